Background: an optimization exercise with open tools, aiming at a short achievable clock period and few clock cycles per item. Do not read the settings as production practice.
Where RTL was checked, it was by simulation tests only, not by an equivalence proof against the original.
The runs stand in the order in which they began. Some may have run side by side, so a run need not build on the results above it, and the first need not be the original design.
Not every run is shown, and edits may drop behaviour that the tests do not exercise.
Only the layout flow was run in run 2; the RTL was not checked for function there.
The flow treats the clock pin as an ideal source, which a real chip does not have.

==> flow/design.v <==
package cpu_pkg;
    typedef logic [32-1:0] word_t;
    typedef logic [4-1:0] reg_idx_t;
    typedef logic [5-1:0] opcode_t;
    typedef logic [19-1:0] offset_t;
    typedef enum logic [2:0] {
        st_fetch,
        st_decode,
        st_address,
        st_memory,
        st_writeback
    } cpu_state_t;
endpackage
`timescale 1ns/1ps
module control_unit (
    input  logic               clk,
    input  logic               rst_n,
    input  cpu_pkg::word_t     instr,
    input  logic               bus_done,
    output logic               bus_req,
    output logic               bus_we,
    output logic               mdr_load_reg,
    output logic               pc_advance,
    output logic               ea_load,
    output logic               mar_sel_pc,
    output logic               wr_en,
    output logic               wr_sel_ea,
    output cpu_pkg::reg_idx_t  ra,
    output cpu_pkg::reg_idx_t  rb,
    output cpu_pkg::offset_t   offset
);
    cpu_pkg::cpu_state_t state;
    cpu_pkg::cpu_state_t state_nxt;
    cpu_pkg::word_t      ir;
    cpu_pkg::opcode_t    opcode;
    logic                req_sent;
    logic                bus_state;
    logic                op_ld;
    logic                op_ldi;
    logic                op_st;
    assign opcode = ir[31:27];
    assign ra     = ir[26:23];
    assign rb     = ir[22:19];
    assign offset = ir[18:0];
    assign op_ld  = (opcode == cpu_pkg::opcode_t'(0));
    assign op_ldi = (opcode == cpu_pkg::opcode_t'(1));
    assign op_st  = (opcode == cpu_pkg::opcode_t'(2));
    always_ff @(posedge clk or negedge rst_n) begin
        if (!rst_n) begin
            state    <= cpu_pkg::st_fetch;
            ir       <= '0;
            req_sent <= 1'b0;
        end else begin
            state <= state_nxt;
            if (state == cpu_pkg::st_fetch && bus_done) begin
                ir <= instr;
            end
            if (bus_done) begin
                req_sent <= 1'b0;
            end else if (bus_req) begin
                req_sent <= 1'b1;
            end
        end
    end
    always_comb begin
        state_nxt = state;
        unique case (state)
            cpu_pkg::st_fetch: begin
                if (bus_done) begin
                    state_nxt = cpu_pkg::st_decode;
                end
            end
            cpu_pkg::st_decode: begin
                state_nxt = cpu_pkg::st_address;
            end
            cpu_pkg::st_address: begin
                if (op_ld || op_st) begin
                    state_nxt = cpu_pkg::st_memory;
                end else if (op_ldi) begin
                    state_nxt = cpu_pkg::st_writeback;
                end else begin
                    state_nxt = cpu_pkg::st_fetch;
                end
            end
            cpu_pkg::st_memory: begin
                if (bus_done) begin
                    state_nxt = op_ld ? cpu_pkg::st_writeback : cpu_pkg::st_fetch;
                end
            end
            cpu_pkg::st_writeback: begin
                state_nxt = cpu_pkg::st_fetch;
            end
            default: begin
                state_nxt = cpu_pkg::st_fetch;
            end
        endcase
    end
    assign bus_state    = (state == cpu_pkg::st_fetch) || (state == cpu_pkg::st_memory);
    assign bus_req      = bus_state && !req_sent;
    assign bus_we       = bus_req && (state == cpu_pkg::st_memory) && op_st;
    assign mdr_load_reg = (state == cpu_pkg::st_address) && op_st;
    assign pc_advance   = (state == cpu_pkg::st_fetch) && bus_done;
    assign ea_load      = (state == cpu_pkg::st_decode);
    assign mar_sel_pc   = !((state == cpu_pkg::st_address) && (op_ld || op_st));
    assign wr_en        = (state == cpu_pkg::st_writeback);
    assign wr_sel_ea    = op_ldi;
endmodule
`timescale 1ns/1ps
module reg_file (
    input  logic               clk,
    input  logic               rst_n,
    input  cpu_pkg::reg_idx_t  ra,
    input  cpu_pkg::reg_idx_t  rb,
    input  logic               wr_en,
    input  logic               wr_sel_ea,
    input  cpu_pkg::word_t     mdr,
    input  cpu_pkg::word_t     ea,
    output cpu_pkg::word_t     ra_data,
    output cpu_pkg::word_t     base_data
);
    cpu_pkg::word_t regs [16];
    always_ff @(posedge clk or negedge rst_n) begin
        if (!rst_n) begin
            for (int i = 0; i < 16; i++) begin
                regs[i] <= '0;
            end
        end else if (wr_en) begin
            regs[ra] <= wr_sel_ea ? ea : mdr;
        end
    end
    assign ra_data = regs[ra];
    assign base_data = (rb == '0) ? '0 : regs[rb];
endmodule
`timescale 1ns/1ps
module addr_unit (
    input  logic              clk,
    input  logic              rst_n,
    input  logic              pc_advance,
    input  logic              ea_load,
    input  logic              mar_sel_pc,
    input  cpu_pkg::offset_t  offset,
    input  cpu_pkg::word_t    base_data,
    output cpu_pkg::word_t    ea,
    output cpu_pkg::word_t    mar
);
    cpu_pkg::word_t pc;
    cpu_pkg::word_t offset_ext;
    assign offset_ext = {{(32 - 19){offset[19-1]}}, offset};
    always_ff @(posedge clk or negedge rst_n) begin
        if (!rst_n) begin
            pc  <= cpu_pkg::word_t'(0);
            mar <= '0;
        end else begin
            if (pc_advance) begin
                pc <= pc + cpu_pkg::word_t'(1);
            end
            mar <= mar_sel_pc ? pc : ea;
        end
    end
    always_ff @(posedge clk) begin
        if (ea_load) begin
            ea <= base_data + offset_ext;
        end
    end
endmodule
`timescale 1ns/1ps
module wb_master (
    input  logic            clk,
    input  logic            rst_n,
    input  logic            bus_req,
    input  logic            bus_we,
    input  logic            mdr_load_reg,
    input  cpu_pkg::word_t  ra_data,
    input  cpu_pkg::word_t  mar,
    input  cpu_pkg::word_t  wb_dat_i,
    input  logic            wb_ack,
    output logic            bus_done,
    output cpu_pkg::word_t  mdr,
    output logic            wb_cyc,
    output logic            wb_stb,
    output logic            wb_we,
    output cpu_pkg::word_t  wb_adr,
    output cpu_pkg::word_t  wb_dat_o
);
    logic ack_edge;
    assign ack_edge = wb_cyc && wb_ack;
    always_ff @(posedge clk or negedge rst_n) begin
        if (!rst_n) begin
            wb_cyc   <= 1'b0;
            wb_we    <= 1'b0;
            bus_done <= 1'b0;
        end else begin
            bus_done <= ack_edge;
            if (ack_edge) begin
                wb_cyc <= 1'b0;
                wb_we  <= 1'b0;
            end else if (bus_req) begin
                wb_cyc <= 1'b1;
                wb_we  <= bus_we;
            end
        end
    end
    always_ff @(posedge clk) begin
        if (bus_req && !wb_cyc) begin
            wb_adr <= mar;
        end
        if (ack_edge && !wb_we) begin
            mdr <= wb_dat_i;
        end else if (mdr_load_reg) begin
            mdr <= ra_data;
        end
    end
    assign wb_stb = wb_cyc;
    assign wb_dat_o = mdr;
endmodule
`timescale 1ns/1ps
module cpu_top (
    input  logic            clk,
    input  logic            rst_n,
    output logic            wb_cyc,
    output logic            wb_stb,
    output logic            wb_we,
    output cpu_pkg::word_t  wb_adr,
    output cpu_pkg::word_t  wb_dat_o,
    input  cpu_pkg::word_t  wb_dat_i,
    input  logic            wb_ack
);
    logic               bus_req;
    logic               bus_we;
    logic               bus_done;
    logic               mdr_load_reg;
    logic               pc_advance;
    logic               ea_load;
    logic               mar_sel_pc;
    logic               wr_en;
    logic               wr_sel_ea;
    cpu_pkg::reg_idx_t  ra;
    cpu_pkg::reg_idx_t  rb;
    cpu_pkg::offset_t   offset;
    cpu_pkg::word_t     mdr;
    cpu_pkg::word_t     ea;
    cpu_pkg::word_t     mar;
    cpu_pkg::word_t     ra_data;
    cpu_pkg::word_t     base_data;
    control_unit control_i (
        .clk          (clk),
        .rst_n        (rst_n),
        .instr        (mdr),
        .bus_done     (bus_done),
        .bus_req      (bus_req),
        .bus_we       (bus_we),
        .mdr_load_reg (mdr_load_reg),
        .pc_advance   (pc_advance),
        .ea_load      (ea_load),
        .mar_sel_pc   (mar_sel_pc),
        .wr_en        (wr_en),
        .wr_sel_ea    (wr_sel_ea),
        .ra           (ra),
        .rb           (rb),
        .offset       (offset)
    );
    reg_file regs_i (
        .clk       (clk),
        .rst_n     (rst_n),
        .ra        (ra),
        .rb        (rb),
        .wr_en     (wr_en),
        .wr_sel_ea (wr_sel_ea),
        .mdr       (mdr),
        .ea        (ea),
        .ra_data   (ra_data),
        .base_data (base_data)
    );
    addr_unit addr_i (
        .clk        (clk),
        .rst_n      (rst_n),
        .pc_advance (pc_advance),
        .ea_load    (ea_load),
        .mar_sel_pc (mar_sel_pc),
        .offset     (offset),
        .base_data  (base_data),
        .ea         (ea),
        .mar        (mar)
    );
    wb_master bus_i (
        .clk          (clk),
        .rst_n        (rst_n),
        .bus_req      (bus_req),
        .bus_we       (bus_we),
        .mdr_load_reg (mdr_load_reg),
        .ra_data      (ra_data),
        .mar          (mar),
        .wb_dat_i     (wb_dat_i),
        .wb_ack       (wb_ack),
        .bus_done     (bus_done),
        .mdr          (mdr),
        .wb_cyc       (wb_cyc),
        .wb_stb       (wb_stb),
        .wb_we        (wb_we),
        .wb_adr       (wb_adr),
        .wb_dat_o     (wb_dat_o)
    );
endmodule
==> flow/run.sh <==
#!/bin/bash
# synth_recipe.tcl (not shown) runs the flow's synth.tcl, then flattens the netlist and writes it again
# the make line also repeats each setting of config.mk as NAME=value (left out here)
make -C /OpenROAD-flow-scripts/flow DESIGN_CONFIG=/design/flow/config.mk WORK_HOME=/design/flow/orfs CLKGATE_MAP_FILE= SYNTH_SCRIPT=/design/flow/synth_recipe.tcl finish
==> flow/config.mk <==
export PLATFORM = sky130hd
export DESIGN_NAME = cpu_top
export DESIGN_NICKNAME = cpu_top
export VERILOG_FILES = /design/flow/design.v
export SDC_FILE = /design/flow/constraint.sdc
export NUM_CORES = 4
export LEC_CHECK = 0
export CAP_MARGIN = 20
export CORE_MARGIN = 2
export CORE_UTILIZATION = 30
export SLEW_MARGIN = 20
==> flow/constraint.sdc <==
create_clock -name core_clock -period 6.0 [get_ports {clk}]
set_input_delay 1.2000 -clock core_clock [delete_from_list [all_inputs] [get_ports {clk}]]
set_output_delay 1.2000 -clock core_clock [all_outputs]
set_load 0.01 [all_outputs]
==> out/qor.csv, run 1 <==
metric,value,unit
status,"complete, no violations",
synth_seq_cells,711,
design_area,39200,um^2
setup_violations,0,
synth_ff_type,dfrtp_1,
tns,0,ps
setup_ws,493,ps
place_ws,790,ps
drc,0,
cts_buffer_depth,3,
final_nets,3451,
fmax,182,MHz
dieArea,114000,um^2
cts-htree-levels,3,
arrival,5880,ps
antenna_found_initial,11,
first_pass_iters,13,
cts_sinks,711,
numCtsBuffers,76,
cts_tree,done,
cts-hold-fix-buffers,0,
slew-limit-headroom,17.2,%
num-fill-cells,11009,
worst_pin_slew,1240,ps
postCtsSetupBuffers,0,
ys_seq_area_share,54.5,%
synth_edf_count,96,
clock-root-buffer,clkbuf_16,
synth_most_common_cell,dfrtp_1,
yosys-top-cells-count,"dfrtp_1, a21oi_1, nor2_1",
synthTopCellsByArea,"dfrtp_1, a21oi_1, edfxtp_1",
post-synth-top-area-cell,dfrtp_1,
grt_setup_unrepaired,no,
dp_hpwl,86200,um
gp_congestion,0.969,
drt_iter0_markers,4690,
syn_inst,3342,
period_needed,5510,ps
fin_skew,24.8,ps
grt_overflow,0,
dpl_cell_area,36600,um^2
finalCritPeriodShare,91.8,%
ys_types,71,
hold_viol_final,0,
synth_top_area_share,45.9,%
syn_area_per_cell,10.0,um^2
cp_max_fo,20,
grt_max_degree,134,
via_count,29169,
core-area,111000,um^2
final_core_util,35.4,%
area_growth,17.0,%
required,6370,ps
viasPerCell,5.92,
clk_latency,640,ps
crit_path_end_kind,register,
synth_area,33500,um^2
portBuffers,101,
crit_path_start_kind,register,
synth_fp_nets,3410,
hp-class,reg -> reg,
slew_violations,0,
rows,122,
wl_per_cell,27.1,um
cts_resized,0,
grt_pass1_vias,27913,
path_class,reg -> reg,
synthArstFlopShare,86.5,%
grt.total_usage,22.8,%
wirelength,134000,um
clkTransAtPathRegs,60,ps
die-width,338,um
ys_warn_count,5,
fp.dieH,338,um
antenna_left,0,
drive_above_1_share,11.9,%
ios,102,
start_util,30.3,%
maxCapViolations,0,
grt_first_pass_wirelength,195000,um
## worst paths after layout
kind	start	endpoint	slack [ps]	cells after the start
min	addr_i.mar[27]	bus_i.wb_adr[27]	420	0
max	control_i.ir[20]	addr_i.ea[26]	490	14
max reg2reg	control_i.ir[20]	addr_i.ea[26]	490	14
min reg2reg	addr_i.mar[27]	bus_i.wb_adr[27]	420	0
max in group asynchronous	rst_n	regs_i.regs[1][27]	3930	2
min in group asynchronous	rst_n	addr_i.mar[29]	600	1
## cells by family after synthesis
family | share of synthesized area (%)
buffers and inverters | 3.75
XOR/XNOR | 1.62
flip-flops | 54.5
multiplexers | 3.73
AO/OA/AOI/OAI | 23.2
AND/OR/NAND/NOR | 11.9
adder cells (fa/ha/maj) | 1.25
## flip-flops by register name (all words and copies together), names as in the netlist
name and flops:
addr_i.ea 32, addr_i.mar 32, addr_i.pc 32, bus_i.bus_done 1, bus_i.mdr 32, bus_i.wb_adr 32, bus_i.wb_cyc 1, bus_i.wb_we 1
control_i.ir 32, control_i.req_sent 1, control_i.state 3, regs_i.regs 512
## per-layer routing
| metal | track usage (%) | wire length, um | share of wire, % | vias up |
|---|---|---|---|---|
| met4 | 10.9 | 7690 | 5.8 | 16 |
| met2 | 33.6 | 57000 | 43 | 2058 |
| li1 | - | - | - | 12374 |
| met1 | 29.6 | 51800 | 39 | 14161 |
| met5 | 0 | 103 | 0.077 | - |
| met3 | 8.15 | 17200 | 13 | 560 |
## worst max-delay path: stages (launching register included)
cell      delay [ps]
dfrtp_1          740
nand2b_1         360
nor2_4           870
a22oi_1          210
and3_1           210
a31oi_1          490
ha_1             400
and2_1           170
a221oi_1         450
nand3_1          140
nor3_1           470
nor3_1           230
o21ai_0          260
o21bai_1         100
xor2_1           150
## area by class of cell
type                    count  area (um^2)  share of cell area (%)
inverters                  18         67.6                   0.172
multi-input cells        2336        14300                    36.4
well taps                1488         1860                    4.75
flip-flops and latches    711        18300                    46.6
clock buffers             111         2280                    5.81
diodes                      1         2.50                 0.00639
repair buffers            240         2150                    5.48
clock inverters            25          290                   0.741
## through the flow
| step | std cells | hold slack, ps |
|---|---|---|
| floorplan | 3342 | 401 |
| global placement | 4792 | 402 |
| detailed placement | 4793 | 404 |
| CTS | 4929 | 418 |
| global route | 4929 | 422 |
| finish | 4930 | 416 |
## placed cells by master, fill, tap and decap left out, types with 74 or more instances in the layout
cell type	Yosys	routed
o21ai_0	89	89
nand2_1	137	136
a221oi_1	76	76
nor2_1	554	534
dfrtp_1	615	611
a21oi_1	601	601
edfxtp_1	96	96
buf_4	6	132
a22oi_1	158	158
clkdlybuf4s50_1	0	100
clkbuf_16	0	80
a22o_1	74	74
Testbench counts, summed over its fixed seeds: cycles 89,586, instructions 12,288.
Power of run 1 is not shown: the default activity estimate is doubtful for this run.
==> run 2, diff against run 1 <==
==> flow/design.v (replaced) <==
package cpu_pkg;
    typedef logic [32-1:0] word_t;
    typedef logic [4-1:0] reg_idx_t;
    typedef logic [5-1:0] opcode_t;
    typedef logic [19-1:0] offset_t;
    typedef enum logic [2:0] {
        st_fetch,
        st_decode,
        st_address,
        st_memory,
        st_writeback
    } cpu_state_t;
endpackage
`timescale 1ns/1ps
module cpu_top (
    input  logic            clk,
    input  logic            rst_n,
    output logic            wb_cyc,
    output logic            wb_stb,
    output logic            wb_we,
    output cpu_pkg::word_t  wb_adr,
    output cpu_pkg::word_t  wb_dat_o,
    input  cpu_pkg::word_t  wb_dat_i,
    input  logic            wb_ack
);
    localparam int NR = 16;
    localparam int QD = 4;
    localparam int QW = $clog2(QD);
    localparam int HW = 32 - 19;
    localparam int IW = 4 + 2*4 + 19;
    function automatic logic [NR-1:0] dec1h(input logic [4-1:0] r);
        for (int i = 0; i < NR; i++) dec1h[i] = (r == i);
    endfunction
    logic              b_ld;      
    logic              b_fetch;   
    logic              b_kill;    
    logic [NR-1:0]     b_w1h;     
    cpu_pkg::word_t    pc_f;      
    logic [QD-1:0]     occ;       
    logic              fetch_ok;
    logic free, ld_done, f_done;
    assign free    = !wb_cyc || wb_ack;
    assign ld_done = wb_cyc && wb_ack && b_ld && !b_kill;
    assign f_done  = wb_cyc && wb_ack && b_fetch;
    assign fetch_ok = !occ[QD-1];
    logic [IW-1:0] iq [QD];
    logic [QW:0]   iq_rp, iq_wp;
    logic          iq_empty;
    logic [IW-1:0] fin;
    cpu_pkg::opcode_t fop;
    assign fop = wb_dat_i[31:27];
    assign fin = {!(fop == cpu_pkg::opcode_t'(0) || fop == cpu_pkg::opcode_t'(1) ||
                    fop == cpu_pkg::opcode_t'(2)),
                  fop == cpu_pkg::opcode_t'(2),
                  fop == cpu_pkg::opcode_t'(1),
                  fop == cpu_pkg::opcode_t'(0),
                  wb_dat_i[26:0]};
    assign iq_empty = iq_rp == iq_wp;
    logic              ir_v, ir_nop, ir_st, ir_ldi, ir_ld;
    logic [NR-1:0]     ir_ra1h, ir_rb1h;
    cpu_pkg::offset_t  ir_off;
    logic              x2_v, x2_ld, x2_ldi, x2_st;
    logic [NR-1:0]     x2_ra1h, x2_w1h;
    cpu_pkg::word_t    x2_base;
    cpu_pkg::offset_t  x2_off;
    logic              x3_v, x3_mem, x3_ld, x3_st;
    logic [NR-1:0]     x3_ra1h;
    logic [NR-1:0]     x3_l1h;    
    logic [NR-1:0]     x3_d1h;    
    logic [19-1:0] x3_lo;
    logic [HW-1:0]     x3_h0, x3_hp, x3_hm;
    logic [2:0]        x3_hs;     
    cpu_pkg::word_t    x3_ea;
    cpu_pkg::word_t    regs [NR];
    cpu_pkg::word_t    st_rd;     
    cpu_pkg::word_t    base_rd;   
    always_comb begin
        st_rd   = '0;
        base_rd = '0;
        for (int i = 0; i < NR; i++) begin
            st_rd = st_rd | (regs[i] & {32{x3_ra1h[i]}});
            if (i != 0) base_rd = base_rd | (regs[i] & {32{ir_rb1h[i]}});
        end
    end
    assign x3_ea = {(x3_h0 & {HW{x3_hs[0]}}) | (x3_hp & {HW{x3_hs[1]}}) | (x3_hm & {HW{x3_hs[2]}}),
                    x3_lo};
    logic x3_out, x2_out, issue_data, issue_fetch, st_byp;
    cpu_pkg::word_t st_data;
    assign x3_out = !x3_mem || free;
    assign x2_out = !x2_v || x3_out;
    assign issue_data  = free && x3_mem;
    assign issue_fetch = free && !x3_mem && fetch_ok;
    assign st_byp      = !b_kill && ((b_w1h & x3_ra1h) != '0);
    assign st_data     = st_byp ? wb_dat_i : st_rd;
    logic   haz, x1_adv, x1_pop, ir_load, ir_take;
    logic [NR-1:0] pend;
    assign pend    = x2_w1h | x3_l1h | x3_d1h | b_w1h;
    assign haz     = (ir_rb1h[NR-1:1] & pend[NR-1:1]) != '0;
    assign x1_adv  = ir_v && !ir_nop && x2_out && !haz;
    assign x1_pop  = ir_v && (ir_nop || (x2_out && !haz));
    assign ir_load = !ir_v || x1_pop;
    assign ir_take = ir_load && (!iq_empty || f_done);
    logic [IW-1:0]     ir_nxt;
    cpu_pkg::reg_idx_t ir_nxt_ra, ir_nxt_rb;
    assign ir_nxt    = iq_empty ? fin : iq[iq_rp[QW-1:0]];
    assign ir_nxt_ra = ir_nxt[26:23];
    assign ir_nxt_rb = ir_nxt[22:19];
    logic [19:0] lo_sum;
    logic                   lo_c, off_s;
    assign lo_sum = {1'b0, x2_base[19-1:0]} + {1'b0, x2_off};
    assign lo_c   = lo_sum[19];
    assign off_s  = x2_off[19-1];
    always_ff @(posedge clk or negedge rst_n) begin
        if (!rst_n) begin
            for (int i = 0; i < NR; i++) regs[i] <= '0;
        end else begin
            for (int i = 0; i < NR; i++) begin
                if (x3_l1h[i])
                    regs[i] <= x3_ea;
                else if (ld_done && b_w1h[i])
                    regs[i] <= wb_dat_i;
            end
        end
    end
    always_ff @(posedge clk or negedge rst_n) begin
        if (!rst_n) begin
            wb_cyc   <= 1'b0;
            wb_we    <= 1'b0;
            b_ld     <= 1'b0;
            b_fetch  <= 1'b0;
            b_kill   <= 1'b0;
            b_w1h    <= '0;
            pc_f     <= cpu_pkg::word_t'(0);
            occ      <= '0;
            iq_rp    <= '0;
            iq_wp    <= '0;
            ir_v     <= 1'b0;
            x2_v     <= 1'b0;
            x2_w1h   <= '0;
            x3_v     <= 1'b0;
            x3_mem   <= 1'b0;
            x3_l1h   <= '0;
            x3_d1h   <= '0;
        end else begin
            if (free) begin
                wb_cyc  <= issue_data || issue_fetch;
                wb_we   <= issue_data && x3_st;
                b_ld    <= issue_data && x3_ld;
                b_fetch <= issue_fetch;
                b_kill  <= 1'b0;
                b_w1h   <= issue_data ? x3_d1h : '0;
            end else if ((x3_l1h & b_w1h) != '0) begin
                b_kill  <= 1'b1;
            end
            if (issue_fetch) pc_f <= pc_f + cpu_pkg::word_t'(1);
            if (issue_fetch && !ir_take)
                occ <= {occ[QD-2:0], 1'b1};
            else if (ir_take && !issue_fetch)
                occ <= {1'b0, occ[QD-1:1]};
            if (f_done && !(ir_load && iq_empty)) iq_wp <= iq_wp + (QW+1)'(1);
            if (ir_load && !iq_empty) iq_rp <= iq_rp + (QW+1)'(1);
            if (ir_load) ir_v <= ir_take;
            if (x2_out) begin
                x2_v   <= x1_adv;
                x2_w1h <= (x1_adv && (ir_ld || ir_ldi)) ? ir_ra1h : '0;
            end
            if (x3_out) begin
                x3_v   <= x2_v;
                x3_mem <= x2_v && (x2_ld || x2_st);
                x3_l1h <= (x2_v && x2_ldi) ? x2_ra1h : '0;
                x3_d1h <= (x2_v && x2_ld)  ? x2_ra1h : '0;
            end
        end
    end
    always_ff @(posedge clk) begin
        if (free) begin
            wb_adr   <= x3_mem ? x3_ea : pc_f;
            wb_dat_o <= st_data;
        end
        if (f_done) iq[iq_wp[QW-1:0]] <= fin;
        if (ir_load) begin
            {ir_nop, ir_st, ir_ldi, ir_ld} <= ir_nxt[IW-1:IW-4];
            ir_off  <= ir_nxt[18:0];
            ir_ra1h <= dec1h(ir_nxt_ra);
            ir_rb1h <= dec1h(ir_nxt_rb);
        end
        if (x1_adv) begin
            x2_ld   <= ir_ld;
            x2_ldi  <= ir_ldi;
            x2_st   <= ir_st;
            x2_ra1h <= ir_ra1h;
            x2_off  <= ir_off;
            x2_base <= base_rd;
        end
        if (x3_out) begin
            x3_ld   <= x2_ld;
            x3_st   <= x2_st;
            x3_ra1h <= x2_ra1h;
            x3_lo   <= lo_sum[19-1:0];
            x3_h0   <= x2_base[32-1:19];
            x3_hp   <= x2_base[32-1:19] + HW'(1);
            x3_hm   <= x2_base[32-1:19] - HW'(1);
            x3_hs   <= {off_s && !lo_c, !off_s && lo_c, off_s == lo_c};
        end
    end
    assign wb_stb = wb_cyc;
endmodule
--- a/flow/config.mk
+++ b/flow/config.mk
@@ -5,7 +5,9 @@
 export SDC_FILE = /design/flow/constraint.sdc
 export NUM_CORES = 4
 export LEC_CHECK = 0
+export ABC_CLOCK_PERIOD_IN_PS = 2000
 export CAP_MARGIN = 20
 export CORE_MARGIN = 2
 export CORE_UTILIZATION = 30
+export SETUP_SLACK_MARGIN = 3.5
 export SLEW_MARGIN = 20
==> out/qor.csv, run 2 <==
metric,value,unit
fin_skew,29.6,ps
ys_warn_count,2,
cts_buffer_depth,3,
start_util,30.2,%
period_needed,2700,ps
tns,0,ps
core-area,163000,um^2
largest-register,regs,
wirelength,197000,um
clk_latency,750,ps
syn_inst,4432,
grt_setup_unrepaired,yes,
num-fill-cells,16031,
grt_overflow,0,
antenna_found_initial,10,
cts-hold-fix-buffers,0,
final_common_cell,nand2_1,
ios,102,
diodes,0,
setup_violations,0,
required,4800,ps
arrival,1500,ps
fmax,371,MHz
final_cell_mix,"nand2_1, dfrtp_1, o21ai_0, mux2i_1, edfxtp_1",
synth_edf_count,390,
grt.total_usage,22.7,%
r2r-start,x3_ra1h[9],
critPathLaunch,wb_dat_o[5],
slew-limit-headroom,22.9,%
status,"complete, no violations",
syn_area_per_cell,11.1,um^2
drc,0,
gp_congestion,0.883,
ys_seq_area_share,55.7,%
rows,148,
wl_per_cell,29.7,um
multi_input_area,20600,um^2
cts_sinks,1015,
min_from,ir_off[17],
crit_buf_inv,1,
path_class,reg -> out,
antenna_left,0,
hold_viol_final,0,
grt_pass1_vias,38032,
hp-class,reg -> reg,
synthTopCellsByArea,"dfrtp_1, edfxtp_1, mux2i_1",
crit_path_start_kind,register,
crit_family,flip-flops,
portBuffers,101,
synth_area,49100,um^2
synth_top_area_share,31.9,%
drive_above_1_share,13.8,%
slowest_delay,540,ps
worst_pin_slew,1160,ps
cp_cell_sequence,buf_2,
regArea,27400,um^2
synth_most_common_cell,nand2_1,
final_nets,4452,
grt_first_pass_wirelength,278000,um
dieArea,167000,um^2
die-width,409,um
maxCapViolations,0,
viasPerCell,5.92,
ys_types,60,
fp.dieH,409,um
slew_violations,0,
cp_max_fo,1,
area_growth,15.9,%
drt_iter0_markers,6153,
cpMaxStageDelayCell,edfxtp_1,
crit_path_end_kind,output pin,
grt_max_degree,128,
cts-htree-levels,3,
cts_tree,done,
dp_hpwl,104000,um
largest_reg_flops,512,
post-synth-top-area-cell,dfrtp_1,
first_pass_iters,10,
synth_seq_cells,1015,
clkTransAtPathRegs,60,ps
clock-root-buffer,clkbuf_16,
yosys-top-cells-count,"nand2_1, dfrtp_1, o21ai_0",
numCtsBuffers,106,
synth_fp_nets,4498,
via_count,39333,
synth_ff_type,dfrtp_1,
finalCritPeriodShare,44.9,%
synthArstFlopShare,61.6,%
[run 2: cell types whose count changed after synthesis, sizes merged, moves of 47 or more]
cell,previous run,this run
a21oi,604,31
a22oi,158,268
clkbuf,161,343
edfxtp,96,390
mux2i,45,518
nand2,139,737
nand3,48,95
nand4,16,77
nor2,561,70
o21ai,93,538
[run 2: routing by layer]
metal / vias to the layer above / wire, um / GRT usage [%]
met5: - / 47 / 0.259
met4: 6 / 12900 / 12.2
met3: 717 / 24100 / 6.54
met2: 2926 / 84500 / 34.0
met1: 19381 / 75700 / 29.6
li1: 16303 / - / -
[run 2: logic make-up (layout without fill, tap and decap cells)]
| family | after synthesis | count (layout) | share of synthesized area, % |
|---|---|---|---|
| XOR/XNOR | 75 | 75 | 1.34 |
| flip-flops | 1015 | 1015 | 55.7 |
| multiplexers | 595 | 595 | 13.0 |
| AND/OR/NAND/NOR | 1094 | 1098 | 9.56 |
| AO/OA/AOI/OAI | 1155 | 1155 | 15.6 |
| buffers and inverters | 467 | 505 | 3.92 |
| adder cells (fa/ha/maj) | 31 | 31 | 0.805 |
[run 2: stage by stage]
stage	setup WS, ps	cell area (um^2)	hold slack, ps	utilization, %	cells
final	3300	56900	411	35.0	6649
after global routing	3300	56900	418	35.0	6649
after CTS	3310	56500	419	34.7	6634
after floorplan	3120	49200	400	-	4432
after detailed placement	1410	52100	405	32.0	6381
after global placement	1500	52000	401	32.0	6379
[run 2: timing repair]
item                        CTS  global route
pin swaps                    26            21
setup buffers                45            12
gates resized for setup     418            58
setup endpoints to repair  1114           368
cloned                       12             3
hold endpoints to repair      0             0
[run 2: path summary, 6_finish.rpt]
check	slack, ps	endpoint	cells after the start
hold / removal	410	x2_off[17]	0
hold reg to reg	410	x2_off[17]	0
setup reg to reg	3360	wb_dat_o[11]	8
max in group asynchronous	4250	x3_mem	2
min in group asynchronous	480	regs[2][27]	1
setup / recovery	3300	wb_dat_o[5]	1
[run 2: layout make-up]
class,count,area share (%)
Sequential cell,1015,48.1
Clock inverter,44,0.903
Timing Repair Buffer,273,4.46
Tap cell,2175,4.78
Timing Repair inverter,2,0.0308
Multi-Input combinational cell,2954,36.2
Clock buffer,152,5.29
Inverter,34,0.277
Power of run 2 is not shown: the default activity estimate is doubtful for this run.
==> run 3, diff against run 2 <==
--- a/flow/design.v
+++ b/flow/design.v
@@ -25,7 +25,7 @@
 );
     localparam int NR = 16;
     localparam int QD = 4;
-    localparam int QW = $clog2(QD);
+    localparam int QW = 2;   
     localparam int HW = 32 - 19;
     localparam int IW = 4 + 2*4 + 19;
     function automatic logic [NR-1:0] dec1h(input logic [4-1:0] r);
==> out/qor.csv, run 3 <==
metric,value,unit
ios,102,
required,4800,ps
drc,0,
ys_types,60,
synthArstFlopShare,61.6,%
crit_family,flip-flops,
cts-hold-fix-buffers,0,
drive_above_1_share,13.8,%
hold_viol_final,0,
grt_first_pass_wirelength,278000,um
rows,148,
cpMaxStageDelayCell,edfxtp_1,
crit_path_start_kind,register,
largest-register,regs,
area_growth,15.9,%
synth_most_common_cell,nand2_1,
cts_buffer_depth,3,
dp_hpwl,104000,um
numCtsBuffers,106,
final_nets,4452,
clock-root-buffer,clkbuf_16,
synth_seq_cells,1015,
num-fill-cells,16031,
cp.depth,1,
portBuffers,101,
yosys-top-cells-count,"nand2_1, dfrtp_1, o21ai_0",
largest_reg_flops,512,
path_class,reg -> out,
fin_skew,29.6,ps
synth_area,49100,um^2
grt.total_usage,22.7,%
antenna_left,0,
grt_setup_unrepaired,yes,
status,"complete, no violations",
tns,0,ps
clkTransAtPathRegs,60,ps
start_util,30.2,%
cts_tree,done,
finalCritPeriodShare,44.9,%
via_count,39333,
slew_violations,0,
grt_max_degree,128,
maxCapViolations,0,
synth_ff_type,dfrtp_1,
wirelength,197000,um
critical_path.endpoint,wb_dat_o[5],
arrival,1500,ps
diodes,0,
crit_path_end_kind,output pin,
worst_pin_slew,1160,ps
synth_fp_nets,4498,
fp.dieH,409,um
synth_edf_count,390,
r2r-start,x3_ra1h[9],
die-width,409,um
synth_top_area_share,31.9,%
dieArea,167000,um^2
ys_warn_count,2,
antenna_found_initial,10,
critPathLaunch,wb_dat_o[5],
viasPerCell,5.92,
fmax,371,MHz
hp-class,reg -> reg,
core-area,163000,um^2
grt_pass1_vias,38032,
syn_area_per_cell,11.1,um^2
setup_violations,0,
cp_cell_sequence,buf_2,
cp_max_fo,1,
synthTopCellsByArea,"dfrtp_1, edfxtp_1, mux2i_1",
ys_seq_area_share,55.7,%
final_cell_mix,"nand2_1, dfrtp_1, o21ai_0, mux2i_1, edfxtp_1",
grt_overflow,0,
r2r_end,wb_dat_o[11],
r2r.worst_path.cells,8,
cts_sinks,1015,
period_needed,2700,ps
gp_congestion,0.883,
syn_inst,4432,
slowest_delay,540,ps
slew-limit-headroom,22.9,%
first_pass_iters,10,
drt_iter0_markers,6153,
r2r_setup_slack,3360,ps
cts-htree-levels,3,
post-synth-top-area-cell,dfrtp_1,
wl_per_cell,29.7,um
final_common_cell,nand2_1,
clk_latency,750,ps
crit_buf_inv,1,
==> run 3: logic make-up (layout without fill, tap and decap cells) <==
| family | Yosys count | in the layout | synth area share (%) |
|---|---|---|---|
| flops | 1015 | 1015 | 55.7 |
| compound gates | 1155 | 1155 | 15.6 |
| xor+xnor | 75 | 75 | 1.34 |
| mux | 595 | 595 | 13.0 |
| fa+ha+maj | 31 | 31 | 0.805 |
| buf+inv | 467 | 505 | 3.92 |
| simple gates | 1094 | 1098 | 9.56 |
==> run 3: worst min-delay path by stage <==
stage                     startpoint          to  slack (ps)  cells after the start
after floorplan            ir_off[0]   x2_off[0]         400                      0
after global placement    ir_off[17]  x2_off[17]         400                      0
after detailed placement  ir_ra1h[0]  x2_ra1h[0]         410                      0
after CTS                  ir_off[0]   x2_off[0]         420                      0
after global routing      ir_off[18]  x2_off[18]         420                      0
final                     ir_off[17]  x2_off[17]         410                      0
==> run 3: routing by layer <==
layer / track usage (%) / wire length (um) / up-vias
met2: 34.0 / 84500 / 2926
met3: 6.54 / 24100 / 717
met1: 29.6 / 75700 / 19381
li1: - / - / 16303
met5: 0.259 / 47 / -
met4: 12.2 / 12900 / 6
==> run 3: area by class of cell <==
| type | instances | area [um^2] | share of cell area (%) |
|---|---|---|---|
| flip-flops and latches | 1015 | 27400 | 48.1 |
| well taps | 2175 | 2720 | 4.78 |
| multi-input cells | 2954 | 20600 | 36.2 |
| repair inverters | 2 | 17.5 | 0.0308 |
| repair buffers | 273 | 2540 | 4.46 |
| clock buffers | 152 | 3010 | 5.29 |
| clock inverters | 44 | 514 | 0.903 |
| inverters | 34 | 158 | 0.277 |
==> run 3: through the flow <==
| stage | cells | utilization [%] | setup slack (ps) | area, um^2 | hold slack (ps) |
|---|---|---|---|---|---|
| 6_report | 6649 | 35.0 | 3300 | 56900 | 411 |
| 3_3_place_gp | 6379 | 32.0 | 1500 | 52000 | 401 |
| 3_5_place_dp | 6381 | 32.0 | 1410 | 52100 | 405 |
| 5_1_grt | 6649 | 35.0 | 3300 | 56900 | 418 |
| 2_1_floorplan | 4432 | - | 3120 | 49200 | 400 |
| 4_1_cts | 6634 | 34.7 | 3310 | 56500 | 419 |
==> run 3: worst register-to-register path, cell delays in order (launching register included) <==
cell	delay (ps)
edfxtp_1	420
buf_12	200
a221oi_1	450
and3_1	240
a31oi_4	160
buf_4	210
buf_8	230
nor3_4	410
a21oi_1	80
==> run 3: repair_timing <==
item	CTS	global route
setup buffers	45	12
cloned	12	3
gates resized for setup	418	58
pin swaps	26	21
endpoints found under the setup margin	1114	368
Testbench counts for the RTL of run 3, summed over its fixed seeds: cycles 19,517, instructions 12,288.
Power of run 3 is not shown: the default activity estimate is doubtful for this run.
==> run 4, diff against run 3 <==
==> flow/design.v (replaced) <==
package cpu_pkg;
    typedef logic [32-1:0] word_t;
    typedef logic [4-1:0] reg_idx_t;
    typedef logic [5-1:0] opcode_t;
    typedef logic [19-1:0] offset_t;
    typedef enum logic [2:0] {
        st_fetch,
        st_decode,
        st_address,
        st_memory,
        st_writeback
    } cpu_state_t;
endpackage
`timescale 1ns/1ps
module cpu_top (
    input  logic            clk,
    input  logic            rst_n,
    output logic            wb_cyc,
    output logic            wb_stb,
    output logic            wb_we,
    output cpu_pkg::word_t  wb_adr,
    output cpu_pkg::word_t  wb_dat_o,
    input  cpu_pkg::word_t  wb_dat_i,
    input  logic            wb_ack
);
    localparam int NR = 16;
    localparam int QD = 5;
    localparam int OW = 19;
    localparam int HW = 32 - 19;
    localparam int LA = 10;         
    localparam int LB = OW - LA;    
    localparam int IW = 4 + 2*4 + OW;
    function automatic logic [NR-1:0] dec1h(input logic [4-1:0] r);
        for (int i = 0; i < NR; i++) dec1h[i] = (r == i);
    endfunction
    logic              b_idle;    
    logic              b_ld;      
    logic              b_fetch;   
    logic              b_kill;    
    cpu_pkg::reg_idx_t b_ra;      
    logic [NR-1:0]     b_w1h;     
    cpu_pkg::word_t    pc_f;      
    logic [QD-1:0]     occ;       
    logic              fetch_ok;
    logic              taken;     
    logic free, ld_done, f_done;
    assign free     = b_idle || wb_ack;
    assign ld_done  = wb_ack && b_ld && !b_kill;
    assign f_done   = wb_ack && b_fetch;
    assign fetch_ok = !occ[QD-1];
    logic [IW-1:0] iq [QD];
    logic [QD-1:0] iq_rp, iq_wp;    
    logic [QD-1:0] iq_val;          
    logic          iq_empty;
    logic [IW-1:0] fin;
    cpu_pkg::opcode_t fop;
    assign fop = wb_dat_i[31:27];
    assign fin = {!(fop == cpu_pkg::opcode_t'(0) || fop == cpu_pkg::opcode_t'(1) ||
                    fop == cpu_pkg::opcode_t'(2)),
                  fop == cpu_pkg::opcode_t'(2),
                  fop == cpu_pkg::opcode_t'(1),
                  fop == cpu_pkg::opcode_t'(0),
                  wb_dat_i[26:0]};
    assign iq_empty = (iq_val & iq_rp) == '0;
    logic              ir_v, ir_nop, ir_st, ir_ldi, ir_ld, ir_rbz;
    cpu_pkg::reg_idx_t ir_ra, ir_rb;
    logic [NR-1:0]     ir_rb1h;
    cpu_pkg::offset_t  ir_off;
    logic              x2_v, x2_ld, x2_ldi, x2_st;
    cpu_pkg::reg_idx_t x2_ra;
    cpu_pkg::word_t    x2_base;
    cpu_pkg::offset_t  x2_off;
    logic              x3_v, x3_mem, x3_ld, x3_ldi, x3_st;
    cpu_pkg::reg_idx_t x3_ra;
    logic [NR-1:0]     x3_ra1h;
    logic [NR-1:0]     x3_l1h;    
    logic [NR-1:0]     x3_d1h;    
    logic [OW-1:0]     x3_p;
    logic [LA-1:0]     x3_ca;             
    logic [LB-2:0]     x3_gb, x3_pb;      
    logic [HW-1:0]     x3_hb, x3_h1, x3_h0;
    logic [1:0]        x3_inc, x3_dec;    
    logic [OW-2:0]     x3_c;              
    logic              x3_inc_s, x3_dec_s;
    logic              x3_byp;    
    cpu_pkg::word_t    x3_ea;
    cpu_pkg::word_t    regs [NR];
    cpu_pkg::word_t    st_rd;     
    cpu_pkg::word_t    base_rd;   
    always_comb begin
        st_rd   = '0;
        base_rd = '0;
        for (int i = 0; i < NR; i++) begin
            st_rd = st_rd | (regs[i] & {32{x3_ra1h[i]}});
            if (i != 0) base_rd = base_rd | (regs[i] & {32{ir_rb1h[i]}});
        end
    end
    assign x3_c     = {x3_gb | (x3_pb & {(LB-1){x3_ca[LA-1]}}), x3_ca};
    assign x3_inc_s = x3_ca[LA-1] ? x3_inc[1] : x3_inc[0];
    assign x3_dec_s = x3_ca[LA-1] ? x3_dec[1] : x3_dec[0];
    assign x3_ea    = {x3_hb ^ ((x3_h1 & {HW{x3_inc_s}}) | (x3_h0 & {HW{x3_dec_s}})),
                       x3_p ^ {x3_c, 1'b0}};
    logic x3_out, x2_out, issue_data, issue_fetch;
    cpu_pkg::word_t st_data;
    assign x3_out = !x3_mem || free;
    assign x2_out = !x2_v || x3_out;
    assign issue_data  = free && x3_mem;
    assign issue_fetch = free && !x3_mem && fetch_ok;
    assign st_data     = (x3_byp && !b_kill) ? wb_dat_i : st_rd;
    logic haz, x1_adv, x1_pop, ir_load, ir_take;
    assign haz = !ir_rbz && ((x2_v && (x2_ld || x2_ldi) && (x2_ra == ir_rb)) ||
                             (x3_v && (x3_ld || x3_ldi) && (x3_ra == ir_rb)) ||
                             (b_ld && (b_ra == ir_rb)));
    assign x1_adv  = ir_v && !ir_nop && x2_out && !haz;
    assign x1_pop  = ir_v && (ir_nop || (x2_out && !haz));
    assign ir_load = !ir_v || x1_pop;
    assign ir_take = ir_load && (!iq_empty || f_done);
    logic [IW-1:0]     ir_nxt;
    cpu_pkg::reg_idx_t ir_nxt_rb;
    logic [IW-1:0]     iq_hd;
    always_comb begin
        iq_hd = '0;
        for (int i = 0; i < QD; i++) iq_hd = iq_hd | (iq[i] & {IW{iq_rp[i]}});
    end
    assign ir_nxt    = iq_empty ? fin : iq_hd;
    assign ir_nxt_rb = ir_nxt[22:19];
    logic [OW-1:0] a_g, a_p;
    logic [LA-1:0] ga, pa, ga2, pa2;
    logic [LB-1:0] gb, pb, gb2, pb2;
    logic          off_s;
    logic [HW-1:0] hb;
    logic [HW-1:0] h_all1, h_all0;    
    always_comb begin
        a_g = x2_base[OW-1:0] & x2_off;
        a_p = x2_base[OW-1:0] ^ x2_off;
        ga  = a_g[LA-1:0];
        pa  = a_p[LA-1:0];
        for (int d = 1; d < LA; d = d * 2) begin
            ga2 = ga;
            pa2 = pa;
            for (int i = d; i < LA; i++) begin
                ga2[i] = ga[i] | (pa[i] & ga[i-d]);
                pa2[i] = pa[i] & pa[i-d];
            end
            ga = ga2;
            pa = pa2;
        end
        gb = a_g[OW-1:LA];
        pb = a_p[OW-1:LA];
        for (int d = 1; d < LB; d = d * 2) begin
            gb2 = gb;
            pb2 = pb;
            for (int i = d; i < LB; i++) begin
                gb2[i] = gb[i] | (pb[i] & gb[i-d]);
                pb2[i] = pb[i] & pb[i-d];
            end
            gb = gb2;
            pb = pb2;
        end
        off_s = x2_off[OW-1];
        hb = x2_base[32-1:OW];
        for (int i = 0; i < HW; i++) begin
            h_all1[i] = 1'b1;
            h_all0[i] = 1'b1;
            for (int j = 0; j < i; j++) begin
                h_all1[i] = h_all1[i] & hb[j];
                h_all0[i] = h_all0[i] & !hb[j];
            end
        end
    end
    always_ff @(posedge clk or negedge rst_n) begin
        if (!rst_n) begin
            for (int i = 0; i < NR; i++) regs[i] <= '0;
        end else begin
            for (int i = 0; i < NR; i++) begin
                if (x3_l1h[i])
                    regs[i] <= x3_ea;
                else if (ld_done && b_w1h[i])
                    regs[i] <= wb_dat_i;
            end
        end
    end
    always_ff @(posedge clk or negedge rst_n) begin
        if (!rst_n) begin
            wb_cyc   <= 1'b0;
            wb_stb   <= 1'b0;
            b_idle   <= 1'b1;
            wb_we    <= 1'b0;
            wb_adr   <= '0;
            wb_dat_o <= '0;
            b_ld     <= 1'b0;
            b_fetch  <= 1'b0;
            b_kill   <= 1'b0;
            b_w1h    <= '0;
            pc_f     <= cpu_pkg::word_t'(0);
            occ      <= '0;
            taken    <= 1'b0;
            iq_rp    <= QD'(1);
            iq_wp    <= QD'(1);
            iq_val   <= '0;
            ir_v     <= 1'b0;
            x2_v     <= 1'b0;
            x3_v     <= 1'b0;
            x3_mem   <= 1'b0;
            x3_l1h   <= '0;
            x3_d1h   <= '0;
        end else begin
            wb_cyc <= !free || issue_data || issue_fetch;
            if (free) begin
                wb_stb   <= issue_data || issue_fetch;
                b_idle   <= !(issue_data || issue_fetch);
                wb_we    <= issue_data && x3_st;
                wb_adr   <= x3_mem ? x3_ea : pc_f;
                wb_dat_o <= st_data;
                b_ld     <= issue_data && x3_ld;
                b_fetch  <= issue_fetch;
                b_kill   <= 1'b0;
                b_w1h    <= issue_data ? x3_d1h : '0;
            end else if ((x3_l1h & b_w1h) != '0) begin
                b_kill   <= 1'b1;
            end
            if (issue_fetch) pc_f <= pc_f + cpu_pkg::word_t'(1);
            taken <= ir_take;
            if (issue_fetch && !taken)
                occ <= {occ[QD-2:0], 1'b1};
            else if (taken && !issue_fetch)
                occ <= {1'b0, occ[QD-1:1]};
            if (f_done && !(ir_load && iq_empty)) begin
                iq_wp  <= {iq_wp[QD-2:0], iq_wp[QD-1]};
                iq_val <= (iq_val | iq_wp) & ~((ir_load && !iq_empty) ? iq_rp : '0);
            end else if (ir_load && !iq_empty) begin
                iq_val <= iq_val & ~iq_rp;
            end
            if (ir_load && !iq_empty) iq_rp <= {iq_rp[QD-2:0], iq_rp[QD-1]};
            if (ir_load) ir_v <= ir_take;
            if (x2_out) x2_v <= x1_adv;
            if (x3_out) begin
                x3_v   <= x2_v;
                x3_mem <= x2_v && (x2_ld || x2_st);
                x3_l1h <= (x2_v && x2_ldi) ? dec1h(x2_ra) : '0;
                x3_d1h <= (x2_v && x2_ld)  ? dec1h(x2_ra) : '0;
            end
        end
    end
    always_ff @(posedge clk) begin
        if (free) b_ra <= x3_ra;
        for (int i = 0; i < QD; i++) if (f_done && iq_wp[i]) iq[i] <= fin;
        if (ir_load) begin
            {ir_nop, ir_st, ir_ldi, ir_ld, ir_ra, ir_rb, ir_off} <= ir_nxt;
            ir_rbz  <= ir_nxt_rb == '0;
            ir_rb1h <= dec1h(ir_nxt_rb);
        end
        if (x1_adv) begin
            x2_ld   <= ir_ld;
            x2_ldi  <= ir_ldi;
            x2_st   <= ir_st;
            x2_ra   <= ir_ra;
            x2_off  <= ir_off;
            x2_base <= base_rd;
        end
        if (x3_out)
            x3_byp <= x2_v && x2_st && (free ? (x3_mem && x3_ld && x3_ra == x2_ra) : (b_ld && b_ra == x2_ra));
        else if (free)
            x3_byp <= 1'b0;
        if (x3_out) begin
            x3_ld   <= x2_ld;
            x3_ldi  <= x2_ldi;
            x3_st   <= x2_st;
            x3_ra   <= x2_ra;
            x3_ra1h <= dec1h(x2_ra);
            x3_p    <= a_p;
            x3_ca   <= ga;
            x3_gb   <= gb[LB-2:0];
            x3_pb   <= pb[LB-2:0];
            x3_hb   <= hb;
            x3_h1   <= h_all1;
            x3_h0   <= h_all0;
            x3_inc  <= {!off_s && (gb[LB-1] || pb[LB-1]), !off_s && gb[LB-1]};
            x3_dec  <= { off_s && !(gb[LB-1] || pb[LB-1]), off_s && !gb[LB-1]};
        end
    end
endmodule
--- a/flow/config.mk
+++ b/flow/config.mk
@@ -8,6 +8,8 @@
 export ABC_CLOCK_PERIOD_IN_PS = 2000
 export CAP_MARGIN = 20
 export CORE_MARGIN = 2
-export CORE_UTILIZATION = 30
-export SETUP_SLACK_MARGIN = 3.5
+export CORE_UTILIZATION = 55
+export CTS_CLUSTER_DIAMETER = 60
+export CTS_CLUSTER_SIZE = 25
+export SETUP_SLACK_MARGIN = 3.7
 export SLEW_MARGIN = 20
==> out/qor.csv, run 4 <==
metric,value,unit
required,6460,ps
wl_per_cell,35.0,um
cts-hold-fix-buffers,0,
slew-limit-headroom,18.2,%
crit_path_start_kind,register,
synthTopCellsByArea,"dfrtp_1, edfxtp_1, mux2i_1",
status,"complete, no violations",
hold_ws,422,ps
cpMaxStageDelayCell,edfxtp_1,
ys_warn_count,3,
largest-register,regs,
multi_input_area,20600,um^2
r2r.worst_path.cells,7,
ios,102,
period_needed,2570,ps
rows,110,
final_cell_mix,"dfrtp_1, nand2_1, mux2i_1, o21ai_0, edfxtp_1",
clk_latency,710,ps
grt_pass1_vias,38486,
die-width,305,um
syn_inst,4502,
core-area,90000,um^2
wirelength,202000,um
antenna_left,0,
maxCapViolations,0,
numCtsBuffers,89,
gp_congestion,0.855,
start_util,55.5,%
synth_fp_nets,4559,
cts-htree-levels,3,
arrival,3030,ps
hp-class,reg -> reg,
num-fill-cells,7142,
slew_violations,0,
antenna_found_initial,7,
cts_buffer_depth,3,
grt_max_degree,136,
crit_family,compound AO/OA/AOI/OAI gates,
synth_ff_type,dfrtp_1,
fin_skew,30.7,ps
drc,0,
ys_types,57,
synth_seq_cells,1060,
synthMuxAreaShare,11.1,%
grt.total_usage,42.8,%
min_from,ir_off[2],
area_growth,13.6,%
cp_max_fo,2,
grt_overflow,0,
cp_cell_sequence,ha_4 > a21o_1 > a311o_2 > o31a_1 > a31o_1 > a21o_4 > a21o_1,
synth_top_area_share,34.3,%
cts_tree,done,
regArea,28400,um^2
via_count,40956,
clkTransAtPathRegs,80,ps
grt_setup_unrepaired,yes,
cts_sinks,1060,
critPathMostFrequentCell,a21o_1,
synth_xor_area_share,1.56,%
holdPathEnd,x2_off[2],
largest_reg_flops,512,
synth_comb_area_leader,compound AO/OA/AOI/OAI gates,
post-synth-top-area-cell,dfrtp_1,
dieArea,93200,um^2
r2r_setup_slack,3430,ps
setup_violations,0,
drive_above_1_share,12.8,%
ys_seq_area_share,56.9,%
synthArstFlopShare,64.9,%
first_pass_iters,8,
r2r-start,x2_base[1],
yosys-top-cells-count,"dfrtp_1, nand2_1, mux2i_1",
clock-root-buffer,clkbuf_16,
tns,0,ps
viasPerCell,7.11,
crit_buf_inv,0,
hold_viol_final,0,
worst_pin_slew,1230,ps
final_nets,4560,
synth_most_common_cell,dfrtp_1,
fp.dieH,305,um
slowest_delay,460,ps
r2r_end,x3_ca[9],
fmax,389,MHz
synth_adder_area_share,0.551,%
path_class,reg -> reg,
synth_edf_count,372,
synth_compound_area_share,17.7,%
finalCritPeriodShare,42.8,%
grt_first_pass_wirelength,285000,um
final_common_cell,dfrtp_1,
synthSimpleGateAreaFrac,8.59,%
crit_path_end_kind,register,
portBuffers,101,
dp_hpwl,101000,um
synth_area,49900,um^2
syn_area_per_cell,11.1,um^2
drt_iter0_markers,6906,
min_path_cells,0,
run 4: cell types whose count changed in the layout (fill, tap and decap cells not counted), moves of 35 or more:
cell	delta
and3_1	+35
dfrtp_1	+63
nand4_1	-38
mux2_2	-43
buf_4	+62
nand3_1	-51
a31oi_1	+45
o21ai_0	-65
a21oi_1	+41
o21ai_1	+118
nand2_1	-70
run 4: worst max-delay path by stage:
| stage | slack (ps) | cells past startpoint | end | start |
|---|---|---|---|---|
| after floorplan | 1910 | 8 | x3_d1h[11] | wb_ack |
| after detailed placement | 1720 | 8 | regs[11][21] | wb_ack |
| after global routing | 3420 | 7 | x3_ca[9] | x2_base[1] |
| final | 3430 | 7 | x3_ca[9] | x2_base[1] |
| after CTS | 3400 | 7 | x3_ca[9] | x2_base[1] |
| after global placement | 1790 | 8 | regs[11][24] | wb_ack |
run 4: area by class of cell:
type / count / share of cell area, %
clock inverters: 65 / 1.43
diodes: 4 / 0.0177
clock buffers: 102 / 4.20
well taps: 1176 / 2.60
inverters: 25 / 0.181
flip-flops and latches: 1060 / 50.1
repair buffers: 322 / 5.12
multi-input cells: 3005 / 36.3
run 4: cells by family after synthesis:
kind of cell | after synthesis
AOI/OAI and AO/OA | 1333
DFF | 1060
and+or+nand+nor | 998
muxes | 555
buffers and inverters | 453
xor gates and xnor gates | 81
adders and majority gates | 22
run 4: routing by layer:
metal  up-vias  GRT usage (%)  wire, um
li1      16735              -         -
met1     20198           57.7     75800
met2      3192           61.7     84300
met3       827           13.6     28000
met4         4           22.9     13600
met5         -              0        51
run 4: stage by stage:
step | cells | util (%) | setup slack [ps] | instance area [um^2]
after floorplan | 4502 | - | 1910 | 50400
after global placement | 5476 | 57.8 | 1790 | 52000
after detailed placement | 5476 | 57.8 | 1720 | 52000
after CTS | 5716 | 62.4 | 3400 | 56100
after global routing | 5756 | 63.0 | 3420 | 56700
final | 5759 | 63.0 | 3430 | 56700
run 4: timing repair:
action / 4_1_cts / 5_1_grt
resized for setup: 364 / 31
pin swaps: 29 / 14
setup buffers: 55 / 35
endpoints found under the setup margin: 1188 / 321
cloned: 18 / 3
Testbench counts for the RTL of run 4, summed over its fixed seeds: cycles 19,517, instructions 12,288.
Power of run 4 is not shown: the default activity estimate is doubtful for this run.
==> run 5, diff against run 4 <==
--- a/flow/design.v
+++ b/flow/design.v
@@ -183,11 +183,7 @@
     always_ff @(posedge clk or negedge rst_n) begin
         if (!rst_n) begin
             wb_cyc   <= 1'b0;
-            wb_stb   <= 1'b0;
             b_idle   <= 1'b1;
-            wb_we    <= 1'b0;
-            wb_adr   <= '0;
-            wb_dat_o <= '0;
             b_ld     <= 1'b0;
             b_fetch  <= 1'b0;
             b_kill   <= 1'b0;
@@ -207,11 +203,7 @@
         end else begin
             wb_cyc <= !free || issue_data || issue_fetch;
             if (free) begin
-                wb_stb   <= issue_data || issue_fetch;
                 b_idle   <= !(issue_data || issue_fetch);
-                wb_we    <= issue_data && x3_st;
-                wb_adr   <= x3_mem ? x3_ea : pc_f;
-                wb_dat_o <= st_data;
                 b_ld     <= issue_data && x3_ld;
                 b_fetch  <= issue_fetch;
                 b_kill   <= 1'b0;
@@ -241,6 +233,27 @@
                 x3_d1h <= (x2_v && x2_ld)  ? dec1h(x2_ra) : '0;
             end
         end
+    end
+    cpu_pkg::word_t adr_h, dat_h;
+    logic           we_h;
+    cpu_pkg::word_t adr_n;
+    assign adr_n = x3_mem ? x3_ea : pc_f;
+    always_ff @(posedge clk or negedge rst_n) begin
+        if (!rst_n) begin
+            adr_h <= '0;
+            dat_h <= '0;
+            we_h  <= 1'b0;
+        end else if (free) begin
+            adr_h <= adr_n;
+            dat_h <= st_data;
+            we_h  <= issue_data && x3_st;
+        end
+    end
+    always_ff @(posedge clk) begin
+        wb_adr   <= free ? adr_n : adr_h;
+        wb_dat_o <= free ? st_data : dat_h;
+        wb_we    <= free ? (issue_data && x3_st) : we_h;
+        wb_stb   <= !free || issue_data || issue_fetch;
     end
     always_ff @(posedge clk) begin
         if (free) b_ra <= x3_ra;
==> out/qor.csv, run 5 <==
metric,value,unit
dieArea,95500,um^2
start_util,55.7,%
setup_ws,3600,ps
synth_ff_type,dfrtp_1,
maxCapViolations,0,
crit_path_start_kind,register,
final_common_cell,dfrtp_1,
grt_max_degree,136,
grt_setup_unrepaired,yes,
drive_above_1_share,12.8,%
crit_family,flip-flops,
finalCritPeriodShare,40.1,%
ios,102,
synth_seq_cells,1125,
clkTransAtPathRegs,90,ps
tns,0,ps
core-area,91900,um^2
wl_per_cell,32.5,um
crit_path_end_kind,output pin,
rows,111,
num-fill-cells,7284,
largest_reg_flops,512,
yosys-top-cells-count,"dfrtp_1, nand2_1, mux2i_1",
final_nets,4584,
fp.dieH,309,um
synthTopCellsByArea,"dfrtp_1, edfxtp_1, mux2i_1",
synthArstFlopShare,61.1,%
place_ws,1650,ps
cp_max_fo,1,
slowest_delay,380,ps
gp_congestion,0.879,
largest-register,regs,
status,"complete, no violations",
syn_area_per_cell,11.2,um^2
ys_types,58,
setup_violations,0,
grt_first_pass_wirelength,271000,um
viasPerCell,6.88,
crit_buf_inv,1,
via_count,40268,
slew_violations,0,
post-synth-top-area-cell,dfrtp_1,
final_core_util,63.2,%
first_pass_iters,10,
synth_area,51200,um^2
area_growth,13.5,%
drc,0,
cpMaxStageDelayCell,dfrtp_1,
fmax,416,MHz
grt.total_usage,39.3,%
multi_input_area,20300,um^2
ys_seq_area_share,58.0,%
arrival,1200,ps
period_needed,2400,ps
ys_warn_count,3,
cts_tree,done,
fin_cells,5853,
wirelength,190000,um
portBuffers,101,
final_cell_mix,"dfrtp_1, nand2_1, mux2i_1, edfxtp_1, o21ai_0",
regArea,29800,um^2
antenna_left,0,
die-width,309,um
clk_latency,710,ps
synth_top_area_share,33.4,%
synth_most_common_cell,dfrtp_1,
antenna_found_initial,8,
syn_inst,4564,
fin_skew,39.7,ps
cts-hold-fix-buffers,0,
numCtsBuffers,93,
cts_sinks,1125,
synth_edf_count,372,
cp_cell_sequence,buf_2,
dp_cells,5607,
hold_viol_final,0,
clock-root-buffer,clkbuf_16,
cts_buffer_depth,3,
cts-htree-levels,3,
path_class,reg -> out,
hp-class,reg -> reg,
worst_pin_slew,1190,ps
dp_hpwl,99500,um
required,4800,ps
grt_pass1_vias,38087,
slew-limit-headroom,21.0,%
drt_iter0_markers,6874,
synth_fp_nets,4621,
grt_overflow,0,
run 5: final timing paths:
path	start	cells past startpoint	slack, ps	end
min reg2reg	ir_off[1]	0	420	x2_off[1]
min in group asynchronous	rst_n	1	480	adr_h[9]
max	wb_cyc	1	3600	wb_cyc
max reg2reg	x2_base[1]	7	3610	x3_ca[9]
max in group asynchronous	rst_n	2	4250	x3_l1h[5]
min	ir_off[1]	0	420	x2_off[1]
run 5: through the flow:
stage / instance area [um^2] / hold WS (ps)
finish: 58100 / 417
global route: 58100 / 419
CTS: 57600 / 418
detailed placement: 53300 / 405
global placement: 53300 / 402
floorplan: 51500 / 400
run 5: worst register-to-register path: cells and delay by family (launching register included):
kind / cells / cell delay, ps
flops: 1 / 440
compound gates: 6 / 1470
fa+ha+maj: 1 / 230
run 5: timing repair:
item                        CTS  global route
gates cloned                  5             6
setup buffers                45            12
pin swaps                    23             6
setup endpoints to repair  1256           355
resized for setup           408            77
run 5: area by class of cell:
type | instances | area share, %
diodes | 4 | 0.0172
flip-flops and latches | 1125 | 51.2
well taps | 1243 | 2.68
clock inverters | 70 | 1.64
repair buffers | 294 | 5.04
inverters | 24 | 0.170
multi-input cells | 2989 | 35.0
clock buffers | 104 | 4.29
run 5: cell families (layout without fill, tap and decap cells):
kind of cell    count (synthesis)  in the layout  share of synthesized area (%)
simple gates                  996            998                           8.39
compound gates               1331           1333                           17.2
xor+xnor                       81             81                           1.52
flops                        1125           1125                           58.0
other cells                     0              4                              0
fa+ha+maj                      22             22                          0.538
buf+inv                       454            492                           3.49
mux                           555            555                           10.9
run 5: per-layer routing:
metal / global-route usage [%] / vias to the layer above / wire, um
li1: - / 16866 / -
met1: 54.4 / 19760 / 74500
met2: 57.7 / 2950 / 80600
met3: 11.0 / 684 / 24200
met4: 17.8 / 8 / 10500
met5: 0.455 / - / 207
Testbench counts for the RTL of run 5, summed over its fixed seeds: cycles 19,517, instructions 12,288.
Power of run 5 is not shown: the default activity estimate is doubtful for this run.
==> run 6, diff against run 5 <==
--- a/flow/design.v
+++ b/flow/design.v
@@ -68,8 +68,9 @@
     cpu_pkg::offset_t  ir_off;
     logic              x2_v, x2_ld, x2_ldi, x2_st;
     cpu_pkg::reg_idx_t x2_ra;
-    cpu_pkg::word_t    x2_base;
-    cpu_pkg::offset_t  x2_off;
+    logic [OW-1:0]     x2_g, x2_p;
+    logic [HW-1:0]     x2_hb;
+    logic              x2_s;      
     logic              x3_v, x3_mem, x3_ld, x3_ldi, x3_st;
     cpu_pkg::reg_idx_t x3_ra;
     logic [NR-1:0]     x3_ra1h;
@@ -131,8 +132,8 @@
     logic [HW-1:0] hb;
     logic [HW-1:0] h_all1, h_all0;    
     always_comb begin
-        a_g = x2_base[OW-1:0] & x2_off;
-        a_p = x2_base[OW-1:0] ^ x2_off;
+        a_g = x2_g;
+        a_p = x2_p;
         ga  = a_g[LA-1:0];
         pa  = a_p[LA-1:0];
         for (int d = 1; d < LA; d = d * 2) begin
@@ -157,8 +158,8 @@
             gb = gb2;
             pb = pb2;
         end
-        off_s = x2_off[OW-1];
-        hb = x2_base[32-1:OW];
+        off_s = x2_s;
+        hb = x2_hb;
         for (int i = 0; i < HW; i++) begin
             h_all1[i] = 1'b1;
             h_all0[i] = 1'b1;
@@ -268,8 +269,10 @@
             x2_ldi  <= ir_ldi;
             x2_st   <= ir_st;
             x2_ra   <= ir_ra;
-            x2_off  <= ir_off;
-            x2_base <= base_rd;
+            x2_g    <= base_rd[OW-1:0] & ir_off;
+            x2_p    <= base_rd[OW-1:0] ^ ir_off;
+            x2_hb   <= base_rd[32-1:OW];
+            x2_s    <= ir_off[OW-1];
         end
         if (x3_out)
             x3_byp <= x2_v && x2_st && (free ? (x3_mem && x3_ld && x3_ra == x2_ra) : (b_ld && b_ra == x2_ra));
==> out/qor.csv, run 6 <==
metric,value,unit
antenna_left,0,
slowest_delay,370,ps
wirelength,189000,um
r2r-start,x3_ra1h[2],
arrival,1190,ps
finalCritPeriodShare,39.8,%
synthTopCellsByArea,"dfrtp_1, edfxtp_1, mux2i_1",
cts_sinks,1126,
synth_most_common_cell,dfrtp_1,
cp_cell_sequence,buf_2,
drc,0,
antenna_found_initial,10,
post-synth-top-area-cell,dfrtp_1,
ios,102,
critPathLaunch,wb_cyc,
ys_warn_count,3,
clock-root-buffer,clkbuf_16,
drive_above_1_share,12.6,%
num-fill-cells,7393,
final_cell_mix,"dfrtp_1, nand2_1, mux2i_1, edfxtp_1, o21ai_0",
crit_family,flip-flops,
setup_ws,3610,ps
rows,111,
ys_seq_area_share,58.0,%
dieArea,95600,um^2
largest-register,regs,
start_util,55.7,%
maxCapViolations,0,
synth_fp_nets,4625,
dp_cells,5620,
crit_buf_inv,1,
viasPerCell,6.82,
ys_types,56,
slew_violations,0,
min_from,ir_st,
worst_pin_slew,1160,ps
cp_max_fo,1,
met1Wirelength,73600,um
routed.top_layer,met5,
route.met3.wl,23200,um
largest_reg_flops,512,
cts_buffer_depth,3,
synth_ff_type,dfrtp_1,
cts-htree-levels,3,
grt_setup_unrepaired,yes,
fin_skew,31.1,ps
via_count,39805,
synth_area,51200,um^2
design_area,57800,um^2
place_ws,1590,ps
fmax,419,MHz
clkTransAtPathRegs,80,ps
yosys-top-cells-count,"dfrtp_1, nand2_1, mux2i_1",
grt_pass1_vias,37977,
clk_latency,700,ps
hold_viol_final,0,
synth_edf_count,373,
setup_violations,0,
wl_per_cell,32.4,um
die-width,309,um
crit_path_start_kind,register,
path_class,reg -> out,
hp-class,reg -> reg,
status,"complete, no violations",
synth_seq_cells,1126,
final_common_cell,dfrtp_1,
syn_inst,4568,
grt_max_degree,134,
grt_overflow,0,
syn_area_per_cell,11.2,um^2
first_pass_iters,9,
fp.dieH,309,um
area_growth,12.9,%
drt_iter0_markers,6403,
period_needed,2390,ps
core-area,91900,um^2
cts_tree,done,
synth_top_area_share,33.4,%
cpMaxStageDelayCell,dfrtp_1,
grt.total_usage,39.2,%
grt_first_pass_wirelength,270000,um
dpl_cell_area,53400,um^2
crit_path_end_kind,output pin,
final_nets,4579,
slew-limit-headroom,22.7,%
numCtsBuffers,86,
routed-wl-met2,82400,um
synthArstFlopShare,61.0,%
gp_congestion,0.862,
fin_cells,5840,
dp_hpwl,105000,um
tns,0,ps
portBuffers,101,
required,4800,ps
## run 6: final cells by class
cell class / instances / area, um^2 / area share [%]
antenna: 2 / 5.00 / 0.00865
clock buffer: 94 / 2280 / 3.94
clock inverter: 67 / 855 / 1.48
inverter: 25 / 103 / 0.177
multi-input combinational: 2990 / 20300 / 35.1
sequential: 1126 / 29800 / 51.5
tap: 1243 / 1560 / 2.69
timing repair buffer: 293 / 2960 / 5.11
## run 6: logic make-up after synthesis
family | synth area share [%]
AO/OA/AOI/OAI | 17.2
flip-flops | 58.0
AND/OR/NAND/NOR | 8.36
multiplexers | 10.9
buffers and inverters | 3.53
XOR/XNOR | 1.52
adder cells (fa/ha/maj) | 0.537
## run 6: layer usage
metal,up-vias,GRT usage (%)
li1,16835,-
met1,19650,53.1
met2,2716,58.4
met3,600,11.4
met4,4,18.6
met5,-,0
## run 6: metrics by stage
step | utilization, % | hold slack [ps]
after floorplan | - | 400
after global placement | 58.1 | 401
after detailed placement | 58.1 | 405
after CTS | 62.1 | 425
after global routing | 62.9 | 430
final | 62.9 | 422
## run 6: repair_timing
item	CTS	global route
pin swaps	6	25
endpoints found under the hold margin	0	0
endpoints found under the setup margin	1260	427
gates cloned	4	5
hold buffers	0	0
resized for setup	412	110
setup buffers	26	22
## run 6: path summary, 6_finish.rpt
kind / to / slack, ps / depth (start not counted)
worst min-delay path: x2_st / 420 / 0
worst max-delay path: wb_cyc / 3610 / 1
worst min register to register: x2_st / 420 / 0
worst max register to register: wb_dat_o[11] / 3650 / 5
max in group asynchronous: x3_mem / 4120 / 2
min in group asynchronous: adr_h[14] / 540 / 1
Testbench counts for the RTL of run 6, summed over its fixed seeds: cycles 19,517, instructions 12,288.
Power of run 6 is not shown: the default activity estimate is doubtful for this run.
==> run 7, diff against run 6 <==
==> flow/flow/run.sh (new file) <==
#!/bin/bash
# Own layout flow: the standard flow, with the top of the clock tree rebuilt
# after CTS so that the clock port drives 4 root buffers that drive the leaf
# buffers directly (one level less than the standard tree). Each tool writes its
# full output to a log file of its own in the work folder.
set -euo pipefail
HERE="$(cd "$(dirname "${BASH_SOURCE[0]}")" && pwd)"
WORK="$(pwd)"
RES="$WORK/orfs/results/$FLOW_PLATFORM/cpu_top/base"

bash standard.sh cts > "$WORK/flow_standard_to_cts.log" 2>&1

CTS_ODB="$RES/4_cts.odb" CLK_NET=clk \
    openroad -no_init -exit "$HERE/clktop_run.tcl" > "$WORK/flow_clktop.log" 2>&1
grep -q "clktop: root q" "$WORK/flow_clktop.log"
# the CTS result is newer than its inputs, so make continues from it
touch "$RES/4_cts.odb" "$RES/4_cts.sdc"

bash standard.sh finish > "$WORK/flow_standard_finish.log" 2>&1
test -f "$WORK/out/final.def"
==> flow/flow/clktop.tcl (new file) <==
# Rebuild the top of the clock tree: the clock port drives 4 new root buffers,
# one per quadrant, and each drives the leaf buffers (and any direct sinks) of
# its quadrant. The leaf level that CTS built is kept as it is.
proc load_pins {net} {
  set r {}
  foreach it [$net getITerms] { if {![$it isOutputSignal]} { lappend r $it } }
  return $r
}
proc is_clkbuf {inst} {
  if {![string match "sky130_fd_sc_hd__clkbuf_*" [[$inst getMaster] getName]]} { return 0 }
  set o [$inst getFirstOutput]
  if {$o eq "NULL" || $o eq ""} { return 0 }
  if {[$o getNet] eq "NULL"} { return 0 }
  return 1
}

set block [ord::get_db_block]
set clk [$block findNet $::env(CLK_NET)]
set top [load_pins $clk]
if {[llength $top] != 1} { error "clock port drives [llength $top] pins" }
set root [[lindex $top 0] getInst]
if {![is_clkbuf $root]} { error "root is not a clock buffer" }

# the buffers between the root and the leaf level
set upper [list $root]
set frontier [list $root]
set leafpins {}
# walk down: a buffer whose output net drives any non-buffer pin, or buffers
# that drive flops, counts as a leaf buffer; the levels above are replaced
proc drives_sinks {inst} {
  # a leaf buffer drives no clock buffer
  set n [[$inst getFirstOutput] getNet]
  foreach it [load_pins $n] {
    if {[is_clkbuf [$it getInst]]} { return 0 }
  }
  return 1
}
while {[llength $frontier] > 0} {
  set next {}
  foreach b $frontier {
    set n [[$b getFirstOutput] getNet]
    foreach it [load_pins $n] {
      set i [$it getInst]
      if {[is_clkbuf $i] && ![drives_sinks $i]} {
        lappend upper $i
        lappend next $i
      } else {
        lappend leafpins $it
      }
    }
  }
  set frontier $next
}
puts "clktop: replacing [llength $upper] upper buffers, [llength $leafpins] pins below them"

# quadrants around the median position of the pins
set xs {}; set ys {}
foreach it $leafpins {
  set loc [[$it getInst] getLocation]
  lappend xs [lindex $loc 0]; lappend ys [lindex $loc 1]
}
set mx [lindex [lsort -integer $xs] [expr {[llength $xs]/2}]]
set my [lindex [lsort -integer $ys] [expr {[llength $ys]/2}]]
foreach q {0 1 2 3} { set grp($q) {}; set sx($q) 0; set sy($q) 0 }
foreach it $leafpins x $xs y $ys {
  set q [expr {($x >= $mx ? 1 : 0) + ($y >= $my ? 2 : 0)}]
  lappend grp($q) $it
  set sx($q) [expr {$sx($q) + $x}]
  set sy($q) [expr {$sy($q) + $y}]
}

# remove the old upper levels
foreach b $upper {
  set n [[$b getFirstOutput] getNet]
  foreach it [$b getITerms] { if {[$it getNet] ne "NULL"} { $it disconnect } }
  odb::dbInst_destroy $b
  if {[llength [$n getITerms]] == 0} { odb::dbNet_destroy $n } else {
    foreach it [$n getITerms] { $it disconnect }
    odb::dbNet_destroy $n
  }
}

set master [[ord::get_db] findMaster sky130_fd_sc_hd__clkbuf_16]
foreach q {0 1 2 3} {
  set cnt [llength $grp($q)]
  if {$cnt == 0} continue
  set inst [odb::dbInst_create $block $master "clkroot_q$q"]
  set net [odb::dbNet_create $block "clknet_root_q$q"]
  $net setSigType CLOCK
  [$inst findITerm A] connect $clk
  [$inst findITerm X] connect $net
  foreach it $grp($q) { $it connect $net }
  $inst setLocation [expr {$sx($q)/$cnt}] [expr {$sy($q)/$cnt}]
  $inst setPlacementStatus PLACED
  puts "clktop: root q$q drives $cnt pins"
}
==> flow/flow/clktop_run.tcl (new file) <==
# Runs after the standard flow's CTS step: rebuilds the top of the clock tree
# (see clktop.tcl), legalizes the new buffers and writes the CTS result back.
read_db $::env(CTS_ODB)
source [file join [file dirname [info script]] clktop.tcl]
detailed_placement
check_placement
write_db $::env(CTS_ODB)
==> flow/standard.sh (new file) <==
#!/bin/bash
# synth_recipe.tcl (not shown) runs the flow's synth.tcl, then flattens the netlist and writes it again
# the make line also repeats each setting of config.mk as NAME=value (left out here)
make -C /OpenROAD-flow-scripts/flow DESIGN_CONFIG=/design/flow/config.mk WORK_HOME=/design/flow/orfs CLKGATE_MAP_FILE= SYNTH_SCRIPT=/design/flow/synth_recipe.tcl "${@:-finish}"
removed: flow/run.sh
==> out/qor.csv, run 7 <==
metric,value,unit
hp-class,reg -> reg,
synth_seq_cells,1126,
finalCritPeriodShare,39.1,%
cts_tree,done,
dp_hpwl,105000,um
cpMaxStageDelayCell,buf_4,
grt_first_pass_wirelength,270000,um
fin_skew,45.5,ps
wl_per_cell,32.8,um
cts_sinks,1126,
status,"complete, no violations",
grt_overflow,0,
regArea,29800,um^2
ys_warn_count,3,
synth_ff_type,dfrtp_1,
synth_fp_nets,4625,
antenna_left,0,
start_util,55.7,%
tns,0,ps
crit_path_start_kind,register,
cp_cell_sequence,buf_4 > a22o_1 > a221oi_1 > nand4_1 > ha_1,
ys_types,56,
dieArea,95600,um^2
largest-register,regs,
cts-htree-levels,3,
final_core_util,63.7,%
synthTopCellsByArea,"dfrtp_1, edfxtp_1, mux2i_1",
grt.total_usage,39.0,%
maxCapViolations,0,
final_cell_mix,"dfrtp_1, nand2_1, mux2i_1, edfxtp_1, o21ai_0",
drt_iter0_markers,6608,
ys_seq_area_share,58.0,%
clock-root-buffer,clkbuf_16,
antenna_found_initial,10,
largest_reg_flops,512,
yosys-top-cells-count,"dfrtp_1, nand2_1, mux2i_1",
drive_above_1_share,13.4,%
slew-limit-headroom,24.7,%
gp_congestion,0.862,
cts-hold-fix-buffers,0,
clk_latency,580,ps
final_nets,4626,
numCtsBuffers,86,
hold_viol_final,0,
slew_violations,0,
ios,102,
arrival,2660,ps
multi_input_area,20400,um^2
via_count,40409,
first_pass_iters,9,
fmax,426,MHz
wirelength,193000,um
fp.dieH,309,um
design_area,58600,um^2
synth_top_area_share,33.4,%
synthArstFlopShare,61.0,%
path_class,reg -> reg,
r2r.worst_path.cells,5,
synth_most_common_cell,dfrtp_1,
crit_path_end_kind,register,
clkTransAtPathRegs,80,ps
rows,111,
area_growth,14.3,%
final_common_cell,dfrtp_1,
synth_edf_count,373,
required,6320,ps
period_needed,2350,ps
syn_area_per_cell,11.2,um^2
synth_area,51200,um^2
cts_buffer_depth,3,
setup_violations,0,
syn_inst,4568,
viasPerCell,6.86,
core-area,91900,um^2
min_path_cells,0,
cp_max_fo,32,
grt_pass1_vias,38047,
num-fill-cells,7286,
post-synth-top-area-cell,dfrtp_1,
dpl_cell_area,53400,um^2
grt_setup_unrepaired,yes,
grt_max_degree,134,
drc,0,
slowest_delay,420,ps
dp_cells,5620,
worst_pin_slew,1130,ps
fin_cells,5889,
die-width,309,um
portBuffers,101,
[run 7: routing by layer]
layer	vias up	wire length, um	track usage [%]
met5	-	13	0
met4	2	10600	18.7
met3	649	24800	11.5
met2	2940	83300	58.1
met1	19863	74200	52.6
li1	16955	-	-
[run 7: worst paths after layout]
path	endpoint	slack [ps]	start
setup / recovery	x2_p[10]	3650	ir_rb1h[2]
hold / removal	x2_st	420	ir_st
setup reg to reg	x2_p[10]	3650	ir_rb1h[2]
hold reg to reg	x2_st	420	ir_st
max in group asynchronous	x3_mem	3990	rst_n
min in group asynchronous	adr_h[14]	650	rst_n
[run 7: worst max-delay path, delay by kind of cell, from the launching register on]
family / cells / cell delay, ps
flops: 1 / 380
compound gates: 2 / 570
fa+ha+maj: 1 / 380
simple gates: 1 / 330
buf+inv: 1 / 420
[run 7: area by class of cell]
cell class,instances,area share (%)
Clock buffer,85,3.51
Inverter,25,0.179
Tap cell,1243,2.66
Buffer,4,0.171
Multi-Input combinational cell,2991,34.9
Antenna cell,4,0.0171
Timing Repair Buffer,344,6.25
Sequential cell,1126,50.8
Clock inverter,67,1.46
[run 7: kinds of logic after synthesis]
kind of cell             synth area share, %
AO/OA/AOI/OAI                           17.2
multiplexers                            10.9
buffers and inverters                   3.53
XOR/XNOR                                1.52
AND/OR/NAND/NOR                         8.36
adder cells (fa/ha/maj)                0.537
flip-flops                              58.0
[run 7: stage by stage]
step / setup slack (ps) / hold WS, ps
final: 3650 / 419
after global placement: 1650 / 401
after floorplan: 2020 / 400
after global routing: 3590 / 430
after CTS: 3590 / 425
after detailed placement: 1590 / 405
[run 7: repair_timing]
action,4_1_cts,5_1_grt
pin swaps,6,32
cloned,4,17
setup buffers,26,62
gates resized for setup,412,144
endpoints found under the setup margin,1260,611
Power of run 7 is not shown: the default activity estimate is doubtful for this run.
==> run 8, diff against run 7 <==
--- a/flow/design.v
+++ b/flow/design.v
@@ -40,12 +40,12 @@
     cpu_pkg::reg_idx_t b_ra;      
     logic [NR-1:0]     b_w1h;     
     cpu_pkg::word_t    pc_f;      
+    cpu_pkg::word_t    pc_f1;     
     logic [QD-1:0]     occ;       
     logic              fetch_ok;
     logic              taken;     
-    logic free, ld_done, f_done;
+    logic free, f_done;
     assign free     = b_idle || wb_ack;
-    assign ld_done  = wb_ack && b_ld && !b_kill;
     assign f_done   = wb_ack && b_fetch;
     assign fetch_ok = !occ[QD-1];
     logic [IW-1:0] iq [QD];
@@ -102,20 +102,31 @@
     assign x3_ea    = {x3_hb ^ ((x3_h1 & {HW{x3_inc_s}}) | (x3_h0 & {HW{x3_dec_s}})),
                        x3_p ^ {x3_c, 1'b0}};
     logic x3_out, x2_out, issue_data, issue_fetch;
+    logic x3_out_0, x2_out_0, issue_fetch_0;
     cpu_pkg::word_t st_data;
-    assign x3_out = !x3_mem || free;
-    assign x2_out = !x2_v || x3_out;
+    assign x3_out_0      = !x3_mem || b_idle;
+    assign x2_out_0      = !x2_v || x3_out_0;
+    assign issue_fetch_0 = b_idle && !x3_mem && fetch_ok;
+    assign x3_out      = wb_ack || x3_out_0;
+    assign x2_out      = wb_ack || x2_out_0;
     assign issue_data  = free && x3_mem;
-    assign issue_fetch = free && !x3_mem && fetch_ok;
+    assign issue_fetch = wb_ack ? (!x3_mem && fetch_ok) : issue_fetch_0;
     assign st_data     = (x3_byp && !b_kill) ? wb_dat_i : st_rd;
     logic haz, x1_adv, x1_pop, ir_load, ir_take;
+    logic x1_adv_0, x1_adv_1, ir_load_0, ir_load_1, ir_take_0, ir_take_1;
     assign haz = !ir_rbz && ((x2_v && (x2_ld || x2_ldi) && (x2_ra == ir_rb)) ||
                              (x3_v && (x3_ld || x3_ldi) && (x3_ra == ir_rb)) ||
                              (b_ld && (b_ra == ir_rb)));
-    assign x1_adv  = ir_v && !ir_nop && x2_out && !haz;
+    assign x1_adv_0  = ir_v && !ir_nop && x2_out_0 && !haz;
+    assign x1_adv_1  = ir_v && !ir_nop && !haz;
+    assign ir_load_0 = !ir_v || ir_nop || (x2_out_0 && !haz);
+    assign ir_load_1 = !ir_v || ir_nop || !haz;
+    assign ir_take_0 = ir_load_0 && !iq_empty;
+    assign ir_take_1 = ir_load_1 && (!iq_empty || b_fetch);
+    assign x1_adv  = wb_ack ? x1_adv_1  : x1_adv_0;
     assign x1_pop  = ir_v && (ir_nop || (x2_out && !haz));
-    assign ir_load = !ir_v || x1_pop;
-    assign ir_take = ir_load && (!iq_empty || f_done);
+    assign ir_load = wb_ack ? ir_load_1 : ir_load_0;
+    assign ir_take = wb_ack ? ir_take_1 : ir_take_0;
     logic [IW-1:0]     ir_nxt;
     cpu_pkg::reg_idx_t ir_nxt_rb;
     logic [IW-1:0]     iq_hd;
@@ -176,7 +187,7 @@
             for (int i = 0; i < NR; i++) begin
                 if (x3_l1h[i])
                     regs[i] <= x3_ea;
-                else if (ld_done && b_w1h[i])
+                else if (wb_ack && b_w1h[i])
                     regs[i] <= wb_dat_i;
             end
         end
@@ -190,6 +201,7 @@
             b_kill   <= 1'b0;
             b_w1h    <= '0;
             pc_f     <= cpu_pkg::word_t'(0);
+            pc_f1    <= cpu_pkg::word_t'(0 + 1);
             occ      <= '0;
             taken    <= 1'b0;
             iq_rp    <= QD'(1);
@@ -209,10 +221,14 @@
                 b_fetch  <= issue_fetch;
                 b_kill   <= 1'b0;
                 b_w1h    <= issue_data ? x3_d1h : '0;
-            end else if ((x3_l1h & b_w1h) != '0) begin
+            end else if (x3_v && x3_ldi && b_ld && x3_ra == b_ra) begin
                 b_kill   <= 1'b1;
+                b_w1h    <= '0;
+            end
+            if (issue_fetch) begin
+                pc_f  <= pc_f1;
+                pc_f1 <= pc_f1 + cpu_pkg::word_t'(1);
             end
-            if (issue_fetch) pc_f <= pc_f + cpu_pkg::word_t'(1);
             taken <= ir_take;
             if (issue_fetch && !taken)
                 occ <= {occ[QD-2:0], 1'b1};
==> out/qor.csv, run 8 <==
metric,value,unit
drt_iter0_markers,6845,
antenna_left,0,
tns,0,ps
period_needed,2360,ps
via_count,41068,
area_growth,12.9,%
slew_violations,0,
final_cell_mix,"dfrtp_1, nand2_1, o21ai_0, mux2i_1, edfxtp_1",
routed.top_layer,met4,
hp-class,reg -> reg,
start_util,55.3,%
holdPathEnd,x3_hb[12],
final_common_cell,dfrtp_1,
cts_tree,done,
cts_sinks,1158,
final_core_util,62.4,%
final_nets,4632,
grt_setup_unrepaired,yes,
synthArstFlopShare,62.1,%
rows,113,
r2r_end,iq_wp[1],
syn_inst,4602,
fin_cells,5920,
largest_reg_flops,512,
synth_seq_cells,1158,
syn_area_per_cell,11.4,um^2
finalCritPeriodShare,39.4,%
r2r.worst_path.cells,8,
synth_most_common_cell,dfrtp_1,
synth_fp_nets,4659,
maxCapViolations,0,
fmax,423,MHz
synth_edf_count,373,
cts-hold-fix-buffers,0,
slew-limit-headroom,26.1,%
min_path_cells,0,
synth_area,52300,um^2
hold_viol_final,0,
die-width,312,um
portBuffers,101,
post-synth-top-area-cell,dfrtp_1,
first_pass_iters,8,
grt.total_usage,40.8,%
drive_above_1_share,13.1,%
clock-root-buffer,clkbuf_16,
arrival,2850,ps
route.met3.wl,25700,um
ios,102,
routed-wl-met2,88100,um
cts-htree-levels,3,
met1Wirelength,78000,um
min_from,x2_hb[12],
path_class,reg -> reg,
largest-register,regs,
wirelength,203000,um
antenna_found_initial,7,
clkTransAtPathRegs,90,ps
crit_path_end_kind,register,
drc,0,
fin_skew,77.0,ps
dp_cells,5679,
grt_pass1_vias,38761,
fp.dieH,312,um
required,6480,ps
ys_seq_area_share,58.4,%
ys_types,49,
cts_buffer_depth,3,
viasPerCell,6.94,
dp_hpwl,106000,um
wl_per_cell,34.2,um
status,"complete, no violations",
r2r_setup_slack,3640,ps
clk_latency,610,ps
yosys-top-cells-count,"dfrtp_1, nand2_1, o21ai_0",
worst_pin_slew,1110,ps
dieArea,97500,um^2
grt_max_degree,146,
crit_path_start_kind,register,
synth_top_area_share,34.2,%
grt_first_pass_wirelength,287000,um
r2r-start,ir_rb[3],
gp_congestion,0.851,
ys_warn_count,3,
setup_violations,0,
core-area,94600,um^2
numCtsBuffers,92,
cp_max_fo,5,
synthTopCellsByArea,"dfrtp_1, edfxtp_1, mux2i_1",
synth_ff_type,dfrtp_1,
grt_overflow,0,
-- run 8: cell count changes in the layout (fill, tap and decap cells not counted), moves of 9 or more --
cell     before  now
dfrtp_1     667  698
a22oi_2      12    1
mux2_2        1   33
dfxtp_2      18   28
a31oi_1      59   27
o21ai_0     303  599
a21oi_1      72   44
o21ai_1     283   18
a22o_1      128  145
inv_1        23   32
nand3_1      34   15
buf_12       37   21
nand4_1      40   80
nand2_1     649  617
-- run 8: final cells by class --
type,count,area [um^2]
clock buffers,97,2240
clock inverters,67,788
flip-flops and latches,1158,30600
repair buffers,308,3050
diodes,1,2.50
plain buffers,4,100
multi-input cells,2986,20500
inverters,34,139
well taps,1265,1580
fillers,7460,35600
-- run 8: worst max path at each step --
stage / slack (ps) / endpoint / startpoint / depth (start not counted)
6_report: 3640 / iq_wp[1] / ir_rb[3] / 8
5_1_grt: 3590 / iq_wp[1] / ir_rb[3] / 8
4_1_cts: 3580 / wb_cyc / wb_cyc / 1
3_5_place_dp: 1140 / iq_wp[1] / wb_ack / 8
3_3_place_gp: 1130 / iq_rp[2] / wb_ack / 8
2_1_floorplan: 1920 / x3_d1h[11] / wb_ack / 8
-- run 8: per-stage QoR --
stage	setup slack [ps]	area, um^2	hold WS, ps
after floorplan	1920	52500	400
after global placement	1130	54600	403
after detailed placement	1140	54600	407
after CTS	3580	58500	417
after global routing	3590	59000	422
final	3640	59000	420
-- run 8: what timing repair did --
action,4_1_cts,5_1_grt
pin swaps,13,17
cloned,10,6
setup buffers,29,27
gates resized for setup,424,103
setup endpoints to repair,1308,613
-- run 8: metal layers --
layer / vias up / track usage (%)
met3: 621 / 11.2
met1: 20393 / 56.7
met4: 0 / 18.2
met5: - / 0.242
li1: 17001 / -
met2: 3053 / 60.1
-- run 8: kinds of logic after synthesis --
| logic type | after synthesis | synth area share (%) |
|---|---|---|
| AOI/OAI and AO/OA | 1297 | 16.4 |
| DFF | 1158 | 58.4 |
| and+or+nand+nor | 984 | 8.20 |
| muxes | 592 | 11.5 |
| buffers and inverters | 464 | 3.52 |
| xor gates and xnor gates | 85 | 1.42 |
| adders and majority gates | 22 | 0.527 |
-- run 8: worst max-delay path, cell delays in order (launching register included) --
cell	delay, ps
edfxtp_1	500
buf_6	170
xor2_1	150
nor3_1	170
nand4b_1	180
a311o_2	400
buf_12	150
a21o_4	250
mux2_4	300
Testbench counts for the RTL of run 8, summed over its fixed seeds: cycles 19,517, instructions 12,288.
Power of run 8 is not shown: the default activity estimate is doubtful for this run.
==> run 9, diff against run 8 <==
--- a/flow/design.v
+++ b/flow/design.v
@@ -65,6 +65,7 @@
     logic              ir_v, ir_nop, ir_st, ir_ldi, ir_ld, ir_rbz;
     cpu_pkg::reg_idx_t ir_ra, ir_rb;
     logic [NR-1:0]     ir_rb1h;
+    logic [NR-1:0]     ir_rb1l;   
     cpu_pkg::offset_t  ir_off;
     logic              x2_v, x2_ld, x2_ldi, x2_st;
     cpu_pkg::reg_idx_t x2_ra;
@@ -93,7 +94,10 @@
         base_rd = '0;
         for (int i = 0; i < NR; i++) begin
             st_rd = st_rd | (regs[i] & {32{x3_ra1h[i]}});
-            if (i != 0) base_rd = base_rd | (regs[i] & {32{ir_rb1h[i]}});
+            if (i != 0) begin
+                base_rd[OW-1:0]            = base_rd[OW-1:0] | (regs[i][OW-1:0] & {OW{ir_rb1h[i]}});
+                base_rd[32-1:OW]  = base_rd[32-1:OW] | (regs[i][32-1:OW] & {HW{!ir_rb1l[i]}});
+            end
         end
     end
     assign x3_c     = {x3_gb | (x3_pb & {(LB-1){x3_ca[LA-1]}}), x3_ca};
@@ -279,6 +283,7 @@
             {ir_nop, ir_st, ir_ldi, ir_ld, ir_ra, ir_rb, ir_off} <= ir_nxt;
             ir_rbz  <= ir_nxt_rb == '0;
             ir_rb1h <= dec1h(ir_nxt_rb);
+            ir_rb1l <= ~dec1h(ir_nxt_rb);
         end
         if (x1_adv) begin
             x2_ld   <= ir_ld;
==> flow/flow/run.sh (replaced) <==
#!/bin/bash
# Own layout flow: the standard flow, with the top of the clock tree rebuilt
# after CTS so that the clock port drives 4 root buffers that drive the leaf
# buffers directly (one level less than the standard tree). The resizer may
# swap gates for any cell of the same function (MATCH_CELL_FOOTPRINT=0). Each
# tool writes its full output to a log file of its own in the work folder.
set -euo pipefail
HERE="$(cd "$(dirname "${BASH_SOURCE[0]}")" && pwd)"
WORK="$(pwd)"
RES="$WORK/orfs/results/$FLOW_PLATFORM/cpu_top/base"

bash standard.sh cts MATCH_CELL_FOOTPRINT=0 > "$WORK/flow_standard_to_cts.log" 2>&1

CTS_ODB="$RES/4_cts.odb" CLK_NET=clk \
    openroad -no_init -exit "$HERE/clktop_run.tcl" > "$WORK/flow_clktop.log" 2>&1
grep -q "clktop: root q" "$WORK/flow_clktop.log"
# the CTS result is newer than its inputs, so make continues from it
touch "$RES/4_cts.odb" "$RES/4_cts.sdc"

bash standard.sh finish MATCH_CELL_FOOTPRINT=0 > "$WORK/flow_standard_finish.log" 2>&1
test -f "$WORK/out/final.def"
==> out/qor.csv, run 9 <==
metric,value,unit
status,"complete, no violations",
rows,113,
synth_most_common_cell,dfrtp_1,
core-area,95000,um^2
cts-hold-fix-buffers,0,
final_nets,4678,
dieArea,98500,um^2
path_class,reg -> reg,
worst_pin_slew,1130,ps
synthTopCellsByArea,"dfrtp_1, edfxtp_1, mux2i_1",
antenna_found_initial,4,
fin_skew,49.2,ps
slew_violations,0,
hold_viol_final,0,
largest_reg_flops,512,
fp.dieH,314,um
synth_edf_count,388,
drive_above_1_share,13.7,%
crit_path_start_kind,register,
viasPerCell,6.85,
die-width,314,um
yosys-top-cells-count,"dfrtp_1, nand2_1, o21ai_0",
syn_area_per_cell,11.3,um^2
synth_area,52800,um^2
cts_buffer_depth,3,
grt_max_degree,162,
tns,0,ps
synth_fp_nets,4711,
period_needed,2340,ps
synth_ff_type,dfrtp_1,
via_count,40893,
finalCritPeriodShare,38.9,%
grt_setup_unrepaired,yes,
cp_max_fo,24,
clkTransAtPathRegs,90,ps
ys_warn_count,3,
synthArstFlopShare,61.3,%
grt.total_usage,39.2,%
antenna_left,0,
largest-register,regs,
start_util,55.6,%
final_common_cell,dfrtp_1,
final_cell_mix,"dfrtp_1, nand2_1, o21ai_0, mux2i_1, edfxtp_1",
fmax,428,MHz
slew-limit-headroom,24.4,%
r2r.worst_path.cells,7,
ios,102,
ys_types,53,
cts_tree,done,
wl_per_cell,33.0,um
crit_path_end_kind,register,
synth_top_area_share,33.9,%
post-synth-top-area-cell,dfrtp_1,
arrival,2800,ps
wirelength,197000,um
setup_violations,0,
hp-class,reg -> reg,
maxCapViolations,0,
numCtsBuffers,98,
clock-root-buffer,clkbuf_16,
grt_pass1_vias,38577,
required,6460,ps
drt_iter0_markers,6414,
cts_sinks,1173,
clk_latency,610,ps
grt_first_pass_wirelength,279000,um
dp_hpwl,107000,um
grt_overflow,0,
portBuffers,101,
synth_seq_cells,1173,
syn_inst,4654,
gp_congestion,0.892,
cts-htree-levels,3,
first_pass_iters,9,
min_path_cells,0,
ys_seq_area_share,58.7,%
drc,0,
area_growth,13.0,%
==> run 9: final timing paths <==
| check | startpoint | endpoint | slack [ps] |
|---|---|---|---|
| setup / recovery | x3_ra1h[14] | dat_h[25] | 3660 |
| hold / removal | ir_ra[0] | x2_ra[0] | 430 |
| setup reg to reg | x3_ra1h[14] | dat_h[25] | 3660 |
| hold reg to reg | ir_ra[0] | x2_ra[0] | 430 |
| max in group asynchronous | rst_n | regs[8][20] | 4080 |
| min in group asynchronous | rst_n | pc_f[29] | 540 |
==> run 9: worst max-delay path: stages, from the launching register on <==
cell and delay, ps:
edfxtp_1 540, buf_6 310, a22o_1 260, a221oi_1 190
and3_1 240, a31oi_1 150, a21oi_2 310, o21ai_0 170
==> run 9: layout make-up <==
| type | instances | area (um^2) |
|---|---|---|
| diodes | 1 | 2.50 |
| repair buffers | 299 | 2780 |
| clock inverters | 79 | 971 |
| multi-input cells | 2989 | 20700 |
| fillers | 7566 | 35300 |
| plain buffers | 4 | 100 |
| flip-flops and latches | 1173 | 31000 |
| inverters | 65 | 251 |
| well taps | 1265 | 1580 |
| clock buffers | 97 | 2300 |
==> run 9: cells by family (layout without fill, tap and decap cells) <==
logic type / after synthesis / count (layout) / share of synthesized area [%]
other: 0 / 1 / 0
XOR/XNOR: 85 / 85 / 1.41
multiplexers: 587 / 587 / 11.2
adder cells (fa/ha/maj): 22 / 22 / 0.521
flip-flops: 1173 / 1173 / 58.7
AO/OA/AOI/OAI: 1341 / 1342 / 16.9
buffers and inverters: 495 / 544 / 3.59
AND/OR/NAND/NOR: 951 / 953 / 7.69
==> run 9: layer usage <==
metal | part of all wire, % | up-vias | GRT usage, %
met3 | 12 | 677 | 10.2
met1 | 38 | 20118 | 53.6
met5 | 0.064 | - | 0.435
met4 | 6.0 | 10 | 19.3
met2 | 43 | 2943 | 58.4
li1 | - | 17145 | -
==> run 9: metrics by stage <==
stage | utilization, % | hold slack (ps) | setup WS [ps] | instance area [um^2] | cells
after global placement | 58.1 | 403 | 1630 | 55200 | 5729
after CTS | 62.2 | 406 | 3570 | 59100 | 5945
final | 62.8 | 426 | 3660 | 59700 | 5972
after detailed placement | 58.1 | 405 | 1600 | 55200 | 5731
after global routing | 62.8 | 429 | 3660 | 59700 | 5971
after floorplan | - | 400 | 1950 | 53000 | 4654
==> run 9: what timing repair did <==
action / CTS / global route
gates resized for setup: 337 / 105
setup buffers: 26 / 26
cloned: 3 / 5
endpoints found under the setup margin: 1325 / 465
pin swaps: 6 / 16
Testbench counts for the RTL of run 9, summed over its fixed seeds: cycles 19,517, instructions 12,288.
Power of run 9 is not shown: the default activity estimate is doubtful for this run.
==> run 10, diff against run 9 <==
--- a/flow/design.v
+++ b/flow/design.v
@@ -24,7 +24,7 @@
     input  logic            wb_ack
 );
     localparam int NR = 16;
-    localparam int QD = 5;
+    localparam int QD = 6;
     localparam int OW = 19;
     localparam int HW = 32 - 19;
     localparam int LA = 10;         
@@ -126,7 +126,7 @@
     assign ir_load_0 = !ir_v || ir_nop || (x2_out_0 && !haz);
     assign ir_load_1 = !ir_v || ir_nop || !haz;
     assign ir_take_0 = ir_load_0 && !iq_empty;
-    assign ir_take_1 = ir_load_1 && (!iq_empty || b_fetch);
+    assign ir_take_1 = ir_load_1 && !iq_empty;
     assign x1_adv  = wb_ack ? x1_adv_1  : x1_adv_0;
     assign x1_pop  = ir_v && (ir_nop || (x2_out && !haz));
     assign ir_load = wb_ack ? ir_load_1 : ir_load_0;
@@ -138,7 +138,7 @@
         iq_hd = '0;
         for (int i = 0; i < QD; i++) iq_hd = iq_hd | (iq[i] & {IW{iq_rp[i]}});
     end
-    assign ir_nxt    = iq_empty ? fin : iq_hd;
+    assign ir_nxt    = iq_hd;
     assign ir_nxt_rb = ir_nxt[22:19];
     logic [OW-1:0] a_g, a_p;
     logic [LA-1:0] ga, pa, ga2, pa2;
@@ -238,7 +238,7 @@
                 occ <= {occ[QD-2:0], 1'b1};
             else if (taken && !issue_fetch)
                 occ <= {1'b0, occ[QD-1:1]};
-            if (f_done && !(ir_load && iq_empty)) begin
+            if (f_done) begin
                 iq_wp  <= {iq_wp[QD-2:0], iq_wp[QD-1]};
                 iq_val <= (iq_val | iq_wp) & ~((ir_load && !iq_empty) ? iq_rp : '0);
             end else if (ir_load && !iq_empty) begin
==> out/qor.csv, run 10 <==
metric,value,unit
status,"complete, no violations",
cts-htree-levels,3,
arrival,2820,ps
numCtsBuffers,99,
drc,0,
portBuffers,101,
synth_ff_type,dfrtp_1,
ys_seq_area_share,59.3,%
synth_most_common_cell,dfrtp_1,
dp_cells,5790,
grt_setup_unrepaired,yes,
hp-class,reg -> reg,
dieArea,101000,um^2
hold_viol_final,0,
antenna_found_initial,10,
cts-hold-fix-buffers,0,
fin_cells,6018,
cts_tree,done,
syn_inst,4690,
final_cell_mix,"dfrtp_1, nand2_1, o21ai_0, mux2i_1, edfxtp_1",
cp_cell_sequence,buf_6 > a22o_1 > a221oi_1 > and3_1 > a31oi_1 > a21oi_1 > o21ai_0,
viasPerCell,6.85,
largest-register,regs,
crit_path_start_kind,register,
dp_hpwl,108000,um
slew_violations,0,
area_growth,12.3,%
slowest_delay,530,ps
path_class,reg -> reg,
fin_skew,67.9,ps
wirelength,196000,um
cpMaxStageDelayCell,a21oi_1,
tns,0,ps
final_common_cell,dfrtp_1,
post-synth-top-area-cell,dfrtp_1,
synthArstFlopShare,59.9,%
period_needed,2380,ps
largest_reg_flops,512,
required,6430,ps
start_util,55.7,%
grt_overflow,0,
grt_max_degree,130,
num-fill-cells,7622,
fmax,419,MHz
setup_violations,0,
synth_top_area_share,33.3,%
clkTransAtPathRegs,80,ps
cts_sinks,1208,
yosys-top-cells-count,"dfrtp_1, nand2_1, o21ai_0",
wl_per_cell,32.5,um
grt_first_pass_wirelength,281000,um
slew-limit-headroom,16.3,%
maxCapViolations,0,
cp_max_fo,32,
fp.dieH,317,um
clk_latency,620,ps
cts_buffer_depth,3,
synth_fp_nets,4747,
synthTopCellsByArea,"dfrtp_1, edfxtp_1, mux2i_1",
via_count,41242,
crit_path_end_kind,register,
core-area,97000,um^2
synth_seq_cells,1208,
synth_area,54000,um^2
grt.total_usage,38.9,%
synth_edf_count,419,
gp_congestion,0.908,
first_pass_iters,8,
ys_warn_count,3,
syn_area_per_cell,11.5,um^2
antenna_left,0,
clock-root-buffer,clkbuf_16,
grt_pass1_vias,39001,
ios,102,
rows,114,
final_nets,4712,
drive_above_1_share,12.8,%
die-width,317,um
ys_types,59,
worst_pin_slew,1250,ps
finalCritPeriodShare,39.7,%
drt_iter0_markers,7032,
## run 10: changes by cell type after synthesis, sizes merged, moves of 4 or more
cell and delta:
a22oi +60, xor2 -10, buf +5, a2bb2oi -5
dfrtp +4, a21oi +7, nor2 -30, a31o -11
clkbuf -10, xnor2 +10, nand3 +34, edfxtp +31
a31oi -26, a222oi -32
## run 10: worst paths after layout
path,startpoint,to,slack (ps),depth (start not counted)
worst min-delay path,x2_p[0],x3_p[0],420,0
worst max register to register,x3_ra1h[10],dat_h[25],3620,7
worst min register to register,x2_p[0],x3_p[0],420,0
min in group asynchronous,rst_n,regs[5][11],610,1
worst max-delay path,x3_ra1h[10],dat_h[25],3620,7
max in group asynchronous,rst_n,regs[14][21],4000,2
## run 10: area by class of cell
type | count | area (um^2) | area share [%]
inverters | 65 | 250 | 0.412
clock inverters | 76 | 991 | 1.63
repair inverters | 1 | 7.51 | 0.0124
repair buffers | 291 | 2680 | 4.42
diodes | 1 | 2.50 | 0.00412
plain buffers | 4 | 100 | 0.165
well taps | 1276 | 1600 | 2.63
multi-input cells | 2994 | 20600 | 33.9
flip-flops and latches | 1208 | 32000 | 52.8
clock buffers | 102 | 2420 | 3.98
## run 10: kinds of logic (layout without fill, tap and decap cells)
group,Yosys count,in the layout,share of synthesized area (%)
flip-flops,1208,1208,59.3
XOR/XNOR,85,85,1.50
adder cells (fa/ha/maj),22,22,0.510
AND/OR/NAND/NOR,954,955,7.65
AO/OA/AOI/OAI,1342,1343,16.4
other,0,1,0
multiplexers,589,589,11.0
buffers and inverters,490,539,3.67
## run 10: stage by stage
step / util [%] / setup WS, ps / hold slack (ps) / area, um^2
after floorplan: - / 2080 / 400 / 54200
after global placement: 58.0 / 2010 / 402 / 56300
after detailed placement: 58.0 / 1990 / 405 / 56300
after CTS: 62.3 / 3550 / 422 / 60400
after global routing: 62.5 / 3610 / 443 / 60700
final: 62.6 / 3620 / 423 / 60700
## run 10: timing repair
item	in CTS	in global routing
setup buffers	31	8
endpoints found under the setup margin	1018	574
resized for setup	319	77
cloned	6	0
pin swaps	6	8
## run 10: critical path, delay by kind of cell (launching register included)
family | cells | cell delay (ps)
flip-flops | 1 | 380
AND/OR/NAND/NOR | 1 | 190
AO/OA/AOI/OAI | 5 | 1310
buffers and inverters | 1 | 330
## run 10: per-layer routing
metal	track usage, %	share of wire (%)
met1	55.0	40
met2	54.1	41
met3	14.7	15
met4	15.1	4.2
met5	0.331	0.045
Testbench counts for the RTL of run 10, summed over its fixed seeds: cycles 19,584, instructions 12,288.
Power of run 10 is not shown: the default activity estimate is doubtful for this run.
==> run 11, diff against run 10 <==
--- a/flow/design.v
+++ b/flow/design.v
@@ -24,7 +24,7 @@
     input  logic            wb_ack
 );
     localparam int NR = 16;
-    localparam int QD = 6;
+    localparam int QD = 5;
     localparam int OW = 19;
     localparam int HW = 32 - 19;
     localparam int LA = 10;         
@@ -126,7 +126,7 @@
     assign ir_load_0 = !ir_v || ir_nop || (x2_out_0 && !haz);
     assign ir_load_1 = !ir_v || ir_nop || !haz;
     assign ir_take_0 = ir_load_0 && !iq_empty;
-    assign ir_take_1 = ir_load_1 && !iq_empty;
+    assign ir_take_1 = ir_load_1 && (!iq_empty || b_fetch);
     assign x1_adv  = wb_ack ? x1_adv_1  : x1_adv_0;
     assign x1_pop  = ir_v && (ir_nop || (x2_out && !haz));
     assign ir_load = wb_ack ? ir_load_1 : ir_load_0;
@@ -138,7 +138,7 @@
         iq_hd = '0;
         for (int i = 0; i < QD; i++) iq_hd = iq_hd | (iq[i] & {IW{iq_rp[i]}});
     end
-    assign ir_nxt    = iq_hd;
+    assign ir_nxt    = iq_empty ? fin : iq_hd;
     assign ir_nxt_rb = ir_nxt[22:19];
     logic [OW-1:0] a_g, a_p;
     logic [LA-1:0] ga, pa, ga2, pa2;
@@ -238,7 +238,7 @@
                 occ <= {occ[QD-2:0], 1'b1};
             else if (taken && !issue_fetch)
                 occ <= {1'b0, occ[QD-1:1]};
-            if (f_done) begin
+            if (f_done && !(ir_load && iq_empty)) begin
                 iq_wp  <= {iq_wp[QD-2:0], iq_wp[QD-1]};
                 iq_val <= (iq_val | iq_wp) & ~((ir_load && !iq_empty) ? iq_rp : '0);
             end else if (ir_load && !iq_empty) begin
--- a/flow/config.mk
+++ b/flow/config.mk
@@ -8,7 +8,7 @@
 export ABC_CLOCK_PERIOD_IN_PS = 2000
 export CAP_MARGIN = 20
 export CORE_MARGIN = 2
-export CORE_UTILIZATION = 55
+export CORE_UTILIZATION = 65
 export CTS_CLUSTER_DIAMETER = 60
 export CTS_CLUSTER_SIZE = 25
 export SETUP_SLACK_MARGIN = 3.7
==> out/qor.csv, run 11 <==
metric,value,unit
drc,0,
synth_top_area_share,33.9,%
die-width,289,um
num-fill-cells,5490,
synth_fp_nets,4711,
hold_viol_final,0,
crit_family,compound AO/OA/AOI/OAI gates,
fp.dieH,289,um
first_pass_iters,9,
clock-root-buffer,clkbuf_16,
r2r-start,iq_rp[1],
synthArstFlopShare,61.3,%
crit_path_start_kind,register,
final_nets,4707,
portBuffers,101,
crit_buf_inv,4,
synthSimpleGateAreaFrac,7.69,%
yosys-top-cells-count,"dfrtp_1, nand2_1, o21ai_0",
syn_area_per_cell,11.3,um^2
largest-register,regs,
grt_overflow,0,
grt_pass1_vias,39630,
largest_reg_flops,512,
multi_input_area,20800,um^2
synthTopCellsByArea,"dfrtp_1, edfxtp_1, mux2i_1",
cp_max_fo,5,
synth_edf_count,388,
cts-htree-levels,3,
finalCritPeriodShare,41.3,%
synth_most_common_cell,dfrtp_1,
worst_pin_slew,1170,ps
via_count,42361,
synth_area,52800,um^2
synth_ff_type,dfrtp_1,
ys_seq_area_share,58.7,%
r2r_setup_slack,3520,ps
arrival,2760,ps
cp.depth,9,
dieArea,83500,um^2
wl_per_cell,33.6,um
drt_iter0_markers,7747,
clk_latency,570,ps
gp_congestion,0.921,
maxCapViolations,0,
ys_warn_count,3,
fin_skew,46.4,ps
cp_cell_sequence,buf_12 > a222oi_1 > buf_4 > nand2_8 > buf_12 > a31o_4 > buf_6 > nor2_4 > nand2_2,
area_growth,12.9,%
synth_adder_area_share,0.521,%
synth_xor_area_share,1.41,%
slew_violations,0,
synthMuxAreaShare,11.2,%
dp_hpwl,101000,um
required,6280,ps
numCtsBuffers,81,
drive_above_1_share,14.5,%
grt_setup_unrepaired,yes,
viasPerCell,7.33,
critPathMostFrequentCell,buf_12,
synth_comb_area_leader,compound AO/OA/AOI/OAI gates,
r2r_end,ir_rb1l[5],
hp-class,reg -> reg,
path_class,reg -> reg,
antenna_found_initial,2,
core-area,80400,um^2
tns,0,ps
cts_tree,done,
rows,104,
synth_seq_cells,1173,
critPathLaunch,iq_rp[1],
fmax,403,MHz
synth_compound_area_share,16.9,%
post-synth-top-area-cell,dfrtp_1,
ios,102,
grt.total_usage,45.3,%
slowest_delay,450,ps
final_common_cell,dfrtp_1,
syn_inst,4654,
wirelength,194000,um
crit_path_end_kind,register,
start_util,65.7,%
grt_first_pass_wirelength,273000,um
status,"complete, no violations",
regArea,31000,um^2
slew-limit-headroom,21.8,%
antenna_left,0,
ys_types,53,
cpMaxStageDelayCell,a222oi_1,
critical_path.endpoint,ir_rb1l[5],
clkTransAtPathRegs,100,ps
r2r.worst_path.cells,9,
cts_sinks,1173,
cts_buffer_depth,3,
final_cell_mix,"dfrtp_1, nand2_1, o21ai_0, mux2i_1, edfxtp_1",
setup_violations,0,
grt_max_degree,137,
period_needed,2480,ps
==> run 11: cell count changes in the layout (fill, tap and decap cells not counted), moves of 16 or more <==
cell / previous run / this run
buf_6: 34 / 67
nor2_1: 35 / 51
a222oi_1: 32 / 64
nand2_2: 1 / 18
inv_1: 61 / 44
a22oi_1: 248 / 186
a31oi_1: 33 / 59
nand2_1: 667 / 649
nand3_1: 61 / 27
edfxtp_1: 419 / 388
==> run 11: kinds of logic after synthesis <==
kind of cell             after synthesis
multiplexers                         587
buffers and inverters                495
flip-flops                          1173
AO/OA/AOI/OAI                       1341
XOR/XNOR                              85
AND/OR/NAND/NOR                      951
adder cells (fa/ha/maj)               22
==> run 11: worst min path at each step <==
stage	cells past startpoint	slack, ps	endpoint	from
after floorplan	0	400	x2_ld	ir_ld
after global placement	0	400	x3_p[0]	x2_p[0]
after detailed placement	0	410	x2_ra[1]	ir_ra[1]
after CTS	0	420	x3_p[0]	x2_p[0]
after global routing	0	430	x2_ra[1]	ir_ra[1]
final	0	420	x2_ra[1]	ir_ra[1]
==> run 11: cell type report <==
type / count / share of cell area [%]
clock inverter: 49 / 0.957
antenna: 2 / 0.00839
tap: 1060 / 2.22
inverter: 65 / 0.428
buffer: 4 / 0.168
clock buffer: 93 / 3.40
timing repair buffer: 345 / 5.97
multi-input combinational: 2989 / 34.8
sequential: 1173 / 52.0
==> run 11: metal layers <==
layer | global-route usage (%) | vias up | share of wire (%)
met5 | 0 | - | 0.0067
met4 | 25.7 | 2 | 7.6
met3 | 13.2 | 957 | 15
met2 | 66.9 | 3681 | 43
met1 | 60.5 | 20539 | 35
li1 | - | 17182 | -
==> run 11: timing repair <==
| action | 4_1_cts | 5_1_grt |
|---|---|---|
| hold buffers | 0 | 0 |
| gates cloned | 12 | 12 |
| setup endpoints to repair | 1280 | 599 |
| setup buffers | 38 | 42 |
| endpoints found under the hold margin | 0 | 0 |
| resized for setup | 383 | 161 |
| pin swaps | 11 | 42 |
==> run 11: per-stage QoR <==
stage / utilization [%] / cells / setup WS [ps] / cell area, um^2 / hold WS [ps]
3_3_place_gp: 68.2 / 5526 / 1760 / 54900 / 402
6_report: 74.1 / 5780 / 3520 / 59600 / 422
2_1_floorplan: - / 4654 / 1950 / 53000 / 400
5_1_grt: 74.1 / 5778 / 3510 / 59600 / 431
3_5_place_dp: 68.3 / 5528 / 1740 / 54900 / 406
4_1_cts: 72.9 / 5729 / 3610 / 58600 / 424
Testbench counts for the RTL of run 11, summed over its fixed seeds: cycles 19,517, instructions 12,288.
Power of run 11 is not shown: the default activity estimate is doubtful for this run.

## afterwards: timing with drivers on the ports
Ports are ideal in the flow. The routed layouts listed here were re-timed in OpenROAD.
Step 1 assumes that a clkbuf_16 drives the clock port and a buf_2 every other input.
Step 2 moves the port delays by t, midway between the first and last clock arrival at a register: inputs arrive t later, outputs are due t later. That takes back most of the time a late clock gives input paths.
a / b / c = ideal / step 1 / step 2; a / b = the first two.
| run | shift t [ns] | setup slack, ns | cell pins on the clock port's net |
|---|---|---|---|
| run 1 | 0.697 | 0.493 / 0.493 / 0.493 | 1 |
| run 2 | 0.822 | 3.304 / 3.223 / 2.769 | 1 |
| run 3 | 0.822 | 3.304 / 3.223 / 2.769 | 1 |
| run 4 | 0.766 | 3.429 / 3.408 / 2.970 | 1 |
| run 5 | 0.761 | 3.596 / 3.526 / 2.971 | 1 |
| run 6 | 0.756 | 3.613 / 3.542 / 3.014 | 1 |
| run 7 | 0.714 | 3.655 / 3.578 / 3.086 | 4 |
| run 8 | 0.732 | 3.635 / 3.545 / 3.010 | 4 |
| run 9 | 0.741 | 3.665 / 3.569 / 3.072 | 4 |
| run 10 | 0.758 | 3.616 / 3.523 / 3.063 | 4 |
| run 11 | 0.691 | 3.519 / 3.519 / 2.935 | 4 |
After both steps setup and hold are still met in every run listed.
